What follows belongs to an exercise in optimizing a design on an open flow for small area; a production flow would make more cautious choices.
Only simulation tests tie the RTL to the original design; equivalence was not proved.
Runs are listed by start time; runs that overlapped did not see each other's results, and the first one shown may already differ from the original design.
Not every run is shown, and edits may drop behaviour that the tests do not exercise.
Power is estimated from default activity; no workload was simulated.

==> config.mk <==
export PLATFORM = sky130hd
export DESIGN_NAME = id_part
export DESIGN_NICKNAME = id_part
export VERILOG_FILES = /design/flow/design.v
export SDC_FILE = /design/flow/constraint.sdc
export NUM_CORES = 4
export LEC_CHECK = 0
export CAP_MARGIN = 20
export CORE_MARGIN = 2
export CORE_UTILIZATION = 40
export SETUP_SLACK_MARGIN = 0.5
export SLEW_MARGIN = 20
==> constraint.sdc <==
create_clock -name core_clock -period 9.0 [get_ports {clk}]
set_input_delay 1.8000 -clock core_clock [delete_from_list [all_inputs] [get_ports {clk}]]
set_output_delay 1.8000 -clock core_clock [all_outputs]
set_load 0.01 [all_outputs]
==> design.v <==
`default_nettype none
module id_part (
  input  wire logic        clk,
  input  wire logic        rst,
  input  wire logic [31:0] PC,
  input  wire logic [31:0] IR,
  input  wire logic [31:0] Din,
  input  wire logic        WE,
  input  wire logic [4:0]  RW,
  output logic      [31:0] PCOut,
  output logic      [31:0] IROut,
  output logic      [31:0] signal,
  output logic      [31:0] R1,
  output logic      [31:0] R2,
  output logic      [31:0] R1Data,
  output logic      [31:0] R2Data,
  output logic      [31:0] RWOut
);
  localparam logic [5:0] c_OP_RTYPE = 6'h00, c_OP_J    = 6'h02, c_OP_JAL  = 6'h03;
  localparam logic [5:0] c_OP_BEQ   = 6'h04, c_OP_BNE  = 6'h05;
  localparam logic [5:0] c_OP_ADDI  = 6'h08, c_OP_ADDIU = 6'h09, c_OP_SLTI = 6'h0A;
  localparam logic [5:0] c_OP_SLTIU = 6'h0B, c_OP_ANDI = 6'h0C, c_OP_ORI  = 6'h0D;
  localparam logic [5:0] c_OP_XORI  = 6'h0E, c_OP_LUI  = 6'h0F;
  localparam logic [5:0] c_OP_LB    = 6'h20, c_OP_LH   = 6'h21, c_OP_LW   = 6'h23;
  localparam logic [5:0] c_OP_LBU   = 6'h24, c_OP_LHU  = 6'h25;
  localparam logic [5:0] c_OP_SB    = 6'h28, c_OP_SH   = 6'h29, c_OP_SW   = 6'h2B;
  localparam logic [1:0] c_SZ_WORD = 2'b00, c_SZ_HALF = 2'b01, c_SZ_BYTE = 2'b10;
  logic [31:0][31:0] r_regs;   
  logic [5:0] w_op, w_funct;
  logic [4:0] w_rs, w_rt, w_rd;
  logic [4:0] w_r1, w_r2, w_rw;
  logic [3:0] w_aluop;
  logic       w_regwrite, w_memread, w_memwrite, w_alusrcimm, w_immzext;
  logic       w_beq, w_bne, w_jump, w_jumpreg, w_link, w_shamt, w_syscall;
  logic [1:0] w_memsize;
  logic       w_memsext;
  logic       w_wr_en;
  assign w_op    = IR[31:26];
  assign w_rs    = IR[25:21];
  assign w_rt    = IR[20:16];
  assign w_rd    = IR[15:11];
  assign w_funct = IR[5:0];
  always_comb begin
    w_r1 = 5'd0; w_r2 = 5'd0; w_rw = 5'd0; w_aluop = 4'd0;
    w_regwrite = 1'b0; w_memread = 1'b0; w_memwrite = 1'b0;
    w_alusrcimm = 1'b0; w_immzext = 1'b0; w_beq = 1'b0; w_bne = 1'b0;
    w_jump = 1'b0; w_jumpreg = 1'b0; w_link = 1'b0; w_shamt = 1'b0;
    w_syscall = 1'b0; w_memsize = c_SZ_WORD; w_memsext = 1'b0;
    case (w_op)
      c_OP_RTYPE: begin
        case (w_funct)
          6'h20, 6'h21, 6'h22, 6'h23, 6'h24, 6'h25, 6'h26, 6'h27, 6'h2A, 6'h2B: begin
            w_regwrite = 1'b1; w_r1 = w_rs; w_r2 = w_rt; w_rw = w_rd;
            case (w_funct)
              6'h22, 6'h23: w_aluop = 4'd1;
              6'h24:        w_aluop = 4'd2;
              6'h25:        w_aluop = 4'd3;
              6'h26:        w_aluop = 4'd4;
              6'h27:        w_aluop = 4'd5;
              6'h2A:        w_aluop = 4'd6;
              6'h2B:        w_aluop = 4'd7;
              default:      w_aluop = 4'd0;
            endcase
          end
          6'h00, 6'h02, 6'h03: begin
            w_regwrite = 1'b1; w_shamt = 1'b1; w_r1 = w_rt; w_rw = w_rd;
            w_aluop = (w_funct == 6'h00) ? 4'd8 : (w_funct == 6'h02) ? 4'd9 : 4'd10;
          end
          6'h04, 6'h06, 6'h07: begin
            w_regwrite = 1'b1; w_r1 = w_rt; w_r2 = w_rs; w_rw = w_rd;
            w_aluop = (w_funct == 6'h04) ? 4'd8 : (w_funct == 6'h06) ? 4'd9 : 4'd10;
          end
          6'h08: begin
            w_jumpreg = 1'b1; w_r1 = w_rs;
          end
          6'h0C: begin
            w_syscall = 1'b1; w_r1 = 5'd2; w_r2 = 5'd4;
          end
          default: ;
        endcase
      end
      c_OP_ADDI, c_OP_ADDIU, c_OP_SLTI, c_OP_SLTIU,
      c_OP_ANDI, c_OP_ORI, c_OP_XORI, c_OP_LUI: begin
        w_regwrite = 1'b1; w_alusrcimm = 1'b1; w_r1 = w_rs; w_rw = w_rt;
        w_immzext = (w_op >= c_OP_ANDI);
        case (w_op)
          c_OP_SLTI:  w_aluop = 4'd6;
          c_OP_SLTIU: w_aluop = 4'd7;
          c_OP_ANDI:  w_aluop = 4'd2;
          c_OP_ORI:   w_aluop = 4'd3;
          c_OP_XORI:  w_aluop = 4'd4;
          c_OP_LUI:   w_aluop = 4'd11;
          default:    w_aluop = 4'd0;
        endcase
      end
      c_OP_LB, c_OP_LH, c_OP_LW, c_OP_LBU, c_OP_LHU: begin
        w_memread = 1'b1; w_regwrite = 1'b1; w_alusrcimm = 1'b1;
        w_r1 = w_rs; w_rw = w_rt;
        w_memsize = (w_op == c_OP_LW) ? c_SZ_WORD :
                    (w_op == c_OP_LH || w_op == c_OP_LHU) ? c_SZ_HALF : c_SZ_BYTE;
        w_memsext = (w_op == c_OP_LB || w_op == c_OP_LH);
      end
      c_OP_SB, c_OP_SH, c_OP_SW: begin
        w_memwrite = 1'b1; w_alusrcimm = 1'b1; w_r1 = w_rs; w_r2 = w_rt;
        w_memsize = (w_op == c_OP_SW) ? c_SZ_WORD :
                    (w_op == c_OP_SH) ? c_SZ_HALF : c_SZ_BYTE;
      end
      c_OP_BEQ, c_OP_BNE: begin
        w_aluop = 4'd1; w_r1 = w_rs; w_r2 = w_rt;
        w_beq = (w_op == c_OP_BEQ); w_bne = (w_op == c_OP_BNE);
      end
      c_OP_J:   w_jump = 1'b1;
      c_OP_JAL: begin
        w_jump = 1'b1; w_link = 1'b1; w_regwrite = 1'b1; w_rw = 5'd31;
      end
      default: ;
    endcase
  end
  assign signal = {13'd0, w_memsext, w_memsize, w_syscall, w_shamt, w_link,
                       w_jumpreg, w_jump, w_bne, w_beq, w_immzext, w_alusrcimm,
                       w_memwrite, w_memread, w_regwrite && (w_rw != 5'd0), w_aluop};
  assign PCOut  = PC;
  assign IROut  = IR;
  assign R1     = {27'd0, w_r1};
  assign R2     = {27'd0, w_r2};
  assign RWOut  = {27'd0, w_rw};
  assign w_wr_en = WE && (RW != 5'd0);
  always_ff @(posedge clk) begin
    if (rst) begin
      for (int i = 0; i < 32; i++) r_regs[i] <= 32'd0;
    end else if (w_wr_en) begin
      r_regs[RW] <= Din;
    end
  end
  assign R1Data = (w_r1 == 5'd0) ? 32'd0 :
                      (w_wr_en && RW == w_r1) ? Din : r_regs[w_r1];
  assign R2Data = (w_r2 == 5'd0) ? 32'd0 :
                      (w_wr_en && RW == w_r2) ? Din : r_regs[w_r2];
endmodule
`default_nettype wire
==> run.sh <==
#!/bin/bash
# synth_recipe.tcl (not shown) runs the flow's synth.tcl, then flattens the netlist and writes it again
# the make line also repeats each setting of config.mk as NAME=value (left out here)
make -C /OpenROAD-flow-scripts/flow DESIGN_CONFIG=/design/flow/config.mk WORK_HOME=/design/flow/orfs CLKGATE_MAP_FILE= SYNTH_SCRIPT=/design/flow/synth_recipe.tcl finish
==> impl_metrics.yaml, run 1 <==
run_status:
  status: "finished clean"
global_route:
  grt_max_degree: 200
  globalRouteMet1Util_pct: 46.7
  antenna_found_initial: 11
  grt_pass1_vias: 55400
  grt-busiest-layer: "met2"
  grt.overflow.total: 0
  grt_use_total_pct: 36.0
  use_met3_pct: 10.3
  grt_pass1_wl_um: 380000
  met2_usage_pct: 53.5
yosys:
  synth_top_area_cell: "dfxtp_1"
  synth.distinct_cells: 75
  synth_area_um2: 55400
  synthFlopType: "dfxtp_1"
  ys_async_sr_fraction_pct: 0
  yosysTopAreaCellShare_pct: 37.0
  synth.most_common_cell: "nand2_1"
  synth_edf_count: 0
  syn_inst: 8556
  ys_seq_area_share_pct: 37.0
  ys_ff_latch: 1024
  yosys-top-cells-area: "dfxtp_1, nand2_1, a21oi_1"
  avgSynthCellArea_um2: 6.47
  synth_common_cells: "nand2_1, dfxtp_1, a21oi_1"
  yosysWarnings: 1
worst_setup_path:
  crit_arrival_ps: 6640
  worstSetupEndpointType: "primary output"
  start_kind: "primary input"
  worstSetupPathType: "in2out"
  critPathMaxFanout: 56
  worstSetupStartpoint: "IR[28]"
  cp.required_ps: 7200
  r2r_start: "r_regs[395]$_SDFFE_PP0P_"
route:
  dr_total_vias: 62600
  first_iter_violations: 11400
  wirelength_um: 269000
  wl_per_cell_um: 26.6
  drcViolationCount: 0
  vias_per_cell: 6.20
  antenna_left: 0
  first_pass_iters: 9
pwr:
  vdd_ir_drop_max_mv: 0.154
  total_leakage_power_uw: 0.0185
  power_per_cell_area_nw_per_um2: 171
min_path:
  holdCritPathClass: "reg2reg"
  worstHoldStart: "r_regs[565]$_SDFFE_PP0P_"
sta:
  min_period_over_period_pct: 93.8
  max_freq_mhz: 118
  fin_ws_ps: 560
  slew_headroom_pct: 19.6
  hold_viol: 0
  tightest_slew_ps: 1200
  fin_setup_tns_ps: 0
  rsz0062_at_grt: "yes"
  drv_slew: 0
  setup_viol: 0
  fin_crit_ps: 8440
  fin_skew_ps: 0
die:
  fp.dieW_um: 376
  num_io_pins: 360
  die_y_um: 376
  dieArea_um2: 141000
  initial_utilization_pct: 40.3
  core_um2: 137000
  rows: 136
layout:
  area_growth_syn_to_layout_pct: 12.4
  reg_top3: "r_regs (1024)"
  drive_above_1_share_pct: 6.68
  num-fill-cells: 14000
  final_nets: 8319
  multi_input_area_um2: 31200
  seqCellArea_um2: 20500
  largest_reg_flops: 1024
  fin_area_um2: 62200
  fin_cells: 10100
  largest-register: "r_regs"
  fin_util_pct: 45.3
place:
  port_buffers: 191
  place_ws_ps: 235
  placed_area_um2: 58200
  placedCellCount: 9884
  gp_congestion: 0.958
  hpwlAfterDp_um: 157000
flow_run:
  max_cap_viol_count: 0
cts:
  clk_pin_slew_worst_paths_ps: 50
  cts_buffers: 111
  clockRootBuffer: "clkbuf_16"
  insertion_delay_ps: 750
  cts_tree: "done"
  htree_levels: 3
  hold_buffers: 0
  clock-sinks: 1024
  cts_buffer_depth: 3
layout make-up:
class / count / share of cell area, %
multi-input cells: 6629 / 50.1
flip-flops and latches: 1024 / 32.9
repair buffers: 428 / 7.11
clock buffers: 166 / 5.34
well taps: 1794 / 3.61
clock inverters: 37 / 0.627
inverters: 18 / 0.191
diodes: 7 / 0.0281
repair inverters: 1 / 0.0181
power breakdown:
group	switching [uW]	leakage, uW	internal [uW]
Combinational	924	0.00840	335
Sequential	31.1	0.00825	4570
Clock	2050	0.00185	2740
Total	3000	0.0185	7640
cells in the final DEF (no fill, tap or decap), types with 13 or more instances in the layout:
| master | instances |
|---|---|
| a211oi_1 | 29 |
| a21oi_1 | 1013 |
| a31oi_1 | 154 |
| a32o_1 | 32 |
| a32oi_1 | 133 |
| and4_1 | 30 |
| buf_12 | 48 |
| buf_4 | 177 |
| clkbuf_1 | 22 |
| clkbuf_16 | 114 |
| clkbuf_8 | 32 |
| clkdlybuf4s50_1 | 182 |
| clkinv_2 | 23 |
| conb_1 | 94 |
| dfxtp_1 | 1024 |
| inv_1 | 13 |
| mux2i_1 | 138 |
| nand2_1 | 3801 |
| nand2_2 | 23 |
| nand3_1 | 662 |
| nand4_1 | 159 |
| nor2_1 | 57 |
| nor2_4 | 39 |
| nor2b_1 | 41 |
| nor3_1 | 34 |
| nor3_2 | 13 |
| o22ai_1 | 32 |
kinds of logic (layout without fill, tap and decap cells):
kind of cell,count (synthesis),after routing,share of synthesized area [%]
compound gates,1450,1451,15.2
xor+xnor,13,13,0.206
fa+ha+maj,2,2,0.0452
buf+inv,997,650,8.43
flops,1024,1024,37.0
mux,138,138,2.50
other cells,1,101,0.00677
simple gates,4931,4931,36.6
worst max-delay path: stages:
cell	delay, ps
clkdlybuf4s50_1	600
or4_1	640
nor2_1	280
nand3_1	360
o21a_4	380
clkinv_8	320
buf_4	340
nand2_1	90
nand3_1	80
a31oi_1	230
nor3_2	470
buf_4	180
a32o_1	190
clkdlybuf4s50_1	550
repair_timing:
action / CTS / global route
gates resized for setup: 3 / 30
gates cloned: 0 / 4
pin swaps: 0 / 3
setup buffers: 0 / 4
endpoints found under the setup margin: 4 / 41
final timing paths:
kind / end / slack [ps] / depth (start not counted)
min: r_regs[565]$_SDFFE_PP0P_ / 470 / 2
max reg2reg: r_regs[395]$_SDFFE_PP0P_ / 8280 / 2
min reg2reg: r_regs[565]$_SDFFE_PP0P_ / 470 / 2
max: R1Data[13] / 560 / 14
stage by stage:
stage	hold slack (ps)	power [uW]
2_1_floorplan	448	5380
3_3_place_gp	455	5880
3_5_place_dp	461	5880
4_1_cts	470	10600
5_1_grt	482	10900
6_report	469	10600
layer usage:
metal,part of all wire (%),vias to the layer above
met5,0.038,-
met4,6.3,14
met3,14,1030
met2,41,4879
met1,38,29200
li1,-,27500
==> run 2, diff against run 1 <==
--- a/design.v
+++ b/design.v
@@ -27,3 +27,2 @@
   localparam logic [1:0] c_SZ_WORD = 2'b00, c_SZ_HALF = 2'b01, c_SZ_BYTE = 2'b10;
-  logic [31:0][31:0] r_regs;   
   logic [5:0] w_op, w_funct;
@@ -127,13 +126,66 @@
   assign w_wr_en = WE && (RW != 5'd0);
-  always_ff @(posedge clk) begin
-    if (rst) begin
-      for (int i = 0; i < 32; i++) r_regs[i] <= 32'd0;
-    end else if (w_wr_en) begin
-      r_regs[RW] <= Din;
+  logic [31:1][31:0] r_regs;
+  logic [31:1][31:0] w_keep_n, w_next;
+  logic [31:1]       w_hold;    
+  logic [31:0]       w_din_n;   
+  logic [31:0][31:1] w_col;     
+  assign w_din_n = ~(Din & {32{~rst}});
+  for (genvar i = 1; i < 32; i++) begin : g_row
+    assign w_hold[i] = !(rst || (WE && RW == i));
+    for (genvar j = 0; j < 32; j++) begin : g_bit
+      assign w_col[j][i] = r_regs[i][j];
+      id_nand2 u_keep (.a(r_regs[i][j]), .b(w_hold[i]), .y(w_keep_n[i][j]));
+      id_o21ai u_next (.a1(w_hold[i]), .a2(w_din_n[j]), .b1(w_keep_n[i][j]), .y(w_next[i][j]));
     end
   end
-  assign R1Data = (w_r1 == 5'd0) ? 32'd0 :
-                      (w_wr_en && RW == w_r1) ? Din : r_regs[w_r1];
-  assign R2Data = (w_r2 == 5'd0) ? 32'd0 :
-                      (w_wr_en && RW == w_r2) ? Din : r_regs[w_r2];
+  always_ff @(posedge clk) r_regs <= w_next;
+  logic        w_byp1, w_byp2;
+  logic [31:1] w_sel1, w_sel2;
+  assign w_byp1 = w_wr_en && (RW == w_r1);
+  assign w_byp2 = w_wr_en && (RW == w_r2);
+  for (genvar i = 1; i < 32; i++) begin : g_sel
+    assign w_sel1[i] = (w_r1 == i) && !w_byp1;
+    assign w_sel2[i] = (w_r2 == i) && !w_byp2;
+  end
+  for (genvar j = 0; j < 32; j++) begin : g_rd
+    id_rdbit u_rd1 (.sel(w_sel1), .byp(w_byp1), .din(Din[j]), .col(w_col[j]), .y(R1Data[j]));
+    id_rdbit u_rd2 (.sel(w_sel2), .byp(w_byp2), .din(Din[j]), .col(w_col[j]), .y(R2Data[j]));
+  end
+endmodule
+module id_rdbit (
+  input  wire logic [31:1] sel,
+  input  wire logic        byp,
+  input  wire logic        din,
+  input  wire logic [31:1] col,
+  output logic             y
+);
+  logic [10:0] w_t;
+  logic [2:0]  w_p;
+  for (genvar k = 0; k < 10; k++) begin : g_aoi
+    id_a222oi u_a (.a1(sel[3*k+1]), .a2(col[3*k+1]), .b1(sel[3*k+2]), .b2(col[3*k+2]),
+                   .c1(sel[3*k+3]), .c2(col[3*k+3]), .y(w_t[k]));
+  end
+  id_a22oi u_last (.a1(sel[31]), .a2(col[31]), .b1(byp), .b2(din), .y(w_t[10]));
+  id_nand4 u_n0 (.a(w_t[0]), .b(w_t[1]), .c(w_t[2]), .d(w_t[3]), .y(w_p[0]));
+  id_nand4 u_n1 (.a(w_t[4]), .b(w_t[5]), .c(w_t[6]), .d(w_t[7]), .y(w_p[1]));
+  id_nand3 u_n2 (.a(w_t[8]), .b(w_t[9]), .c(w_t[10]), .y(w_p[2]));
+  assign y = |w_p;
+endmodule
+module id_nand2 (input wire logic a, b, output logic y);
+  assign y = ~(a & b);
+endmodule
+module id_o21ai (input wire logic a1, a2, b1, output logic y);
+  assign y = ~((a1 | a2) & b1);
+endmodule
+module id_a222oi (input wire logic a1, a2, b1, b2, c1, c2, output logic y);
+  assign y = ~((a1 & a2) | (b1 & b2) | (c1 & c2));
+endmodule
+module id_a22oi (input wire logic a1, a2, b1, b2, output logic y);
+  assign y = ~((a1 & a2) | (b1 & b2));
+endmodule
+module id_nand4 (input wire logic a, b, c, d, output logic y);
+  assign y = ~(a & b & c & d);
+endmodule
+module id_nand3 (input wire logic a, b, c, output logic y);
+  assign y = ~(a & b & c);
 endmodule
--- a/config.mk
+++ b/config.mk
@@ -12 +12,3 @@
 export SLEW_MARGIN = 20
+export SYNTH_HIERARCHICAL = 1
+export SYNTH_MINIMUM_KEEP_SIZE = 0
==> run 2 against run 1 <==
  * Still clean on timing, DRC and antenna
  * Synthesized cell count down 48%
  * Clock power shrank 5.4%
  * Count of clock-buffer cells in the layout decreased by 15
  * Setup slack got worse by 52 ps
  * Total power is essentially flat
  * Die area down 26%
  * Worst hold slack improved by 3.0 ps
  * Sequential power is about 10% higher
  * First-iteration DRC count shrank 18%
  * Final area decreased by 19%
  * Global-route usage fell by 2.7 points
  * Register-to-register slack better by 60 ps
  * Critical path type unchanged
==> impl_metrics.yaml, run 2 <==
run_status:
  status: "finished clean"
global_route:
  antenna_found_initial: 6
  grt_max_degree: 65
  grt_pass1_vias: 38100
  grt_use_total_pct: 33.3
  grt_pass1_wl_um: 259000
  grt.overflow.total: 0
yosys:
  synth_compound_gate_area_share_pct: 31.4
  synthSimpleGateAreaFrac_pct: 15.9
  synthFlopType: "dfxtp_1"
  synth_comb_area_leader: "compound AO/OA/AOI/OAI gates"
  synth_fa_ha_area_share_pct: 0
  synth-xor-area-share_pct: 0.129
  synth_common_cells: "nand2_1, dfxtp_1, o21ai_1"
  synth_area_um2: 40600
  synth_top_area_cell: "dfxtp_1"
  synth.most_common_cell: "nand2_1"
  ys_ff_latch: 992
  yosysWarnings: 7
  yosys-top-cells-area: "dfxtp_1, a222oi_1, o21ai_1"
  synth_edf_count: 0
  syn_inst: 4457
  ys_seq_area_share_pct: 48.9
  avgSynthCellArea_um2: 9.11
  synth_mux_area_share_pct: 0.0740
  ys_async_sr_fraction_pct: 0
  synth.distinct_cells: 60
  yosysTopAreaCellShare_pct: 48.9
sta:
  slew_headroom_pct: 28.8
  min_period_over_period_pct: 94.4
  setup_viol: 0
  fin_crit_ps: 8490
  max_freq_mhz: 118
  tightest_slew_ps: 1060
  hold_viol: 0
  fin_skew_ps: 0
  rsz0062_at_grt: "yes"
  fin_setup_tns_ps: 0
  drv_slew: 0
flow_run:
  max_cap_viol_count: 0
place:
  hpwlAfterDp_um: 111000
  gp_congestion: 0.947
  port_buffers: 191
layout:
  layout_common_cells: "nand2_1, o21ai_1, dfxtp_1"
  drive_above_1_share_pct: 12.4
  reg_top3: "r_regs (992)"
  area_growth_syn_to_layout_pct: 23.9
  mostFrequentLayoutCell: "nand2_1"
  fin_util_pct: 50.2
  largest-register: "r_regs"
  final_nets: 4999
  largest_reg_flops: 992
worst_setup_path:
  cp.required_ps: 7200
  critPathMaxFanout: 19
  worstSetupEndpointType: "primary output"
  crit_chain: "clkdlybuf4s50_1 > or4_4 > nor3_4 > a311oi_1 > a31o_2 > a2111oi_2 > nand3_1 > a2111oi_4 > buf_6 > clkbuf_16 > nor4_4 > buf_12 > a222oi_1 > nand4_1 > or3_4 > clkdlybuf4s50_1"
  cpPeakStageDelay_ps: 570
  critPathBufInv: 5
  crit_arrival_ps: 6690
  path_delay_family: "simple AND/OR/NAND/NOR gates"
  cpMostUsedCell: "clkdlybuf4s50_1"
  worstSetupPathType: "in2out"
  start_kind: "primary input"
  crit_slowest_cell: "or4_4"
die:
  rows: 116
  fp.dieW_um: 323
  num_io_pins: 360
  dieArea_um2: 104000
  initial_utilization_pct: 40.5
  die_y_um: 323
  core_um2: 100000
pwr:
  vdd_ir_drop_max_mv: 0.169
  power_uw: 10600
  power_per_cell_area_nw_per_um2: 212
  total_leakage_power_uw: 0.0184
cts:
  cts_buffers: 103
  clk_pin_slew_worst_paths_ps: 60
  cts_tree: "done"
  htree_levels: 3
  cts_buffer_depth: 3
  clock-sinks: 992
  insertion_delay_ps: 680
  clockRootBuffer: "clkbuf_16"
  hold_buffers: 0
route:
  wl_per_cell_um: 28.6
  first_pass_iters: 14
  drcViolationCount: 0
  antenna_left: 0
  vias_per_cell: 6.64
  first_iter_violations: 9377
  wirelength_um: 181000
  dr_total_vias: 42100
min_path:
  holdCritPathClass: "reg2reg"
[run 2: cell types whose count changed in the layout (fill, tap and decap cells not counted), moves of 35 or more]
cell      before   now
a21oi_1     1013     9
a222oi_1       1   640
a22oi_2        3    64
a31oi_1      154     2
a32oi_1      133     1
mux2i_1      138     3
nand2_1     3801  1022
nand3_1      662    77
nor2_1        57    22
nor2_4        39     0
o21ai_1        0   992
or3_1          2    52
[run 2: metrics by stage]
step / setup slack [ps] / hold slack (ps) / instances / instance area, um^2
4_1_cts: 478 / 472 / 6322 / 49900
2_1_floorplan: 540 / 451 / 4550 / 41000
5_1_grt: 402 / 486 / 6338 / 50300
3_5_place_dp: 220 / 463 / 6125 / 46100
3_3_place_gp: 243 / 458 / 6123 / 46000
6_report: 508 / 472 / 6341 / 50300
[run 2: tightest hold or removal path: cells and delay by family, from the launching register on]
kind	cells	cell delay [ps]
AND/OR/NAND/NOR	1	60
flip-flops	1	320
AO/OA/AOI/OAI	1	50
[run 2: repair_timing]
item | CTS | global route
cloned | 1 | 6
gates resized for setup | 12 | 58
setup buffers | 5 | 7
pin swaps | 13 | 64
endpoints found under the setup margin | 32 | 64
[run 2: cell type report]
class	instances	area, um^2
sequential	992	19900
clock inverter	40	544
clock buffer	151	3050
antenna	3	7.51
timing repair buffer	440	4560
fill	9541	50000
tap	1357	1700
inverter	12	45.0
multi-input combinational	3346	20500
[run 2: logic make-up after synthesis]
group                     count (synthesis)
AOI/OAI and AO/OA                      1778
other                                     1
muxes                                     3
buffers and inverters                   212
DFF                                     992
xor gates and xnor gates                  6
and+or+nand+nor                        1465
[run 2: where the power goes]
| group | total (uW) | leakage, uW | internal [uW] | switching, uW |
|---|---|---|---|---|
| Clock | 4520 | 0.00175 | 2650 | 1870 |
| Sequential | 5080 | 0.00825 | 4770 | 305 |
| Combinational | 1060 | 0.00836 | 377 | 679 |
| Total | 10600 | 0.0184 | 7800 | 2850 |
[run 2: per-layer routing]
metal  wire length, um  GRT usage, %
met5                27             0
met4             10000          16.5
met3             25400          8.06
met2             74500          48.6
met1             71500          45.7
[run 2: worst paths after layout]
path	startpoint	to	slack (ps)	cells past startpoint
max	IR[29]	R1Data[7]	510	16
min	r_regs[227]$_DFF_P_	r_regs[227]$_DFF_P_	470	2
max reg2reg	r_regs[983]$_DFF_P_	r_regs[983]$_DFF_P_	8340	2
min reg2reg	r_regs[227]$_DFF_P_	r_regs[227]$_DFF_P_	470	2
[run 2: modules after synthesis, one instance, submodules excluded]
| module | cell area, um^2 | flip-flops and latches | copies in the design | cells |
|---|---|---|---|---|
| id_part | 23200 | 992 | 1 | 1513 |
| id_a22oi | 12.5 | 0 | 64 | 1 |
| id_a222oi | 10.0 | 0 | 640 | 1 |
| id_nand4 | 6.26 | 0 | 128 | 1 |
| id_rdbit | 6.26 | 0 | 64 | 1 |
| id_nand3 | 5.00 | 0 | 64 | 1 |
| id_o21ai | 5.00 | 0 | 992 | 1 |
| id_nand2 | 3.75 | 0 | 992 | 1 |
==> run 3, diff against run 2 <==
==> flow/run.sh (new file) <==
#!/bin/bash
# The standard ORFS layout, with two changes: port buffers use the smallest
# buffer (buf_1), and clock tree synthesis inserts no dummy loads.
set -euo pipefail
export BUFFER_PORTS_ARGS="-buffer_cell sky130_fd_sc_hd__buf_1"
export CTS_ARGS="-sink_clustering_enable -repair_clock_nets -dont_use_dummy_load -buf_list {sky130_fd_sc_hd__clkbuf_4 sky130_fd_sc_hd__clkbuf_8}"
bash standard.sh finish > standard.log 2>&1
==> standard.sh (new file) <==
#!/bin/bash
# synth_recipe.tcl (not shown) runs the flow's synth.tcl, then flattens the netlist and writes it again
# the make line also repeats each setting of config.mk as NAME=value (left out here)
make -C /OpenROAD-flow-scripts/flow DESIGN_CONFIG=/design/flow/config.mk WORK_HOME=/design/flow/orfs CLKGATE_MAP_FILE= SYNTH_SCRIPT=/design/flow/synth_recipe.tcl "${@:-finish}"
--- a/config.mk
+++ b/config.mk
@@ -7,7 +7,8 @@
 export LEC_CHECK = 0
-export CAP_MARGIN = 20
+export CAP_MARGIN = 0
 export CORE_MARGIN = 2
-export CORE_UTILIZATION = 40
-export SETUP_SLACK_MARGIN = 0.5
-export SLEW_MARGIN = 20
+export CORE_UTILIZATION = 60
+export CTS_BUF_LIST = sky130_fd_sc_hd__clkbuf_4 sky130_fd_sc_hd__clkbuf_8
+export SETUP_SLACK_MARGIN = 0.1
+export SLEW_MARGIN = 0
 export SYNTH_HIERARCHICAL = 1
removed: run.sh
==> run 3 against run 2 <==
  * The layout now fails its checks (capacitance limit, slew limit)
  * Combinational power fell by 9%
  * Wire length fell by 1.8%
  * Core utilization rose by 18 points
  * Clock power fell by about 30%
  * Sequential power barely moved
  * Largest cell class unchanged
  * Synthesized cell count did not move
  * Fmax fell by 2.7%
  * First-iteration DRC count fell by 2.8%
  * Non-clock buffer count fell by 72
  * Setup slack got worse by 230 ps
  * Clock skew did not move
  * Critical endpoint is now R1Data[22]
==> impl_metrics.yaml, run 3 <==
run_status:
  status: "failed layout checks"
  failed_checks: "capacitance limit, slew limit"
route:
  dr_total_vias: 43000
  wirelength_um: 178000
  wl_per_cell_um: 31.0
  drcViolationCount: 0
  first_iter_violations: 9112
  first_pass_iters: 15
  antenna_left: 0
  vias_per_cell: 7.48
die:
  initial_utilization_pct: 60.6
  core_um2: 67000
  dieArea_um2: 69800
  rows: 95
  num_io_pins: 360
  die_y_um: 264
  fp.dieW_um: 264
min_path:
  holdCritPathClass: "reg2reg"
  hold_end: "r_regs[150]$_DFF_P_"
  worstHoldStart: "r_regs[150]$_DFF_P_"
  hold_depth: 2
pwr:
  total_leakage_power_uw: 0.0165
  vdd_ir_drop_max_mv: 0.158
  power_uw: 9220
  power_per_cell_area_nw_per_um2: 202
worst_setup_path:
  cp.required_ps: 7200
  critPathMaxFanout: 16
  worst_r2r_endpoint: "r_regs[989]$_DFF_P_"
  ff2ff_path_depth: 2
  r2r_start: "r_regs[989]$_DFF_P_"
  worstSetupPathType: "in2out"
  rrSetupSlack_ps: 8320
  worstSetupEndpointType: "primary output"
  crit_arrival_ps: 6930
  start_kind: "primary input"
layout:
  final_nets: 4984
  largest-register: "r_regs"
  largest_reg_flops: 992
  reg_top3: "r_regs (992)"
  layout_common_cells: "nand2_1, o21ai_1, dfxtp_1"
  drive_above_1_share_pct: 10.5
  area_growth_syn_to_layout_pct: 12.4
  mostFrequentLayoutCell: "nand2_1"
  fin_area_um2: 45600
global_route:
  grt.overflow.total: 0
  grt_use_total_pct: 48.9
  grt_max_degree: 65
  grt_pass1_vias: 39200
  antenna_found_initial: 10
  grt_pass1_wl_um: 254000
cts:
  htree_levels: 4
  insertion_delay_ps: 790
  cts_buffers: 160
  cts_setup_buffers: 0
  clockRootBuffer: "clkbuf_8"
  clk_pin_slew_worst_paths_ps: 50
  cts_buffer_depth: 3
  hold_buffers: 0
  clock-sinks: 992
  cts_tree: "done"
  cts-resized-gates: 0
yosys:
  yosys-top-cells-area: "dfxtp_1, a222oi_1, o21ai_1"
  synth_edf_count: 0
  synth_top_area_cell: "dfxtp_1"
  synth_area_um2: 40600
  ys_ff_latch: 992
  yosysTopAreaCellShare_pct: 48.9
  synth_common_cells: "nand2_1, dfxtp_1, o21ai_1"
  avgSynthCellArea_um2: 9.11
  synth.distinct_cells: 60
  synthFlopType: "dfxtp_1"
  yosysWarnings: 7
  ys_async_sr_fraction_pct: 0
  synth.most_common_cell: "nand2_1"
  ys_seq_area_share_pct: 48.9
  syn_inst: 4457
place:
  gp_congestion: 0.960
  placed_area_um2: 43400
  port_buffers: 191
  hpwlAfterDp_um: 103000
flow_run:
  max_cap_viol_count: 1
sta:
  fin_setup_tns_ps: 0
  drv_slew: 1
  hold_viol: 0
  tightest_slew_ps: 1500
  max_freq_mhz: 115
  fin_crit_ps: 8730
  min_period_over_period_pct: 97.0
  rsz0062_at_grt: "no"
  slew_headroom_pct: -0.379
  setup_viol: 0
  fin_skew_ps: 0
## run 3: cell counts after synthesis
Identical to the previous run, type by type.
## run 3: worst max-delay path, stage by stage
cell	delay, ps
buf_1	500
nor4_1	130
nand2_1	260
o21ba_2	250
or2_2	340
a21oi_1	440
inv_1	200
or3_1	510
nor3_2	1200
buf_4	450
a222oi_1	120
nand4_1	160
or3_1	350
buf_1	220
## run 3: how the worst max path moves through the flow
stage,slack [ps],cells past startpoint,to,start
final,270,14,R1Data[22],IR[28]
after global routing,180,16,R2Data[31],IR[31]
after CTS,580,16,R2Data[22],IR[31]
after detailed placement,590,16,R2Data[22],IR[31]
after global placement,710,16,R2Data[22],IR[28]
after floorplan,220,12,R2Data[0],IR[29]
## run 3: metrics by stage
| step | hold WS (ps) | cells | worst slack, ps | utilization [%] |
|---|---|---|---|---|
| 2_1_floorplan | 451 | 4550 | 222 | - |
| 3_3_place_gp | 458 | 5590 | 705 | 64.7 |
| 3_5_place_dp | 463 | 5590 | 590 | 64.7 |
| 4_1_cts | 471 | 5750 | 577 | 68.0 |
| 5_1_grt | 487 | 5752 | 181 | 68.1 |
| 6_report | 471 | 5756 | 274 | 68.1 |
## run 3: cell families after synthesis
family	synth area share (%)
XOR/XNOR	0.129
other	0.00924
flip-flops	48.9
AO/OA/AOI/OAI	31.4
buffers and inverters	3.61
AND/OR/NAND/NOR	15.9
multiplexers	0.0740
## run 3: layout make-up
cell class              count  area [um^2]
well taps                 873         1090
clock buffers             160         2200
flip-flops and latches    992        19900
repair buffers            368         2080
inverters                  12         45.0
multi-input cells        3346        20300
diodes                      5         12.5
fillers                  5776        21400
## run 3: modules after synthesis, one instance, submodules excluded
module,cells inside,flops+latches,area (um^2),copies in the design
id_a22oi,1,0,12.5,64
id_rdbit,1,0,6.26,64
id_nand3,1,0,5.00,64
id_nand2,1,0,3.75,992
id_nand4,1,0,6.26,128
id_part,1513,992,23200,1
id_a222oi,1,0,10.0,640
id_o21ai,1,0,5.00,992
## run 3: metal layers
layer | vias up | track usage [%] | wire (um)
met4 | 8 | 32.7 | 13700
li1 | 18400 | - | -
met3 | 980 | 18.3 | 29900
met1 | 19700 | 62.4 | 63000
met5 | - | 1.25 | 204
met2 | 3864 | 68.6 | 71400
## run 3: where the power goes
part / switching [uW] / internal [uW] / total (uW)
combinational: 680 / 284 / 963
clock: 1620 / 1560 / 3180
sequential: 301 / 4780 / 5080
total: 2600 / 6620 / 9220
==> run 4, diff against run 3 <==
--- a/design.v
+++ b/design.v
@@ -161,4 +161,5 @@
 );
-  logic [10:0] w_t;
-  logic [2:0]  w_p;
+  logic [9:0] w_t;
+  logic [2:0] w_p;
+  logic       w_u;
   for (genvar k = 0; k < 10; k++) begin : g_aoi
@@ -167,7 +168,7 @@
   end
-  id_a22oi u_last (.a1(sel[31]), .a2(col[31]), .b1(byp), .b2(din), .y(w_t[10]));
+  id_a22o  u_last (.a1(sel[31]), .a2(col[31]), .b1(byp), .b2(din), .y(w_u));
   id_nand4 u_n0 (.a(w_t[0]), .b(w_t[1]), .c(w_t[2]), .d(w_t[3]), .y(w_p[0]));
   id_nand4 u_n1 (.a(w_t[4]), .b(w_t[5]), .c(w_t[6]), .d(w_t[7]), .y(w_p[1]));
-  id_nand3 u_n2 (.a(w_t[8]), .b(w_t[9]), .c(w_t[10]), .y(w_p[2]));
-  assign y = |w_p;
+  assign w_p[2] = ~(w_t[8] & w_t[9]);
+  assign y = |{w_p, w_u};
 endmodule
@@ -182,4 +183,4 @@
 endmodule
-module id_a22oi (input wire logic a1, a2, b1, b2, output logic y);
-  assign y = ~((a1 & a2) | (b1 & b2));
+module id_a22o (input wire logic a1, a2, b1, b2, output logic y);
+  assign y = (a1 & a2) | (b1 & b2);
 endmodule
@@ -188,5 +189,2 @@
 endmodule
-module id_nand3 (input wire logic a, b, c, output logic y);
-  assign y = ~(a & b & c);
-endmodule
 `default_nettype wire
--- a/flow/run.sh
+++ b/flow/run.sh
@@ -2,3 +2,4 @@
 # The standard ORFS layout, with two changes: port buffers use the smallest
-# buffer (buf_1), and clock tree synthesis inserts no dummy loads.
+# buffer (buf_1), and clock tree synthesis uses clkbuf_4/clkbuf_8 and inserts
+# no dummy loads.
 set -euo pipefail
--- a/config.mk
+++ b/config.mk
@@ -7,8 +7,7 @@
 export LEC_CHECK = 0
-export CAP_MARGIN = 0
+export CAP_MARGIN = 20
 export CORE_MARGIN = 2
-export CORE_UTILIZATION = 60
-export CTS_BUF_LIST = sky130_fd_sc_hd__clkbuf_4 sky130_fd_sc_hd__clkbuf_8
+export CORE_UTILIZATION = 50
 export SETUP_SLACK_MARGIN = 0.1
-export SLEW_MARGIN = 0
+export SLEW_MARGIN = 20
 export SYNTH_HIERARCHICAL = 1
==> run 4 against run 3 <==
  * Flip-flop and latch count unchanged
  * Critical path depth increased by 2
  * Largest cell class unchanged
  * Wire length decreased by 2.3%
  * Final cell count increased by 3.3%
  * Core utilization decreased by 11 points
  * Clock skew unchanged
  * Synthesized area decreased by 0.79%
  * Now clean on timing, DRC and antenna
  * Worst hold slack got worse by 1.9 ps
  * Combinational power decreased by 0.4%
  * Total power increased by 0.67%
  * Synthesized cell count unchanged
  * Count of clock-buffer cells in the layout increased by 5
==> impl_metrics.yaml, run 4 <==
sta:
  fin_crit_ps: 8590
  slew_headroom_pct: 21.9
  fin_skew_ps: 0
  setup_viol: 0
  rsz0062_at_grt: "no"
  fin_setup_tns_ps: 0
  min_period_over_period_pct: 95.4
  drv_slew: 0
  max_freq_mhz: 116
  hold_viol: 0
  tightest_slew_ps: 1170
pwr:
  vdd_ir_drop_max_mv: 0.160
  power_uw: 9280
  pwr-share-seq_pct: 54.7
  sw_frac_of_total_pct: 28.1
  total_leakage_power_uw: 0.0163
  p_comb_share_pct: 10.3
  power_per_cell_area_nw_per_um2: 203
  power_frac_clock_pct: 35.0
  p_sw_uw: 2610
  p_int_uw: 6680
yosys:
  yosysTopAreaCellShare_pct: 49.3
  yosysWarnings: 7
  synth-xor-area-share_pct: 0.130
  ys_async_sr_fraction_pct: 0
  synth_top_area_cell: "dfxtp_1"
  synthSimpleGateAreaFrac_pct: 15.8
  synth_compound_gate_area_share_pct: 31.0
  ys_seq_area_share_pct: 49.3
  synth_comb_area_leader: "compound AO/OA/AOI/OAI gates"
  synth_fa_ha_area_share_pct: 0
  avgSynthCellArea_um2: 9.04
  syn_inst: 4457
  synthFlopType: "dfxtp_1"
  synth.distinct_cells: 59
  synth_edf_count: 0
  yosys-top-cells-area: "dfxtp_1, a222oi_1, o21ai_1"
  synth_area_um2: 40300
  synth.most_common_cell: "nand2_1"
  ys_ff_latch: 992
  synth_mux_area_share_pct: 0.0745
  synth_common_cells: "nand2_1, dfxtp_1, o21ai_1"
cts:
  cts_buffer_depth: 3
  cts_buffers: 165
  clockRootBuffer: "clkbuf_8"
  cts_tree: "done"
  hold_buffers: 0
  htree_levels: 4
  clock-sinks: 992
  insertion_delay_ps: 860
  clk_pin_slew_worst_paths_ps: 60
global_route:
  grt_pass1_wl_um: 249000
  grt_max_degree: 65
  grt_use_total_pct: 40.3
  grt_pass1_vias: 37500
  antenna_found_initial: 2
  grt.overflow.total: 0
layout:
  drive_above_1_share_pct: 9.44
  largest_reg_flops: 992
  layout_common_cells: "nand2_1, o21ai_1, dfxtp_1"
  reg_top3: "r_regs (992)"
  largest-register: "r_regs"
  mostFrequentLayoutCell: "nand2_1"
  final_nets: 4990
  seqCellArea_um2: 19900
  area_growth_syn_to_layout_pct: 13.7
  multi_input_area_um2: 20000
  num-fill-cells: 7613
worst_setup_path:
  crit_cells: 16
  ff2ff_path_depth: 2
  rrSetupSlack_ps: 8320
  worstSetupEndpointType: "primary output"
  path_delay_family: "simple AND/OR/NAND/NOR gates"
  cp.required_ps: 7200
  critPathMaxFanout: 47
  cp-endpoint: "R1Data[9]"
  worst_r2r_endpoint: "r_regs[969]$_DFF_P_"
  crit_arrival_ps: 6790
  crit_slowest_cell: "or4_4"
  start_kind: "primary input"
  cpPeakStageDelay_ps: 650
  worstSetupPathType: "in2out"
  crit_chain: "buf_1 > or4_4 > nor3_4 > and2_2 > a2111oi_0 > a2111oi_2 > nand3_1 > a2111oi_4 > buf_12 > nor4_2 > buf_4 > a222oi_1 > nand4_1 > nor3_1 > nand3_1 > buf_1"
  r2r_start: "r_regs[969]$_DFF_P_"
  critPathBufInv: 4
  worstSetupStartpoint: "IR[28]"
die:
  initial_utilization_pct: 50.3
  core_um2: 80200
  die_y_um: 288
  num_io_pins: 360
  fp.dieW_um: 288
  dieArea_um2: 82900
  rows: 104
route:
  drcViolationCount: 0
  first_pass_iters: 12
  wl_per_cell_um: 29.3
  wirelength_um: 174000
  dr_total_vias: 41400
  antenna_left: 0
  first_iter_violations: 7998
  vias_per_cell: 6.96
place:
  hpwlAfterDp_um: 104000
  gp_congestion: 0.916
  port_buffers: 191
flow_run:
  max_cap_viol_count: 0
min_path:
  holdCritPathClass: "reg2reg"
run_status:
  status: "finished clean"
[run 4: cell types whose count changed in the layout (fill, tap and decap cells not counted), moves of 2 or more]
cell      before  now
diode_2        5    1
a22o_1         4   68
clkbuf_8     160  165
buf_12         2   10
nor3_1         9   73
nand2b_1      34   27
buf_4        174  164
a22oi_2       64    0
buf_16         0    2
nand2b_2       0    7
or3_1         68    4
[run 4: logic make-up (layout without fill, tap and decap cells)]
kind of cell,Yosys count,in the layout
AOI/OAI and AO/OA,1778,1778
muxes,3,3
and+or+nand+nor,1465,1465
DFF,992,992
xor gates and xnor gates,6,6
other,1,95
buffers and inverters,212,546
[run 4: per-module statistics from Yosys, one instance, submodules excluded]
module | cells inside | flip-flops and latches
id_a22o | 1 | 0
id_o21ai | 1 | 0
id_nand4 | 1 | 0
id_rdbit | 2 | 0
id_a222oi | 1 | 0
id_nand2 | 1 | 0
id_part | 1513 | 992
[run 4: routing by layer]
metal  vias up  track usage (%)  routed length, um  part of all wire, %
met5         -           0.0581                 13               0.0075
met2      2895             61.8              75500                   43
met4         2             23.8              10800                  6.2
li1      18500                -                  -                    -
met3       681             10.3              20800                   12
met1     19300             51.1              67000                   38
[run 4: worst reg2reg max path, delay by kind of cell, from the launching register on]
kind / cells / cell delay [ps]
compound gates: 1 / 100
flops: 1 / 430
simple gates: 1 / 80
[run 4: timing repair]
action | 4_1_cts | 5_1_grt
resized for setup | 0 | 1
setup buffers | 0 | 0
setup endpoints to repair | 0 | 6
[run 4: stage by stage]
stage / cells / cell area (um^2) / utilization [%] / hold slack (ps) / setup slack, ps
3_5_place_dp: 5777 / 43500 / 54.2 / 463 / 468
5_1_grt: 5945 / 45800 / 57.1 / 486 / 204
4_1_cts: 5942 / 45700 / 57.0 / 472 / 450
2_1_floorplan: 4550 / 40600 / - / 451 / 599
6_report: 5945 / 45800 / 57.1 / 470 / 414
3_3_place_gp: 5774 / 43400 / 54.1 / 458 / 609
[run 4: power groups by stage]
stage	clock network (uW)	logic, uW	registers, uW
detailed placement	0	931	5150
global placement	0	906	5140
CTS	3280	932	5060
finish	3250	959	5080
global route	3470	1030	5110
floorplan	0	641	5070
[run 4: layout make-up]
type / count / share of cell area [%]
Antenna cell: 1 / 0.00547
Clock buffer: 165 / 4.96
Inverter: 12 / 0.0984
Multi-Input combinational cell: 3346 / 43.8
Sequential cell: 992 / 43.4
Tap cell: 1060 / 2.90
Timing Repair Buffer: 369 / 4.89
[run 4: worst min path at each step]
| stage | startpoint | to | slack, ps | cells past startpoint |
|---|---|---|---|---|
| after floorplan | r_regs[128]$_DFF_P_ | r_regs[128]$_DFF_P_ | 450 | 2 |
| after global placement | r_regs[347]$_DFF_P_ | r_regs[347]$_DFF_P_ | 460 | 2 |
| after detailed placement | r_regs[624]$_DFF_P_ | r_regs[624]$_DFF_P_ | 460 | 2 |
| after CTS | r_regs[624]$_DFF_P_ | r_regs[624]$_DFF_P_ | 470 | 2 |
| after global routing | r_regs[222]$_DFF_P_ | r_regs[222]$_DFF_P_ | 490 | 2 |
| final | r_regs[624]$_DFF_P_ | r_regs[624]$_DFF_P_ | 470 | 2 |
==> run 5, diff against run 4 <==
==> flow/run.sh (replaced) <==
#!/bin/bash
# The standard ORFS layout, with these changes: port buffers use the smallest
# buffer (buf_1); constant outputs share one tie cell; clock tree synthesis
# uses clkbuf_8 with larger sink clusters and inserts no dummy loads.
set -euo pipefail
export BUFFER_PORTS_ARGS="-buffer_cell sky130_fd_sc_hd__buf_1"
export SKIP_REPAIR_TIE_FANOUT=1
export CTS_ARGS="-sink_clustering_enable -repair_clock_nets -dont_use_dummy_load -buf_list sky130_fd_sc_hd__clkbuf_8 -sink_clustering_size 15 -sink_clustering_max_diameter 60"
bash standard.sh finish > standard.log 2>&1
==> run 5 against run 4 <==
  * Clock skew unchanged
  * First-iteration DRC count up 7.4%
  * Total power down 10%
  * Largest power group unchanged
  * Final area down 3.3%
  * Non-clock buffer count unchanged
  * Largest cell class is now flip-flops and latches
  * Wire length up 0.39%
  * Critical path depth unchanged
  * Synthesized cell count unchanged
  * Count of clock-buffer cells in the layout down 78
  * Synthesized area unchanged
  * Still clean
  * Register-to-register slack about the same
==> impl_metrics.yaml, run 5 <==
yosys:
  synth_area_um2: 40300
  synth.distinct_cells: 59
  ys_ff_latch: 992
  syn_inst: 4457
  avgSynthCellArea_um2: 9.04
  synth.most_common_cell: "nand2_1"
  ys_seq_area_share_pct: 49.3
  yosysTopAreaCellShare_pct: 49.3
  synth_edf_count: 0
  ys_async_sr_fraction_pct: 0
  synth_top_area_cell: "dfxtp_1"
  yosysWarnings: 7
  yosys-top-cells-area: "dfxtp_1, a222oi_1, o21ai_1"
  synth_common_cells: "nand2_1, dfxtp_1, o21ai_1"
  synthFlopType: "dfxtp_1"
pwr:
  vdd_ir_drop_max_mv: 0.128
  power_per_cell_area_nw_per_um2: 189
  power_uw: 8350
  total_leakage_power_uw: 0.0154
  pwr-share-seq_pct: 60.7
  p_comb_share_pct: 11.4
  p_sw_uw: 2430
  power_frac_clock_pct: 27.9
  p_int_uw: 5920
  sw_frac_of_total_pct: 29.1
worst_setup_path:
  start_kind: "primary input"
  cp.required_ps: 7200
  critPathMaxFanout: 41
  rrSetupSlack_ps: 8310
  worstSetupEndpointType: "primary output"
  worst_r2r_endpoint: "r_regs[10]$_DFF_P_"
  ff2ff_path_depth: 2
  worstSetupPathType: "in2out"
  crit_arrival_ps: 6940
  r2r_start: "r_regs[10]$_DFF_P_"
route:
  antenna_left: 0
  first_iter_violations: 8589
  wl_per_cell_um: 30.3
  first_pass_iters: 14
  vias_per_cell: 7.12
  dr_total_vias: 41100
  wirelength_um: 175000
  drcViolationCount: 0
layout:
  drive_above_1_share_pct: 8.04
  largest_reg_flops: 992
  num-fill-cells: 7601
  mostFrequentLayoutCell: "nand2_1"
  largest-register: "r_regs"
  seqCellArea_um2: 19900
  layout_common_cells: "nand2_1, o21ai_1, dfxtp_1"
  fin_cells: 5776
  final_nets: 4819
  multi_input_area_um2: 19700
  area_growth_syn_to_layout_pct: 9.88
  reg_top3: "r_regs (992)"
sta:
  rsz0062_at_grt: "no"
  fin_crit_ps: 8740
  max_freq_mhz: 114
  fin_ws_ps: 258
  hold_viol: 0
  setup_viol: 0
  fin_skew_ps: 0
  drv_slew: 0
  min_period_over_period_pct: 97.1
  tightest_slew_ps: 1130
  fin_setup_tns_ps: 0
  slew_headroom_pct: 24.0
place:
  hpwlAfterDp_um: 105000
  place_ws_ps: 450
  placedCellCount: 5685
  port_buffers: 191
  gp_congestion: 0.930
die:
  die_y_um: 288
  num_io_pins: 360
  core_um2: 80200
  rows: 104
  fp.dieW_um: 288
  initial_utilization_pct: 50.3
  dieArea_um2: 82900
run_status:
  status: "finished clean"
global_route:
  grt_use_total_pct: 40.7
  antenna_found_initial: 3
  grt_pass1_wl_um: 251000
  grt_max_degree: 95
  grt_pass1_vias: 37000
  grt.overflow.total: 0
min_path:
  hold_depth: 2
  worstHoldStart: "r_regs[706]$_DFF_P_"
  holdCritPathClass: "reg2reg"
  hold_end: "r_regs[706]$_DFF_P_"
cts:
  htree_levels: 3
  insertion_delay_ps: 690
  clockRootBuffer: "clkbuf_8"
  cts_buffers: 87
  cts_setup_buffers: 0
  clock-sinks: 992
  cts_buffer_depth: 3
  clk_pin_slew_worst_paths_ps: 60
  cts_tree: "done"
flow_run:
  max_cap_viol_count: 0
[run 5: modules after synthesis, one instance, submodules excluded]
module     flops+latches  times used
id_part              992           1
id_a22o                0          64
id_o21ai               0         992
id_a222oi              0         640
id_rdbit               0          64
id_nand2               0         992
id_nand4               0         128
[run 5: worst max-delay path by stage]
stage                 to  depth (start not counted)    from  slack [ps]
2_1_floorplan  R1Data[0]                         12  IR[26]         600
3_3_place_gp   R1Data[1]                         16  IR[28]         550
3_5_place_dp   R1Data[1]                         16  IR[28]         450
4_1_cts        R1Data[1]                         16  IR[28]         450
5_1_grt        R1Data[1]                         16  IR[28]         120
6_report       R1Data[1]                         16  IR[28]         260
[run 5: cell families (layout without fill, tap and decap cells)]
group	count (synthesis)	count (layout)	synth area share, %
AO/OA/AOI/OAI	1778	1778	31.0
XOR/XNOR	6	6	0.130
buffers and inverters	212	468	3.64
flip-flops	992	992	49.3
multiplexers	3	3	0.0745
other	1	4	0.00931
AND/OR/NAND/NOR	1465	1465	15.8
[run 5: worst max-delay path, cell delays in order]
cell and delay, ps:
buf_1 460, mux2i_1 150, o31ai_1 820, o31ai_2 370, a2111oi_2 420, nand3_1 190
a2111oi_4 410, buf_12 320, nor3_2 70, buf_4 300, buf_4 250, a222oi_1 380
nand4_1 250, nor3_1 410, nand3_1 140, buf_1 160
[run 5: final cells by class]
| cell class | count | area share, % |
|---|---|---|
| inverter | 12 | 0.102 |
| multi-input combinational | 3253 | 44.5 |
| tap | 1060 | 3.00 |
| antenna | 3 | 0.0170 |
| sequential | 992 | 44.9 |
| clock buffer | 87 | 2.71 |
| timing repair buffer | 369 | 4.82 |
[run 5: stage by stage]
stage | hold WS [ps] | instance area [um^2] | util, %
6_report | 475 | 44300 | 55.2
5_1_grt | 492 | 44300 | 55.2
4_1_cts | 475 | 44200 | 55.2
3_5_place_dp | 463 | 43000 | 53.7
3_3_place_gp | 458 | 43000 | 53.6
2_1_floorplan | 451 | 40300 | -
[run 5: routing by layer]
layer  GRT usage [%]  share of wire [%]  vias up
met2            59.7                 41     3172
met3            9.17                 14      685
met1            54.9                 38    19000
met4            23.6                6.8        0
li1                -                  -    18200
met5           0.465                  0        -
[run 5: power by group through the flow]
| stage | logic, uW | registers (uW) | clock network [uW] |
|---|---|---|---|
| 5_1_grt | 1030 | 5110 | 2500 |
| 2_1_floorplan | 641 | 5070 | 0 |
| 6_report | 952 | 5070 | 2330 |
| 4_1_cts | 929 | 5050 | 2360 |
| 3_5_place_dp | 928 | 5150 | 0 |
| 3_3_place_gp | 905 | 5150 | 0 |
[run 5: repair_timing]
item	in CTS	in global routing
gates resized for setup	0	1
endpoints found under the setup margin	0	5
hold buffers	0	0
==> run 6, diff against run 5 <==
--- a/config.mk
+++ b/config.mk
@@ -7,7 +7,7 @@
 export LEC_CHECK = 0
-export CAP_MARGIN = 20
+export CAP_MARGIN = 10
 export CORE_MARGIN = 2
 export CORE_UTILIZATION = 50
-export SETUP_SLACK_MARGIN = 0.1
-export SLEW_MARGIN = 20
+export SETUP_SLACK_MARGIN = 0.05
+export SLEW_MARGIN = 10
 export SYNTH_HIERARCHICAL = 1
==> run 6 against run 5 <==
  * Die area stayed put
  * Final cell count stayed put
  * Total power is 0.16% higher
  * Worst hold slack hardly changed
  * Clock power hardly changed
  * Core utilization hardly changed
  * Non-clock buffer count is 2 lower
  * First-iteration DRC count is 2.1% lower
  * Final area hardly changed
  * Sequential power hardly changed
  * Setup slack better by 110 ps
  * Critical path type unchanged
  * Largest power group unchanged
  * Highest routed layer is now met5
==> impl_metrics.yaml, run 6 <==
run_status:
  status: "finished clean"
yosys:
  syn_inst: 4457
  synth.most_common_cell: "nand2_1"
  yosysTopAreaCellShare_pct: 49.3
  synth_edf_count: 0
  synth_area_um2: 40300
  yosysWarnings: 7
  synth.distinct_cells: 59
  avgSynthCellArea_um2: 9.04
  synthFlopType: "dfxtp_1"
  synth_common_cells: "nand2_1, dfxtp_1, o21ai_1"
  ys_async_sr_fraction_pct: 0
  synth_top_area_cell: "dfxtp_1"
  yosys-top-cells-area: "dfxtp_1, a222oi_1, o21ai_1"
  ys_seq_area_share_pct: 49.3
  ys_ff_latch: 992
worst_setup_path:
  worstSetupEndpointType: "primary output"
  crit_slowest_cell: "o31ai_1"
  cp.required_ps: 7200
  path_delay_family: "compound AO/OA/AOI/OAI gates"
  cpPeakStageDelay_ps: 740
  critPathBufInv: 4
  ff2ff_path_depth: 2
  crit_cells: 15
  worstSetupPathType: "in2out"
  worst_r2r_endpoint: "r_regs[457]$_DFF_P_"
  crit_chain: "buf_1 > mux2i_1 > o31ai_1 > o31ai_2 > a2111oi_2 > nand3_1 > a2111oi_4 > buf_12 > nor3_2 > buf_4 > a222oi_1 > nand4_1 > nor3_1 > nand3_1 > buf_1"
  r2r_start: "r_regs[457]$_DFF_P_"
  crit_arrival_ps: 6830
  critPathMaxFanout: 41
  start_kind: "primary input"
  rrSetupSlack_ps: 8310
layout:
  area_growth_syn_to_layout_pct: 9.79
  largest-register: "r_regs"
  final_nets: 4817
  fin_util_pct: 55.2
  drive_above_1_share_pct: 7.94
  largest_reg_flops: 992
  mostFrequentLayoutCell: "nand2_1"
  layout_common_cells: "nand2_1, o21ai_1, dfxtp_1"
  reg_top3: "r_regs (992)"
  fin_area_um2: 44200
pwr:
  power_per_cell_area_nw_per_um2: 189
  power_frac_clock_pct: 28.0
  p_sw_uw: 2440
  total_leakage_power_uw: 0.0154
  power_uw: 8360
  p_int_uw: 5920
  pwr-share-seq_pct: 60.6
  vdd_ir_drop_max_mv: 0.164
  p_comb_share_pct: 11.4
  sw_frac_of_total_pct: 29.2
global_route:
  grt_use_total_pct: 40.7
  use_met3_pct: 9.79
  grt_pass1_wl_um: 251000
  grt.overflow.total: 0
  globalRouteMet1Util_pct: 54.2
  antenna_found_initial: 2
  grt_max_degree: 95
  grt_pass1_vias: 37100
  met2_usage_pct: 59.9
  grt-busiest-layer: "met2"
cts:
  clk_pin_slew_worst_paths_ps: 60
  insertion_delay_ps: 700
  cts_tree: "done"
  clockRootBuffer: "clkbuf_8"
  cts_buffers: 87
  cts-resized-gates: 0
  htree_levels: 3
  cts_buffer_depth: 3
  cts_setup_buffers: 0
  clock-sinks: 992
  hold_buffers: 0
sta:
  max_freq_mhz: 116
  tightest_slew_ps: 1230
  rsz0062_at_grt: "no"
  fin_setup_tns_ps: 0
  min_period_over_period_pct: 95.9
  fin_crit_ps: 8630
  slew_headroom_pct: 17.3
  hold_viol: 0
  holdWs_ps: 474
  drv_slew: 0
  fin_skew_ps: 0
  setup_viol: 0
die:
  dieArea_um2: 82900
  core_um2: 80200
  num_io_pins: 360
  fp.dieW_um: 288
  initial_utilization_pct: 50.3
  die_y_um: 288
  rows: 104
route:
  vias_per_cell: 7.12
  wirelength_um: 175000
  dr_total_vias: 41200
  wl_per_cell_um: 30.3
  first_iter_violations: 8406
  first_pass_iters: 14
  drcViolationCount: 0
  antenna_left: 0
min_path:
  hold_end: "r_regs[706]$_DFF_P_"
  worstHoldStart: "r_regs[706]$_DFF_P_"
  holdCritPathClass: "reg2reg"
  hold_depth: 2
place:
  placed_area_um2: 43000
  gp_congestion: 0.930
  port_buffers: 191
  hpwlAfterDp_um: 105000
flow_run:
  max_cap_viol_count: 0
## run 6: cell counts after synthesis
Identical to the previous run, type by type.
## run 6: modules after synthesis, one instance, submodules excluded
| module | copies in the design | cells | area [um^2] | flip-flops and latches |
|---|---|---|---|---|
| id_rdbit | 64 | 2 | 10.0 | 0 |
| id_o21ai | 992 | 1 | 5.00 | 0 |
| id_nand4 | 128 | 1 | 6.26 | 0 |
| id_a222oi | 640 | 1 | 10.0 | 0 |
| id_a22o | 64 | 1 | 8.76 | 0 |
| id_part | 1 | 1513 | 23200 | 992 |
| id_nand2 | 992 | 1 | 3.75 | 0 |
## run 6: cell families after synthesis
kind of cell	after synthesis	share of synthesized area, %
xor gates and xnor gates	6	0.130
DFF	992	49.3
and+or+nand+nor	1465	15.8
AOI/OAI and AO/OA	1778	31.0
buffers and inverters	212	3.64
muxes	3	0.0745
other	1	0.00931
## run 6: through the flow
| stage | std cells | setup slack [ps] |
|---|---|---|
| 6_report | 5776 | 370 |
| 5_1_grt | 5773 | 84.7 |
| 4_1_cts | 5769 | 463 |
| 3_5_place_dp | 5682 | 468 |
| 3_3_place_gp | 5682 | 554 |
| 2_1_floorplan | 4457 | 599 |
## run 6: worst max-delay path by stage
stage                start          to  slack, ps
global placement    IR[28]   R1Data[1]        550
detailed placement  IR[28]   R1Data[1]        470
CTS                 IR[28]   R1Data[1]        460
global route        IR[28]  R2Data[25]         80
finish              IR[28]  R1Data[24]        370
floorplan           IR[26]   R1Data[0]        600
## run 6: power groups by stage
stage,Combinational (uW),Sequential [uW],Clock (uW)
floorplan,641,5070,0
global placement,905,5150,0
detailed placement,927,5150,0
CTS,927,5050,2360
global route,1030,5110,2500
finish,953,5070,2340
## run 6: layer usage
| layer | vias up | wire length (um) |
|---|---|---|
| met5 | - | 43 |
| met4 | 2 | 11700 |
| met3 | 630 | 23100 |
| met2 | 3103 | 73000 |
| met1 | 19200 | 67300 |
| li1 | 18200 | - |
## run 6: cell type report
class                   instances  area (um^2)
fillers                      7636        35900
inverters                      12         45.0
flip-flops and latches        992        19900
multi-input cells            3253        19700
diodes                          5         12.5
well taps                    1060         1330
clock buffers                  87         1200
repair buffers                367         2110
## run 6: worst register-to-register path, stage by stage, from the launching register on
cell     delay [ps]
dfxtp_1         430
nand2_1          70
o21ai_1         120
==> run 7, diff against run 6 <==
--- a/design.v
+++ b/design.v
@@ -129,2 +129,3 @@
   logic [31:1]       w_hold;    
+  logic [31:1]       w_wr_row;  
   logic [31:0]       w_din_n;   
@@ -133,3 +134,3 @@
   for (genvar i = 1; i < 32; i++) begin : g_row
-    assign w_hold[i] = !(rst || (WE && RW == i));
+    assign w_hold[i] = !(rst || w_wr_row[i]);
     for (genvar j = 0; j < 32; j++) begin : g_bit
@@ -146,4 +147,5 @@
   for (genvar i = 1; i < 32; i++) begin : g_sel
-    assign w_sel1[i] = (w_r1 == i) && !w_byp1;
-    assign w_sel2[i] = (w_r2 == i) && !w_byp2;
+    assign w_wr_row[i] = WE && (RW == i);
+    assign w_sel1[i] = (w_r1 == i) && !w_wr_row[i];
+    assign w_sel2[i] = (w_r2 == i) && !w_wr_row[i];
   end
==> run 7 against run 6 <==
  * Via count grew 1.2%
  * Core utilization shrank 0.22 points
  * Combinational power grew 1%
  * Sequential power is essentially flat
  * Worst hold slack lost 1.8 ps
  * Global-route usage grew 1.3 points
  * Die area grew 0.54%
  * Synthesized area grew 0.55%
  * Total power is essentially flat
  * Critical endpoint is now R1Data[3]
  * Largest cell class unchanged
==> impl_metrics.yaml, run 7 <==
worst_setup_path:
  worstSetupEndpointType: "primary output"
  crit_slowest_cell: "nor3_2"
  crit_chain: "buf_1 > o22ai_1 > a2111o_2 > o21ai_4 > a22o_2 > nand2b_1 > nor3_2 > buf_4 > a222oi_1 > nand4_1 > nor3_1 > nand3_1 > buf_1"
  rrSetupSlack_ps: 8150
  cpPeakStageDelay_ps: 1080
  cpMostUsedCell: "buf_1"
  ff2ff_path_depth: 2
  worstSetupPathType: "in2out"
  start_kind: "primary input"
  cp-endpoint: "R1Data[3]"
  r2r_start: "r_regs[65]$_DFF_P_"
  worst_r2r_endpoint: "r_regs[65]$_DFF_P_"
  crit_arrival_ps: 6330
  cp.required_ps: 7200
  worstSetupStartpoint: "IR[29]"
  critPathMaxFanout: 23
yosys:
  ys_seq_area_share_pct: 49.0
  synth_edf_count: 0
  ys_ff_latch: 992
  yosysTopAreaCellShare_pct: 49.0
  avgSynthCellArea_um2: 8.99
  synth.most_common_cell: "nand2_1"
  synthFlopType: "dfxtp_1"
  yosys-top-cells-area: "dfxtp_1, a222oi_1, o21ai_1"
  synth_common_cells: "nand2_1, dfxtp_1, o21ai_1"
  synth.distinct_cells: 68
  synth_area_um2: 40500
  syn_inst: 4505
  ys_async_sr_fraction_pct: 0
  synth_top_area_cell: "dfxtp_1"
  yosysWarnings: 7
die:
  core_um2: 80400
  num_io_pins: 360
  fp.dieW_um: 289
  die_y_um: 289
  dieArea_um2: 83300
  rows: 104
  initial_utilization_pct: 50.4
sta:
  hold_viol: 0
  fin_ws_ps: 865
  rsz0062_at_grt: "no"
  tightest_slew_ps: 1310
  max_freq_mhz: 123
  fin_skew_ps: 0
  fin_crit_ps: 8130
  slew_headroom_pct: 12.3
  min_period_over_period_pct: 90.4
  drv_slew: 0
  setup_viol: 0
  fin_setup_tns_ps: 0
pwr:
  sw_frac_of_total_pct: 29.4
  total_leakage_power_uw: 0.0154
  vdd_ir_drop_max_mv: 0.125
  power_per_cell_area_nw_per_um2: 189
  p_sw_uw: 2460
  p_int_uw: 5900
  power_frac_clock_pct: 28.0
  pwr-share-seq_pct: 60.4
  p_comb_share_pct: 11.5
layout:
  layout_common_cells: "nand2_1, o21ai_1, dfxtp_1"
  num-fill-cells: 7691
  reg_top3: "r_regs (992)"
  largest_reg_flops: 992
  mostFrequentLayoutCell: "nand2_1"
  final_nets: 4849
  area_growth_syn_to_layout_pct: 9.12
  largest-register: "r_regs"
  drive_above_1_share_pct: 7.61
cts:
  cts_setup_buffers: 0
  cts-resized-gates: 0
  insertion_delay_ps: 720
  cts_buffers: 86
  htree_levels: 3
  clock-sinks: 992
  clk_pin_slew_worst_paths_ps: 60
  clockRootBuffer: "clkbuf_8"
  cts_tree: "done"
  hold_buffers: 0
  cts_buffer_depth: 3
global_route:
  grt_max_degree: 95
  grt_pass1_vias: 37600
  antenna_found_initial: 7
  grt_pass1_wl_um: 259000
  grt.overflow.total: 0
  grt_use_total_pct: 42.0
route:
  first_iter_violations: 8635
  dr_total_vias: 41600
  wirelength_um: 182000
  drcViolationCount: 0
  vias_per_cell: 7.17
  antenna_left: 0
  first_pass_iters: 14
  wl_per_cell_um: 31.3
place:
  port_buffers: 191
  place_ws_ps: 1150
  hpwlAfterDp_um: 107000
  gp_congestion: 0.973
min_path:
  holdCritPathClass: "reg2reg"
flow_run:
  max_cap_viol_count: 0
run_status:
  status: "finished clean"
## run 7: changes by cell type after synthesis, moves of 5 or more
cell	before	now
nor2_1	22	75
nand2b_1	34	41
clkbuf_1	23	13
o21ai_0	5	11
nor3_1	130	135
a31oi_1	10	2
nand2_1	1022	1032
nor4b_1	6	1
a21oi_1	32	6
## run 7: cell families after synthesis
| group | Yosys count | synth area share (%) |
|---|---|---|
| mux | 1 | 0.0247 |
| simple gates | 1540 | 16.5 |
| other cells | 1 | 0.00926 |
| compound gates | 1758 | 30.8 |
| xor+xnor | 5 | 0.108 |
| flops | 992 | 49.0 |
| buf+inv | 208 | 3.57 |
## run 7: area by class of cell
class	instances	area [um^2]	share of cell area, %
flip-flops and latches	992	19900	44.9
multi-input cells	3305	19800	44.7
repair buffers	346	2000	4.52
well taps	1060	1330	3.00
clock buffers	86	1180	2.68
inverters	14	52.6	0.119
diodes	3	7.51	0.0170
## run 7: stage by stage
step	hold WS, ps	util [%]	cells	cell area [um^2]	power, uW
floorplan	451	-	4505	40500	5700
detailed placement	463	53.5	5717	43000	6070
global placement	458	53.5	5717	43000	6050
finish	473	55.0	5806	44200	8370
global route	492	55.0	5806	44200	8650
CTS	470	55.0	5803	44200	8340
## run 7: modules after synthesis (local to each module, per instance)
module / flops+latches / copies in the design / area, um^2 / cells inside
id_a222oi: 0 / 640 / 10.0 / 1
id_a22o: 0 / 64 / 8.76 / 1
id_nand2: 0 / 992 / 3.75 / 1
id_part: 992 / 1 / 23400 / 1561
id_rdbit: 0 / 64 / 10.0 / 2
id_nand4: 0 / 128 / 6.26 / 1
id_o21ai: 0 / 992 / 5.00 / 1
## run 7: power groups by stage
stage	sequential (uW)	combinational (uW)	clock [uW]
4_1_cts	5040	933	2360
6_report	5060	965	2340
3_5_place_dp	5140	933	0
3_3_place_gp	5130	914	0
5_1_grt	5100	1030	2510
2_1_floorplan	5070	638	0
## run 7: worst min-delay path by stage
stage                                to  depth (start not counted)  slack (ps)                start
finish              r_regs[616]$_DFF_P_                          2         470  r_regs[616]$_DFF_P_
CTS                 r_regs[920]$_DFF_P_                          2         470  r_regs[920]$_DFF_P_
global placement    r_regs[614]$_DFF_P_                          2         460  r_regs[614]$_DFF_P_
floorplan           r_regs[128]$_DFF_P_                          2         450  r_regs[128]$_DFF_P_
detailed placement  r_regs[896]$_DFF_P_                          2         460  r_regs[896]$_DFF_P_
global route        r_regs[616]$_DFF_P_                          2         490  r_regs[616]$_DFF_P_
## run 7: worst max-delay path, delay by kind of cell
kind / cells / cell delay [ps]
and+or+nand+nor: 5 / 1790
AOI/OAI and AO/OA: 5 / 1380
buffers and inverters: 3 / 1340
## run 7: layer usage
metal	part of all wire, %	global-route usage, %	vias to the layer above
li1	-	-	18300
met5	0.013	0.114	-
met3	15	13.2	673
met2	41	61.6	3247
met4	5.9	21.3	4
met1	37	55.7	19400
==> run 8, diff against run 7 <==
==> flow/run.sh (replaced) <==
#!/bin/bash
# The standard ORFS layout, with these changes: the register file's hold
# gates use o21ai_0 after synthesis; port buffers use the smallest buffer
# (buf_1); constant outputs share one tie cell; clock tree synthesis uses
# clkbuf_8 with sink clusters of up to 15 and inserts no dummy loads.
set -euo pipefail
export BUFFER_PORTS_ARGS="-buffer_cell sky130_fd_sc_hd__buf_1"
export SKIP_REPAIR_TIE_FANOUT=1
export CTS_ARGS="-sink_clustering_enable -repair_clock_nets -dont_use_dummy_load -buf_list sky130_fd_sc_hd__clkbuf_8 -sink_clustering_size 15 -sink_clustering_max_diameter 60"
bash standard.sh synth > standard_synth.log 2>&1
res=orfs/results/sky130hd/id_part/base
SYNTH_ODB=$res/1_synth.odb openroad -no_init -exit flow/swap_o21ai.tcl > swap.log 2>&1
touch $res/1_synth.sdc
bash standard.sh finish > standard.log 2>&1
==> flow/swap_o21ai.tcl (new file) <==
# Use o21ai_0 (same area as o21ai_1, lower input capacitance) for the
# register file's hold gates (the o21ai cells that drive a flip-flop's D
# pin), which load the high-fanout row and column nets.
read_db $::env(SYNTH_ODB)
set db [ord::get_db]
set m0 [$db findMaster sky130_fd_sc_hd__o21ai_0]
set n 0
foreach inst [[ord::get_db_block] getInsts] {
  if {[[$inst getMaster] getName] ne "sky130_fd_sc_hd__o21ai_1"} continue
  set net [[$inst findITerm Y] getNet]
  if {$net eq "NULL" || $net eq ""} continue
  set to_d 0
  foreach it [$net getITerms] {
    if {[[$it getMTerm] getName] eq "D" && [string match "sky130_fd_sc_hd__dfxtp*" [[[$it getInst] getMaster] getName]]} { set to_d 1 }
  }
  if {$to_d} { $inst swapMaster $m0; incr n }
}
puts "swapped $n instances to o21ai_0"
write_db $::env(SYNTH_ODB)
==> run 8 against run 7 <==
  * Critical path type unchanged
  * Fmax decreased by 0.53%
  * Largest power group unchanged
  * Clock power shrank 3%
  * Synthesized area is the same
  * Highest routed layer unchanged
  * Flip-flop and latch count did not move
==> impl_metrics.yaml, run 8 <==
yosys:
  synth.distinct_cells: 68
  yosys-top-cells-area: "dfxtp_1, a222oi_1, o21ai_1"
  synth_common_cells: "nand2_1, dfxtp_1, o21ai_1"
  ys_ff_latch: 992
  avgSynthCellArea_um2: 8.99
  yosysWarnings: 7
  synth_edf_count: 0
  syn_inst: 4505
  synth.most_common_cell: "nand2_1"
  synthFlopType: "dfxtp_1"
  synth_area_um2: 40500
  ys_async_sr_fraction_pct: 0
  ys_seq_area_share_pct: 49.0
  synth_top_area_cell: "dfxtp_1"
  yosysTopAreaCellShare_pct: 49.0
die:
  core_um2: 80400
  num_io_pins: 360
  rows: 104
  fp.dieW_um: 289
  initial_utilization_pct: 50.4
  dieArea_um2: 83300
  die_y_um: 289
cts:
  clockRootBuffer: "clkbuf_8"
  cts_buffer_depth: 3
  hold_buffers: 0
  clk_pin_slew_worst_paths_ps: 60
  cts_buffers: 83
  cts_tree: "done"
  insertion_delay_ps: 690
  cts-resized-gates: 0
  htree_levels: 3
  cts_setup_buffers: 0
  clock-sinks: 992
sta:
  hold_viol: 0
  drv_slew: 0
  max_freq_mhz: 122
  min_period_over_period_pct: 90.9
  tightest_slew_ps: 1280
  setup_viol: 0
  slew_headroom_pct: 14.4
  fin_crit_ps: 8180
  fin_setup_tns_ps: 0
  fin_ws_ps: 821
  rsz0062_at_grt: "no"
  fin_skew_ps: 0
worst_setup_path:
  cp.required_ps: 7200
  r2r_start: "r_regs[606]$_DFF_P_"
  worstSetupPathType: "in2out"
  crit_chain: "buf_1 > o22ai_1 > a2111o_2 > o21ai_4 > o2bb2ai_1 > nand2b_1 > nor3_4 > buf_4 > a222oi_1 > nand4_1 > nor3_1 > nand3_1 > buf_1"
  ff2ff_path_depth: 2
  crit_arrival_ps: 6380
  cpPeakStageDelay_ps: 630
  rrSetupSlack_ps: 8320
  critPathMaxFanout: 32
  cpMostUsedCell: "buf_1"
  start_kind: "primary input"
  worst_r2r_endpoint: "r_regs[606]$_DFF_P_"
  critPathBufInv: 3
  worstSetupEndpointType: "primary output"
  path_delay_family: "simple AND/OR/NAND/NOR gates"
  crit_slowest_cell: "nor3_1"
layout:
  area_growth_syn_to_layout_pct: 8.56
  layout_common_cells: "nand2_1, o21ai_0, dfxtp_1"
  reg_top3: "r_regs (992)"
  final_nets: 4832
  mostFrequentLayoutCell: "nand2_1"
  largest_reg_flops: 992
  fin_util_pct: 54.7
  drive_above_1_share_pct: 7.28
  fin_cells: 5787
  num-fill-cells: 7681
  largest-register: "r_regs"
route:
  wirelength_um: 181000
  first_pass_iters: 13
  wl_per_cell_um: 31.2
  dr_total_vias: 41800
  vias_per_cell: 7.21
  antenna_left: 0
  first_iter_violations: 8450
  drcViolationCount: 0
pwr:
  total_leakage_power_uw: 0.0153
  vdd_ir_drop_max_mv: 0.120
  power_uw: 8240
  power_per_cell_area_nw_per_um2: 187
place:
  place_ws_ps: 1150
  gp_congestion: 0.994
  hpwlAfterDp_um: 109000
  port_buffers: 191
  placedCellCount: 5703
global_route:
  grt_pass1_wl_um: 256000
  grt_max_degree: 95
  grt.overflow.total: 0
  antenna_found_initial: 5
  grt_use_total_pct: 41.6
  grt_pass1_vias: 37200
min_path:
  hold_end: "r_regs[154]$_DFF_P_"
  hold_depth: 2
  worstHoldStart: "r_regs[154]$_DFF_P_"
  holdCritPathClass: "reg2reg"
run_status:
  status: "finished clean"
flow_run:
  max_cap_viol_count: 0
## run 8: cell counts after synthesis
Identical to the previous run, type by type.
## run 8: layout make-up
type	instances	area, um^2	area share (%)
timing repair buffer	332	1820	4.13
multi-input combinational	3305	19800	45.0
tap	1060	1330	3.02
antenna	1	2.50	0.00569
clock buffer	83	1140	2.60
inverter	14	52.6	0.120
sequential	992	19900	45.2
## run 8: Yosys stat by module (local to each module, per instance)
module | cell area (um^2) | cells inside
id_nand2 | 3.75 | 1
id_nand4 | 6.26 | 1
id_part | 23400 | 1561
id_a22o | 8.76 | 1
id_o21ai | 5.00 | 1
id_rdbit | 10.0 | 2
id_a222oi | 10.0 | 1
## run 8: cells by family (layout without fill, tap and decap cells)
kind of cell	after synthesis	after routing	synth area share [%]
muxes	1	1	0.0247
AOI/OAI and AO/OA	1758	1758	30.8
buffers and inverters	208	429	3.57
xor gates and xnor gates	5	5	0.108
DFF	992	992	49.0
and+or+nand+nor	1540	1540	16.5
other	1	2	0.00926
## run 8: how the worst max path moves through the flow
stage | start | end | slack [ps] | cells past startpoint
after floorplan | IR[31] | R2Data[0] | 740 | 11
after global placement | IR[28] | R2Data[19] | 1150 | 13
after detailed placement | IR[28] | R2Data[31] | 1150 | 13
after CTS | IR[28] | R2Data[19] | 1140 | 13
after global routing | IR[29] | R1Data[31] | 680 | 13
final | IR[29] | R1Data[31] | 820 | 13
## run 8: metal layers
metal	routed length [um]	share of wire [%]	up-vias	global-route usage (%)
li1	-	-	18200	-
met1	67000	37	19500	54.6
met2	73800	41	3312	60.7
met3	28900	16	734	13.3
met4	11100	6.2	2	22.5
met5	9	0.0050	-	0.625
## run 8: stage by stage
step	hold slack (ps)	instance area (um^2)
finish	487	44000
global route	508	44000
CTS	483	44000
detailed placement	468	42800
global placement	458	42800
floorplan	448	40500
## run 8: power by group
group          switching, uW  leakage [uW]  internal [uW]
Combinational            650       0.00650            251
Sequential               291       0.00825           4770
Clock                   1460      0.000597            825
## run 8: worst register-to-register path: stages, from the launching register on
cell and delay (ps):
dfxtp_1 360, nand2_1 70, o21ai_0 90
==> run 9, diff against run 8 <==
--- a/flow/run.sh
+++ b/flow/run.sh
@@ -4,3 +4,4 @@
 # (buf_1); constant outputs share one tie cell; clock tree synthesis uses
-# clkbuf_8 with sink clusters of up to 15 and inserts no dummy loads.
+# clkbuf_8 with sink clusters of up to 15 and inserts no dummy loads; after
+# global routing, gates off the critical paths are downsized (power recovery).
 set -euo pipefail
@@ -8,2 +9,3 @@
 export SKIP_REPAIR_TIE_FANOUT=1
+export RECOVER_POWER=100
 export CTS_ARGS="-sink_clustering_enable -repair_clock_nets -dont_use_dummy_load -buf_list sky130_fd_sc_hd__clkbuf_8 -sink_clustering_size 15 -sink_clustering_max_diameter 60"
==> run 9 against run 8 <==
  * The layout now fails its checks (capacitance limit, slew limit)
  * Clock skew is the same
  * Synthesized cell count is the same
  * Total power is essentially flat
  * Count of clock-buffer cells in the layout is the same
  * First-iteration DRC count shrank 2.3%
  * Clock power is essentially flat
  * Die area is the same
  * Flip-flop and latch count is the same
  * Setup slack lost 330 ps
  * Critical path depth is the same
  * Sequential share of layout area grew 0.39 points
  * Global-route usage is the same
  * Largest power group unchanged
==> impl_metrics.yaml, run 9 <==
cts:
  clockRootBuffer: "clkbuf_8"
  clock-sinks: 992
  cts_buffer_depth: 3
  hold_buffers: 0
  cts_tree: "done"
  cts_buffers: 83
  clk_pin_slew_worst_paths_ps: 60
  cts_setup_buffers: 0
  insertion_delay_ps: 690
  cts-resized-gates: 0
  htree_levels: 3
die:
  core_um2: 80400
  fp.dieW_um: 289
  num_io_pins: 360
  rows: 104
  die_y_um: 289
  dieArea_um2: 83300
  initial_utilization_pct: 50.4
run_status:
  status: "failed layout checks"
  failed_checks: "capacitance limit, slew limit"
place:
  port_buffers: 191
  placed_area_um2: 42800
  hpwlAfterDp_um: 109000
  placedCellCount: 5703
  gp_congestion: 0.994
route:
  wl_per_cell_um: 31.2
  wirelength_um: 181000
  drcViolationCount: 0
  first_pass_iters: 15
  first_iter_violations: 8258
  vias_per_cell: 7.19
  antenna_left: 0
  dr_total_vias: 41600
sta:
  fin_setup_tns_ps: 0
  hold_viol: 0
  max_freq_mhz: 118
  slew_headroom_pct: -161
  rsz0062_at_grt: "no"
  min_period_over_period_pct: 94.5
  holdWs_ps: 485
  drv_slew: 2105
  setup_viol: 0
  tightest_slew_ps: 3920
  fin_crit_ps: 8510
  fin_skew_ps: 0
layout:
  reg_top3: "r_regs (992)"
  area_growth_syn_to_layout_pct: 7.63
  seqCellArea_um2: 19900
  fin_area_um2: 43600
  fin_cells: 5790
  mostFrequentLayoutCell: "nand2_1"
  final_nets: 4832
  multi_input_area_um2: 19500
  drive_above_1_share_pct: 5.80
  layout_common_cells: "nand2_1, o21ai_0, dfxtp_1"
  largest-register: "r_regs"
  largest_reg_flops: 992
  num-fill-cells: 7765
yosys:
  synth_edf_count: 0
  ys_async_sr_fraction_pct: 0
  ys_ff_latch: 992
  yosys-top-cells-area: "dfxtp_1, a222oi_1, o21ai_1"
  ys_seq_area_share_pct: 49.0
  yosysTopAreaCellShare_pct: 49.0
  syn_inst: 4505
  synthFlopType: "dfxtp_1"
  synth_top_area_cell: "dfxtp_1"
  avgSynthCellArea_um2: 8.99
  yosysWarnings: 7
  synth_common_cells: "nand2_1, dfxtp_1, o21ai_1"
  synth_area_um2: 40500
  synth.distinct_cells: 68
  synth.most_common_cell: "nand2_1"
global_route:
  grt_max_degree: 95
  grt_pass1_wl_um: 256000
  grt_pass1_vias: 37200
  antenna_found_initial: 5
  grt.overflow.total: 0
  grt_use_total_pct: 41.6
worst_setup_path:
  critPathBufInv: 3
  worstSetupPathType: "in2out"
  crit_slowest_cell: "nor3_2"
  rrSetupSlack_ps: 8170
  worstSetupEndpointType: "primary output"
  crit_chain: "clkbuf_1 > nor4_1 > nand2_1 > nor2_2 > a22o_1 > nand2_1 > nor3_2 > clkbuf_2 > a222oi_1 > nand4_1 > nor3_1 > nand3_1 > buf_1"
  start_kind: "primary input"
  crit_arrival_ps: 6710
  path_delay_family: "simple AND/OR/NAND/NOR gates"
  cp.required_ps: 7200
  cpPeakStageDelay_ps: 790
  critPathMaxFanout: 19
  cpMostUsedCell: "nand2_1"
pwr:
  total_leakage_power_uw: 0.0151
  power_per_cell_area_nw_per_um2: 189
  vdd_ir_drop_max_mv: 0.120
min_path:
  holdCritPathClass: "reg2reg"
flow_run:
  max_cap_viol_count: 56
-- run 9: cell counts after synthesis --
No cell type changed its count.
-- run 9: cell families (layout without fill, tap and decap cells) --
family | after synthesis | count (layout) | synth area share, %
AOI/OAI and AO/OA | 1758 | 1758 | 30.8
and+or+nand+nor | 1540 | 1540 | 16.5
other | 1 | 5 | 0.00926
xor gates and xnor gates | 5 | 5 | 0.108
DFF | 992 | 992 | 49.0
muxes | 1 | 1 | 0.0247
buffers and inverters | 208 | 429 | 3.57
-- run 9: per-stage QoR --
| step | setup WS, ps | power, uW | utilization (%) |
|---|---|---|---|
| 2_1_floorplan | 738 | 5640 | - |
| 3_3_place_gp | 1150 | 5980 | 53.3 |
| 3_5_place_dp | 1150 | 6010 | 53.3 |
| 4_1_cts | 1140 | 8220 | 54.7 |
| 5_1_grt | 352 | 8530 | 54.2 |
| 6_report | 494 | 8230 | 54.2 |
-- run 9: per-layer routing --
metal | vias to the layer above | track usage, % | wire [um]
li1 | 18200 | - | -
met3 | 713 | 13.3 | 28800
met5 | - | 0.625 | 23
met2 | 3270 | 60.7 | 73600
met4 | 4 | 22.5 | 11200
met1 | 19500 | 54.6 | 67100
-- run 9: worst min-delay path, stage by stage, from the launching register on --
cell	delay (ps)
dfxtp_1	340
nand2_1	50
o21ai_0	50
-- run 9: where the power goes --
group          switching [uW]  total [uW]  internal (uW)
sequential                292        5060           4770
clock                    1450        2280            825
combinational             644         894            250
total                    2390        8230           5840
-- run 9: cell type report --
type                            instances  share of cell area, %
Sequential cell                       992                   45.6
Timing Repair Buffer                  332                   3.85
Clock buffer                           83                   2.62
Antenna cell                            4                 0.0230
Multi-Input combinational cell       3305                   44.8
Inverter                               14                  0.121
Tap cell                             1060                   3.04
-- run 9: final timing paths --
check | startpoint | endpoint | cells past startpoint
max | IR[29] | R2Data[21] | 13
min | r_regs[154]$_DFF_P_ | r_regs[154]$_DFF_P_ | 2
max reg2reg | r_regs[219]$_DFF_P_ | r_regs[219]$_DFF_P_ | 2
min reg2reg | r_regs[154]$_DFF_P_ | r_regs[154]$_DFF_P_ | 2
-- run 9: per-module statistics from Yosys, one instance, submodules excluded --
module | copies in the design | cell area [um^2] | cells inside
id_o21ai | 992 | 5.00 | 1
id_nand4 | 128 | 6.26 | 1
id_part | 1 | 23400 | 1561
id_nand2 | 992 | 3.75 | 1
id_rdbit | 64 | 10.0 | 2
id_a22o | 64 | 8.76 | 1
id_a222oi | 640 | 10.0 | 1
==> run 10, diff against run 9 <==
==> flow/run.sh (replaced) <==
#!/bin/bash
# The standard ORFS layout, with these changes: the register file's hold
# gates use o21ai_0 after synthesis; port buffers use the smallest buffer
# (buf_1); constant outputs share one tie cell; clock tree synthesis uses
# clkbuf_8 with sink clusters of up to 17 and inserts no dummy loads.
set -euo pipefail
export BUFFER_PORTS_ARGS="-buffer_cell sky130_fd_sc_hd__buf_1"
export SKIP_REPAIR_TIE_FANOUT=1
export CTS_ARGS="-sink_clustering_enable -repair_clock_nets -dont_use_dummy_load -buf_list sky130_fd_sc_hd__clkbuf_8 -sink_clustering_size 17 -sink_clustering_max_diameter 60"
bash standard.sh synth > standard_synth.log 2>&1
res=orfs/results/sky130hd/id_part/base
SYNTH_ODB=$res/1_synth.odb openroad -no_init -exit flow/swap_o21ai.tcl > swap.log 2>&1
touch $res/1_synth.sdc
bash standard.sh finish > standard.log 2>&1
==> run 10 against run 9 <==
  * Now clean on timing, DRC and antenna
  * First-iteration DRC count grew 2.6%
  * Total power decreased by 0.60%
  * Register-to-register slack improved by 150 ps
  * Final area rose by 0.71%
  * Flip-flop and latch count unchanged
  * Count of clock-buffer cells in the layout shrank 5
  * Clock skew unchanged
  * Wire length is 0.12% higher
  * Final cell count decreased by 0.10%
  * Critical path depth stayed put
  * Non-clock buffer count is the same
  * Critical path type unchanged
  * Highest routed layer unchanged
==> impl_metrics.yaml, run 10 <==
yosys:
  synth_common_cells: "nand2_1, dfxtp_1, o21ai_1"
  yosysWarnings: 7
  yosys-top-cells-area: "dfxtp_1, a222oi_1, o21ai_1"
  synth.distinct_cells: 68
  synthFlopType: "dfxtp_1"
  synth_area_um2: 40500
  ys_seq_area_share_pct: 49.0
  syn_inst: 4505
  synth.most_common_cell: "nand2_1"
  avgSynthCellArea_um2: 8.99
  yosysTopAreaCellShare_pct: 49.0
  synth_top_area_cell: "dfxtp_1"
  synth_edf_count: 0
  ys_ff_latch: 992
  ys_async_sr_fraction_pct: 0
cts:
  clock-sinks: 992
  cts_tree: "done"
  clockRootBuffer: "clkbuf_8"
  htree_levels: 3
  clk_pin_slew_worst_paths_ps: 70
  cts_setup_buffers: 0
  cts_buffer_depth: 3
  cts-resized-gates: 0
  cts_buffers: 78
  insertion_delay_ps: 730
  hold_buffers: 0
layout:
  largest-register: "r_regs"
  mostFrequentLayoutCell: "nand2_1"
  largest_reg_flops: 992
  final_nets: 4827
  drive_above_1_share_pct: 7.18
  layout_common_cells: "nand2_1, o21ai_0, dfxtp_1"
  reg_top3: "r_regs (992)"
  area_growth_syn_to_layout_pct: 8.40
  fin_cells: 5784
route:
  dr_total_vias: 41800
  wirelength_um: 181000
  antenna_left: 0
  vias_per_cell: 7.22
  first_pass_iters: 17
  wl_per_cell_um: 31.3
  first_iter_violations: 8470
  drcViolationCount: 0
sta:
  slew_headroom_pct: 10.3
  fin_setup_tns_ps: 0
  hold_viol: 0
  tightest_slew_ps: 1350
  min_period_over_period_pct: 90.0
  rsz0062_at_grt: "no"
  setup_viol: 0
  fin_crit_ps: 8100
  drv_slew: 0
  max_freq_mhz: 123
  fin_skew_ps: 0
place:
  placedCellCount: 5703
  port_buffers: 191
  gp_congestion: 0.994
  hpwlAfterDp_um: 109000
worst_setup_path:
  cpPeakStageDelay_ps: 560
  crit_chain: "buf_1 > or4b_1 > a31oi_1 > a21o_2 > a22o_1 > nand2b_1 > nor3_2 > buf_4 > a222oi_1 > nand4_1 > nor3_1 > nand3_1 > buf_1"
  worstSetupStartpoint: "IR[28]"
  critPathMaxFanout: 32
  worstSetupPathType: "in2out"
  crit_arrival_ps: 6300
  crit_slowest_cell: "nor3_1"
  path_delay_family: "simple AND/OR/NAND/NOR gates"
  start_kind: "primary input"
  cpMostUsedCell: "buf_1"
  worstSetupEndpointType: "primary output"
  r2r_start: "r_regs[982]$_DFF_P_"
  critPathBufInv: 3
  cp.required_ps: 7200
global_route:
  grt.overflow.total: 0
  grt_use_total_pct: 41.6
  antenna_found_initial: 5
  grt_pass1_wl_um: 256000
  grt_max_degree: 95
  grt_pass1_vias: 37200
min_path:
  holdCritPathClass: "reg2reg"
  worstHoldStart: "r_regs[417]$_DFF_P_"
die:
  die_y_um: 289
  core_um2: 80400
  num_io_pins: 360
  dieArea_um2: 83300
  rows: 104
  fp.dieW_um: 289
  initial_utilization_pct: 50.4
pwr:
  total_leakage_power_uw: 0.0153
  power_per_cell_area_nw_per_um2: 186
  vdd_ir_drop_max_mv: 0.109
flow_run:
  max_cap_viol_count: 0
run_status:
  status: "finished clean"
==> run 10: cell count changes in the layout (fill, tap and decap cells not counted), sizes merged <==
cell	before	now
buf	269	331
clkbuf	146	79
clkinv	1	0
diode	4	3
inv	13	14
==> run 10: per-module statistics from Yosys (local to each module, per instance), a selection <==
module,flops+latches,cell area [um^2],times used
id_rdbit,0,10.0,64
id_a22o,0,8.76,64
id_nand2,0,3.75,992
id_a222oi,0,10.0,640
id_o21ai,0,5.00,992
id_part,992,23400,1
==> run 10: report_power, final <==
part           total [uW]  switching, uW  internal, uW
sequential           5060            292          4770
combinational         900            649           251
clock                2220           1450           778
total                8180           2390          5790
==> run 10: final cells by class <==
| type | count | area, um^2 |
|---|---|---|
| antenna | 3 | 7.51 |
| clock buffer | 78 | 1070 |
| fill | 7694 | 36500 |
| inverter | 14 | 52.6 |
| multi-input combinational | 3305 | 19800 |
| sequential | 992 | 19900 |
| tap | 1060 | 1330 |
| timing repair buffer | 332 | 1820 |
==> run 10: cell families after synthesis <==
family / synth area share, %
XOR/XNOR: 0.108
other: 0.00926
buffers and inverters: 3.57
flip-flops: 49.0
AND/OR/NAND/NOR: 16.5
AO/OA/AOI/OAI: 30.8
multiplexers: 0.0247
==> run 10: path summary, 6_finish.rpt <==
check / endpoint / slack [ps] / cells after the start
max: R2Data[31] / 900 / 13
min: r_regs[417]$_DFF_P_ / 490 / 2
max reg2reg: r_regs[982]$_DFF_P_ / 8320 / 2
min reg2reg: r_regs[417]$_DFF_P_ / 490 / 2
==> run 10: per-layer routing <==
| layer | part of all wire (%) | up-vias | global-route usage, % |
|---|---|---|---|
| li1 | - | 18200 | - |
| met1 | 38 | 19600 | 55.0 |
| met2 | 41 | 3250 | 61.0 |
| met3 | 15 | 729 | 12.7 |
| met4 | 5.9 | 8 | 21.8 |
| met5 | 0.049 | - | 1.14 |
==> run 10: stage by stage <==
stage,worst slack [ps],hold WS [ps],total power (uW),instance area [um^2],util [%]
floorplan,738,448,5640,40500,-
global placement,1150,458,5980,42800,53.3
detailed placement,1150,468,6010,42800,53.3
CTS,1140,483,8150,43900,54.6
global route,732,508,8470,43900,54.6
finish,896,488,8180,43900,54.6
==> run 10: worst reg2reg max path: stages (launching register included) <==
cell and delay, ps:
dfxtp_1 360, nand2_1 80, o21ai_0 80
==> run 11, diff against run 10 <==
--- a/flow/run.sh
+++ b/flow/run.sh
@@ -4,3 +4,3 @@
 # (buf_1); constant outputs share one tie cell; clock tree synthesis uses
-# clkbuf_8 with sink clusters of up to 17 and inserts no dummy loads.
+# clkbuf_8 with sink clusters of up to 15 and inserts no dummy loads.
 set -euo pipefail
@@ -8,3 +8,3 @@
 export SKIP_REPAIR_TIE_FANOUT=1
-export CTS_ARGS="-sink_clustering_enable -repair_clock_nets -dont_use_dummy_load -buf_list sky130_fd_sc_hd__clkbuf_8 -sink_clustering_size 17 -sink_clustering_max_diameter 60"
+export CTS_ARGS="-sink_clustering_enable -repair_clock_nets -dont_use_dummy_load -buf_list sky130_fd_sc_hd__clkbuf_8 -sink_clustering_size 15 -sink_clustering_max_diameter 60"
 bash standard.sh synth > standard_synth.log 2>&1
--- a/config.mk
+++ b/config.mk
@@ -9,3 +9,3 @@
 export CORE_MARGIN = 2
-export CORE_UTILIZATION = 50
+export CORE_UTILIZATION = 45
 export SETUP_SLACK_MARGIN = 0.05
==> run 11 against run 10 <==
  * Still clean
  * First-iteration DRC count is 3.9% higher
  * Clock power rose by 4%
  * Total power increased by 0.77%
  * Die area rose by 11%
  * Clock skew unchanged
  * Register-to-register slack hardly changed
  * Flip-flop and latch count unchanged
  * Critical path depth rose by 1
  * Final area rose by 0.44%
  * Combinational power about the same
  * Wire length rose by 1.0%
  * Via count down 0.73%
==> impl_metrics.yaml, run 11 <==
route:
  first_iter_violations: 8799
  wl_met3_um: 27300
  top_layer: "met5"
  wirelength_um: 183000
  route.met2.wl_um: 74600
  wl_per_cell_um: 31.0
  met1_length_um: 68400
  dr_total_vias: 41500
  first_pass_iters: 14
  vias_per_cell: 7.03
  antenna_left: 0
  drcViolationCount: 0
worst_setup_path:
  crit_arrival_ps: 6450
  worstSetupPathType: "in2out"
  crit_cells: 14
  rrSetupSlack_ps: 8320
  crit_slowest_cell: "nor3_2"
  ff2ff_path_depth: 2
  worstSetupStartpoint: "IR[29]"
  r2r_start: "r_regs[637]$_DFF_P_"
  cp.required_ps: 7200
  worst_r2r_endpoint: "r_regs[637]$_DFF_P_"
  cpPeakStageDelay_ps: 1050
  critPathBufInv: 4
  path_delay_family: "simple AND/OR/NAND/NOR gates"
  cp-endpoint: "R1Data[10]"
  critPathMaxFanout: 19
  start_kind: "primary input"
  crit_chain: "buf_1 > o22ai_1 > a2111o_2 > o21ai_4 > o2bb2ai_1 > nand3_1 > nor3_2 > buf_4 > buf_4 > a222oi_1 > nand4_1 > nor3_1 > nand3_1 > buf_1"
  worstSetupEndpointType: "primary output"
pwr:
  power_per_cell_area_nw_per_um2: 187
  vdd_ir_drop_max_mv: 0.132
  p_sw_uw: 2400
  total_leakage_power_uw: 0.0153
  p_int_uw: 5850
  power_frac_clock_pct: 27.8
  p_comb_share_pct: 10.9
  sw_frac_of_total_pct: 29.1
  pwr-share-seq_pct: 61.3
run_status:
  status: "finished clean"
global_route:
  grt_pass1_wl_um: 259000
  grt_pass1_vias: 37800
  grt.overflow.total: 0
  grt_max_degree: 95
  antenna_found_initial: 15
  grt_use_total_pct: 37.6
sta:
  max_freq_mhz: 121
  fin_skew_ps: 0
  holdWs_ps: 486
  tightest_slew_ps: 1250
  fin_crit_ps: 8250
  min_period_over_period_pct: 91.7
  slew_headroom_pct: 16.1
  setup_viol: 0
  fin_setup_tns_ps: 0
  drv_slew: 0
  rsz0062_at_grt: "no"
  hold_viol: 0
yosys:
  synth_area_um2: 40500
  synth.distinct_cells: 68
  synth_top_area_cell: "dfxtp_1"
  synth.most_common_cell: "nand2_1"
  ys_ff_latch: 992
  yosys-top-cells-area: "dfxtp_1, a222oi_1, o21ai_1"
  yosysWarnings: 7
  synth_common_cells: "nand2_1, dfxtp_1, o21ai_1"
  yosysTopAreaCellShare_pct: 49.0
  synth_edf_count: 0
  synthFlopType: "dfxtp_1"
  ys_async_sr_fraction_pct: 0
  syn_inst: 4505
  avgSynthCellArea_um2: 8.99
  ys_seq_area_share_pct: 49.0
layout:
  final_nets: 4818
  fin_area_um2: 44100
  layout_common_cells: "nand2_1, o21ai_0, dfxtp_1"
  mostFrequentLayoutCell: "nand2_1"
  largest_reg_flops: 992
  largest-register: "r_regs"
  drive_above_1_share_pct: 7.05
  reg_top3: "r_regs (992)"
  area_growth_syn_to_layout_pct: 8.88
cts:
  htree_levels: 3
  cts_setup_buffers: 0
  cts-resized-gates: 0
  cts_buffers: 84
  cts_buffer_depth: 3
  cts_tree: "done"
  hold_buffers: 0
  insertion_delay_ps: 710
  clockRootBuffer: "clkbuf_8"
  clock-sinks: 992
  clk_pin_slew_worst_paths_ps: 60
flow_run:
  max_cap_viol_count: 0
place:
  gp_congestion: 0.947
  port_buffers: 191
  placed_area_um2: 42900
  hpwlAfterDp_um: 106000
die:
  initial_utilization_pct: 45.2
  rows: 110
  core_um2: 89600
  num_io_pins: 360
  dieArea_um2: 92400
  die_y_um: 304
  fp.dieW_um: 304
min_path:
  holdCritPathClass: "reg2reg"
==> run 11: cell counts after synthesis <==
No cell type changed its count.
==> run 11: cell type report <==
class,instances,area (um^2)
multi-input cells,3305,19800
flip-flops and latches,992,19900
inverters,14,52.6
diodes,9,22.5
repair buffers,317,1760
well taps,1176,1470
clock buffers,84,1160
fillers,8954,45500
==> run 11: per-stage QoR <==
| step | instances | total power (uW) | util, % | setup slack, ps |
|---|---|---|---|---|
| final | 5897 | 8250 | 49.2 | 747 |
| after global routing | 5894 | 8530 | 49.2 | 666 |
| after CTS | 5887 | 8230 | 49.2 | 1050 |
| after detailed placement | 5803 | 6000 | 47.9 | 1090 |
| after global placement | 5803 | 5970 | 47.9 | 1140 |
| after floorplan | 4505 | 5640 | - | 738 |
==> run 11: worst reg2reg max path: stages, from the launching register on <==
cell,delay [ps]
dfxtp_1,350
nand2_1,70
o21ai_0,100
==> run 11: metal layers <==
metal / global-route usage, % / up-vias
met4: 22.1 / 10
met3: 12.5 / 750
li1: - / 18100
met5: 0 / -
met2: 54.7 / 3147
met1: 48.4 / 19400
==> run 11: power groups by stage <==
| stage | registers (uW) | logic [uW] | clock network (uW) |
|---|---|---|---|
| after floorplan | 5070 | 571 | 0 |
| after global placement | 5130 | 847 | 0 |
| after detailed placement | 5140 | 865 | 0 |
| after CTS | 5040 | 866 | 2320 |
| after global routing | 5100 | 967 | 2470 |
| final | 5050 | 897 | 2300 |
==> run 11: cells by family (layout without fill, tap and decap cells) <==
group | count (synthesis) | count (layout) | share of synthesized area, %
buffers and inverters | 208 | 415 | 3.57
and+or+nand+nor | 1540 | 1540 | 16.5
muxes | 1 | 1 | 0.0247
AOI/OAI and AO/OA | 1758 | 1758 | 30.8
DFF | 992 | 992 | 49.0
xor gates and xnor gates | 5 | 5 | 0.108
other | 1 | 10 | 0.00926
==> run 11: worst min-delay path by stage <==
stage,depth (start not counted),startpoint,slack [ps],end
after floorplan,2,r_regs[0]$_DFF_P_,450,r_regs[0]$_DFF_P_
after global placement,2,r_regs[99]$_DFF_P_,460,r_regs[99]$_DFF_P_
after detailed placement,2,r_regs[327]$_DFF_P_,470,r_regs[327]$_DFF_P_
after CTS,2,r_regs[804]$_DFF_P_,490,r_regs[804]$_DFF_P_
after global routing,2,r_regs[77]$_DFF_P_,510,r_regs[77]$_DFF_P_
final,2,r_regs[804]$_DFF_P_,490,r_regs[804]$_DFF_P_
==> run 11: modules after synthesis (local to each module, per instance) <==
module	copies in the design	cells inside	cell area (um^2)
id_a222oi	640	1	10.0
id_rdbit	64	2	10.0
id_a22o	64	1	8.76
id_nand4	128	1	6.26
id_o21ai	992	1	5.00
id_part	1	1561	23400
id_nand2	992	1	3.75

## afterwards: timing with drivers on the ports
The results above use ideal ports. As a check the final layouts listed here were re-extracted and re-timed, cells and wires unchanged. Step 1 (the two cells are an assumption about what drives the block):
set clk [get_ports {clk}]
set_driving_cell -lib_cell sky130_fd_sc_hd__clkbuf_16 $clk
set_driving_cell -lib_cell sky130_fd_sc_hd__buf_2 [delete_from_list [all_inputs] $clk]
Step 2 also shifts input and output timing later by t, the mid clock arrival at the registers, as if the neighbouring blocks saw the same clock. Slacks: ideal / step 1 / step 2; pairs: ideal / step 1.
run	t, ns	slack for setup (ns)	latest minus earliest clock arrival (ns)
run 1	0.851	0.560 / 0.526 / 0.526	0.038 / 0.038
run 2	0.754	0.508 / 0.474 / 0.474	0.041 / 0.041
run 3	0.873	0.274 / 0.248 / 0.248	0.108 / 0.108
run 4	0.885	0.414 / 0.393 / 0.393	0.088 / 0.089
run 5	0.777	0.258 / 0.234 / 0.234	0.088 / 0.088
run 6	0.771	0.370 / 0.344 / 0.344	0.094 / 0.094
run 7	0.779	0.865 / 0.839 / 0.839	0.107 / 0.107
run 8	0.768	0.821 / 0.796 / 0.796	0.109 / 0.110
run 9	0.768	0.494 / 0.474 / 0.474	0.103 / 0.102
run 10	0.762	0.896 / 0.871 / 0.871	0.093 / 0.093
run 11	0.748	0.747 / 0.720 / 0.720	0.110 / 0.109
